This design comes from an exercise in tuning for small area, a short achievable clock period and few clock cycles on the open sky130 flow, not from production work.
Only simulation tests tie the RTL to the original design; equivalence was not proved.
The runs stand in the order in which they began. Some may have run side by side, so a run need not build on the results above it, and the first need not be the original design.
Not every run is shown, and edits may drop behaviour that the tests do not exercise.

==> design.v <==
`default_nettype none
package kairo_pkg;
  typedef logic [31:0] word_t;
  typedef logic [4:0]  reg_num_t;
  typedef logic [15:0] ar_addr_t;
  typedef logic [10:0] op_sel_t;
  typedef logic [6:0]  opcode_t;
  typedef logic [2:0]  funct3_t;
  typedef logic [6:0]  funct7_t;
  localparam int OP_LUI    = 0;
  localparam int OP_ADDI   = 1;
  localparam int OP_ADD    = 2;
  localparam int OP_SUB    = 3;
  localparam int OP_AND    = 4;
  localparam int OP_OR     = 5;
  localparam int OP_XOR    = 6;
  localparam int OP_BEQ    = 7;
  localparam int OP_BNE    = 8;
  localparam int OP_JAL    = 9;
  localparam int OP_EBREAK = 10;
  localparam opcode_t OPC_LUI    = 7'b0110111;
  localparam opcode_t OPC_OP_IMM = 7'b0010011;
  localparam opcode_t OPC_OP     = 7'b0110011;
  localparam opcode_t OPC_BRANCH = 7'b1100011;
  localparam opcode_t OPC_JAL    = 7'b1101111;
  localparam opcode_t OPC_SYSTEM = 7'b1110011;
  localparam funct3_t F3_ADD = 3'b000;
  localparam funct3_t F3_XOR = 3'b100;
  localparam funct3_t F3_OR  = 3'b110;
  localparam funct3_t F3_AND = 3'b111;
  localparam funct3_t F3_BEQ = 3'b000;
  localparam funct3_t F3_BNE = 3'b001;
  localparam funct7_t F7_BASE = 7'b0000000;
  localparam funct7_t F7_ALT  = 7'b0100000;
  localparam logic [11:0] F12_EBREAK = 12'h001;
  localparam word_t BOOT_ADDR   = 32'h0000_8000;
  localparam int    BOOT_CYCLES = 1;
  localparam int    BOOT_CNT_W  = $clog2(BOOT_CYCLES + 1);
  typedef logic [BOOT_CNT_W-1:0] boot_cnt_t;
  localparam boot_cnt_t BOOT_LAST = boot_cnt_t'(BOOT_CYCLES - 1);
  localparam boot_cnt_t BOOT_DONE = boot_cnt_t'(BOOT_CYCLES);
  localparam word_t      INST_STEP   = 32'd4;
  localparam logic [7:0] AR_REG_PAGE = 8'h10;
  typedef enum logic [1:0] {
    S_RESET,
    S_EXEC,
    S_HALT,
    S_RESUME
  } run_state_t;
endpackage
`default_nettype wire
`default_nettype none
module kairo_run_ctrl (
  input  wire  CLK,
  input  wire  RST_N,
  input  wire  haltreq,
  input  wire  resumereq,
  input  wire  ebreak_retired,
  output logic issue,
  output logic halt,
  output logic resume,
  output logic running
);
  kairo_pkg::run_state_t state;
  kairo_pkg::run_state_t state_next;
  logic                  haltreq_q;
  always_ff @(posedge CLK) begin
    if (!RST_N) begin
      haltreq_q <= 1'b0;
    end else begin
      haltreq_q <= haltreq;
    end
  end
  always_comb begin
    state_next = state;
    case (state)
      kairo_pkg::S_RESET: begin
        state_next = kairo_pkg::S_EXEC;
      end
      kairo_pkg::S_EXEC: begin
        if (haltreq_q || ebreak_retired) begin
          state_next = kairo_pkg::S_HALT;
        end
      end
      kairo_pkg::S_HALT: begin
        if (resumereq) begin
          state_next = kairo_pkg::S_RESUME;
        end
      end
      kairo_pkg::S_RESUME: begin
        if (!resumereq) begin
          state_next = kairo_pkg::S_RESET;
        end
      end
      default: begin
        state_next = kairo_pkg::S_RESET;
      end
    endcase
  end
  always_ff @(posedge CLK) begin
    if (!RST_N) begin
      state <= kairo_pkg::S_RESET;
    end else begin
      state <= state_next;
    end
  end
  assign issue   = (state == kairo_pkg::S_EXEC) && !haltreq_q;
  assign halt    = (state == kairo_pkg::S_HALT);
  assign resume  = (state == kairo_pkg::S_RESUME);
  assign running = (state == kairo_pkg::S_RESET) || (state == kairo_pkg::S_EXEC);
endmodule
`default_nettype wire
`default_nettype none
module kairo_pc_counter (
  input  wire              CLK,
  input  wire              RST_N,
  input  wire              retire,
  input  wire  kairo_pkg::word_t pc_next,
  output kairo_pkg::word_t pc,
  output logic             fetch_en
);
  kairo_pkg::boot_cnt_t boot_cnt;
  always_ff @(posedge CLK) begin
    if (!RST_N) begin
      boot_cnt <= '0;
      pc       <= '0;
      fetch_en <= 1'b0;
    end else if (boot_cnt != kairo_pkg::BOOT_DONE) begin
      boot_cnt <= boot_cnt + 1'b1;
      if (boot_cnt == kairo_pkg::BOOT_LAST) begin
        pc       <= kairo_pkg::BOOT_ADDR;
        fetch_en <= 1'b1;
      end
    end else if (retire) begin
      pc <= pc_next;
    end
  end
endmodule
`default_nettype wire
`default_nettype none
module kairo_decode (
  input  wire kairo_pkg::word_t    inst,
  output kairo_pkg::reg_num_t      dec_rs1_num,
  output kairo_pkg::reg_num_t      dec_rs2_num,
  output kairo_pkg::reg_num_t      dec_rd_num,
  output kairo_pkg::word_t         dec_imm,
  output kairo_pkg::op_sel_t       dec_op
);
  kairo_pkg::opcode_t opcode;
  kairo_pkg::funct3_t funct3;
  kairo_pkg::funct7_t funct7;
  assign opcode = inst[6:0];
  assign funct3 = inst[14:12];
  assign funct7 = inst[31:25];
  assign dec_rs1_num = inst[19:15];
  assign dec_rs2_num = inst[24:20];
  assign dec_rd_num  = inst[11:7];
  always_comb begin
    dec_imm = '0;
    dec_op  = '0;
    case (opcode)
      kairo_pkg::OPC_LUI: begin
        dec_imm = {inst[31:12], 12'b0};
        dec_op[kairo_pkg::OP_LUI] = 1'b1;
      end
      kairo_pkg::OPC_OP_IMM: begin
        dec_imm = {{20{inst[31]}}, inst[31:20]};
        if (funct3 == kairo_pkg::F3_ADD) begin
          dec_op[kairo_pkg::OP_ADDI] = 1'b1;
        end
      end
      kairo_pkg::OPC_OP: begin
        if (funct7 == kairo_pkg::F7_BASE) begin
          case (funct3)
            kairo_pkg::F3_ADD: dec_op[kairo_pkg::OP_ADD] = 1'b1;
            kairo_pkg::F3_XOR: dec_op[kairo_pkg::OP_XOR] = 1'b1;
            kairo_pkg::F3_OR:  dec_op[kairo_pkg::OP_OR]  = 1'b1;
            kairo_pkg::F3_AND: dec_op[kairo_pkg::OP_AND] = 1'b1;
            default: ;
          endcase
        end else if (funct7 == kairo_pkg::F7_ALT && funct3 == kairo_pkg::F3_ADD) begin
          dec_op[kairo_pkg::OP_SUB] = 1'b1;
        end
      end
      kairo_pkg::OPC_BRANCH: begin
        dec_imm = {{19{inst[31]}}, inst[31], inst[7],
                   inst[30:25], inst[11:8], 1'b0};
        if (funct3 == kairo_pkg::F3_BEQ) begin
          dec_op[kairo_pkg::OP_BEQ] = 1'b1;
        end else if (funct3 == kairo_pkg::F3_BNE) begin
          dec_op[kairo_pkg::OP_BNE] = 1'b1;
        end
      end
      kairo_pkg::OPC_JAL: begin
        dec_imm = {{11{inst[31]}}, inst[31], inst[19:12],
                   inst[20], inst[30:21], 1'b0};
        dec_op[kairo_pkg::OP_JAL] = 1'b1;
      end
      kairo_pkg::OPC_SYSTEM: begin
        if (inst[31:7] == {kairo_pkg::F12_EBREAK, 13'b0}) begin
          dec_op[kairo_pkg::OP_EBREAK] = 1'b1;
        end
      end
      default: ;
    endcase
  end
endmodule
`default_nettype wire
`default_nettype none
module kairo_exec (
  input  wire                 issue,
  input  wire                 inst_ready,
  input  wire  kairo_pkg::word_t pc,
  input  wire  kairo_pkg::word_t rs1,
  input  wire  kairo_pkg::word_t rs2,
  input  wire  kairo_pkg::reg_num_t dec_rd_num,
  input  wire  kairo_pkg::word_t    dec_imm,
  input  wire  kairo_pkg::op_sel_t  dec_op,
  output logic                retire,
  output logic                ebreak_retired,
  output logic                rd_we,
  output kairo_pkg::reg_num_t rd_num,
  output kairo_pkg::word_t    rd_data,
  output kairo_pkg::word_t    pc_next
);
  kairo_pkg::word_t pc_plus;
  kairo_pkg::word_t target;
  kairo_pkg::word_t result;
  logic             has_rd;
  logic             taken;
  assign pc_plus = pc + kairo_pkg::INST_STEP;
  assign target  = pc + dec_imm;
  always_comb begin
    case (1'b1)
      dec_op[kairo_pkg::OP_LUI]:  result = dec_imm;
      dec_op[kairo_pkg::OP_ADDI]: result = rs1 + dec_imm;
      dec_op[kairo_pkg::OP_ADD]:  result = rs1 + rs2;
      dec_op[kairo_pkg::OP_SUB]:  result = rs1 - rs2;
      dec_op[kairo_pkg::OP_AND]:  result = rs1 & rs2;
      dec_op[kairo_pkg::OP_OR]:   result = rs1 | rs2;
      dec_op[kairo_pkg::OP_XOR]:  result = rs1 ^ rs2;
      dec_op[kairo_pkg::OP_JAL]:  result = pc_plus;
      default:                    result = '0;
    endcase
  end
  assign has_rd = dec_op[kairo_pkg::OP_LUI] | dec_op[kairo_pkg::OP_ADDI] |
                  dec_op[kairo_pkg::OP_ADD] | dec_op[kairo_pkg::OP_SUB] |
                  dec_op[kairo_pkg::OP_AND] | dec_op[kairo_pkg::OP_OR] |
                  dec_op[kairo_pkg::OP_XOR] | dec_op[kairo_pkg::OP_JAL];
  assign taken = (dec_op[kairo_pkg::OP_BEQ] && (rs1 == rs2)) ||
                 (dec_op[kairo_pkg::OP_BNE] && (rs1 != rs2)) ||
                 dec_op[kairo_pkg::OP_JAL];
  assign pc_next = taken ? target : pc_plus;
  assign retire         = issue & inst_ready;
  assign ebreak_retired = retire & dec_op[kairo_pkg::OP_EBREAK];
  assign rd_we          = retire & has_rd & (dec_rd_num != '0);
  assign rd_num         = dec_rd_num;
  assign rd_data        = result;
endmodule
`default_nettype wire
`default_nettype none
module kairo_regfile (
  input  wire                 CLK,
  input  wire                 RST_N,
  input  wire                 rd_we,
  input  wire  kairo_pkg::reg_num_t rd_num,
  input  wire  kairo_pkg::word_t    rd_data,
  input  wire                 dbg_en,
  input  wire                 dbg_wr,
  input  wire  kairo_pkg::ar_addr_t dbg_addr,
  input  wire  kairo_pkg::word_t    dbg_wdata,
  input  wire  kairo_pkg::reg_num_t dec_rs1_num,
  input  wire  kairo_pkg::reg_num_t dec_rs2_num,
  output kairo_pkg::word_t    rs1,
  output kairo_pkg::word_t    rs2,
  output kairo_pkg::word_t    dbg_rdata
);
  kairo_pkg::word_t    regs [1:31];
  kairo_pkg::reg_num_t dbg_num;
  logic                dbg_hit;
  assign dbg_num = dbg_addr[4:0];
  assign dbg_hit = dbg_en & (dbg_addr[15:8] == kairo_pkg::AR_REG_PAGE);
  always_ff @(posedge CLK) begin
    if (!RST_N) begin
      for (int i = 1; i < 32; i++) begin
        regs[i] <= '0;
      end
    end else begin
      if (rd_we && (rd_num != '0)) begin
        regs[rd_num] <= rd_data;
      end
      if (dbg_hit && dbg_wr && (dbg_num != '0)) begin
        regs[dbg_num] <= dbg_wdata;
      end
    end
  end
  assign rs1       = (dec_rs1_num == '0) ? '0 : regs[dec_rs1_num];
  assign rs2       = (dec_rs2_num == '0) ? '0 : regs[dec_rs2_num];
  assign dbg_rdata = (!dbg_hit || (dbg_num == '0)) ? '0 : regs[dbg_num];
endmodule
`default_nettype wire
`default_nettype none
module kairo (
  input  wire                CLK,
  input  wire                RST_N,
  output logic               i_mem_valid,
  output kairo_pkg::word_t   i_mem_addr,
  input  wire                i_mem_ready,
  input  wire  kairo_pkg::word_t i_mem_rdata,
  input  wire                haltreq,
  input  wire                resumereq,
  output logic               halt,
  output logic               resume,
  output logic               running,
  input  wire                ar_en,
  input  wire                ar_wr,
  input  wire  kairo_pkg::ar_addr_t ar_ad,
  input  wire  kairo_pkg::word_t    ar_di,
  output kairo_pkg::word_t   ar_do
);
  logic             issue;
  logic             retire;
  logic             ebreak_retired;
  logic             fetch_en;
  logic             rd_we;
  kairo_pkg::reg_num_t rd_num;
  kairo_pkg::word_t rd_data;
  kairo_pkg::word_t pc;
  kairo_pkg::word_t pc_next;
  kairo_pkg::word_t rs1;
  kairo_pkg::word_t rs2;
  kairo_pkg::reg_num_t dec_rs1_num;
  kairo_pkg::reg_num_t dec_rs2_num;
  kairo_pkg::reg_num_t dec_rd_num;
  kairo_pkg::word_t    dec_imm;
  kairo_pkg::op_sel_t  dec_op;
  kairo_run_ctrl u_run_ctrl (
    .CLK            (CLK),
    .RST_N          (RST_N),
    .haltreq        (haltreq),
    .resumereq      (resumereq),
    .ebreak_retired (ebreak_retired),
    .issue          (issue),
    .halt           (halt),
    .resume         (resume),
    .running        (running)
  );
  kairo_pc_counter u_pc_counter (
    .CLK      (CLK),
    .RST_N    (RST_N),
    .retire   (retire),
    .pc_next  (pc_next),
    .pc       (pc),
    .fetch_en (fetch_en)
  );
  assign i_mem_valid = fetch_en & running;
  assign i_mem_addr  = pc;
  kairo_decode u_decode (
    .inst (i_mem_rdata),
    .dec_rs1_num (dec_rs1_num),
    .dec_rs2_num (dec_rs2_num),
    .dec_rd_num  (dec_rd_num),
    .dec_imm     (dec_imm),
    .dec_op      (dec_op)
  );
  kairo_regfile u_regfile (
    .CLK       (CLK),
    .RST_N     (RST_N),
    .rd_we     (rd_we),
    .rd_num    (rd_num),
    .rd_data   (rd_data),
    .dbg_en    (ar_en & halt),
    .dbg_wr    (ar_wr),
    .dbg_addr  (ar_ad),
    .dbg_wdata (ar_di),
    .dec_rs1_num (dec_rs1_num),
    .dec_rs2_num (dec_rs2_num),
    .rs1       (rs1),
    .rs2       (rs2),
    .dbg_rdata (ar_do)
  );
  kairo_exec u_exec (
    .issue          (issue),
    .inst_ready     (i_mem_ready),
    .pc             (pc),
    .rs1            (rs1),
    .rs2            (rs2),
    .dec_rd_num     (dec_rd_num),
    .dec_imm        (dec_imm),
    .dec_op         (dec_op),
    .retire         (retire),
    .ebreak_retired (ebreak_retired),
    .rd_we          (rd_we),
    .rd_num         (rd_num),
    .rd_data        (rd_data),
    .pc_next        (pc_next)
  );
endmodule
`default_nettype wire
==> run.sh <==
#!/bin/bash
# synth_recipe.tcl (not shown) runs the flow's synth.tcl, then flattens the netlist and writes it again
# the make line also repeats each setting of config.mk as NAME=value (left out here)
make -C /OpenROAD-flow-scripts/flow DESIGN_CONFIG=/design/flow/config.mk WORK_HOME=/design/flow/orfs CLKGATE_MAP_FILE= SYNTH_SCRIPT=/design/flow/synth_recipe.tcl finish
==> config.mk <==
export PLATFORM = sky130hd
export DESIGN_NAME = kairo
export DESIGN_NICKNAME = kairo
export VERILOG_FILES = /design/flow/design.v
export SDC_FILE = /design/flow/constraint.sdc
export NUM_CORES = 4
export LEC_CHECK = 0
export CAP_MARGIN = 20
export CORE_MARGIN = 2
export CORE_UTILIZATION = 40
export SLEW_MARGIN = 20
==> constraint.sdc <==
create_clock -name core_clock -period 9.0 [get_ports {CLK}]
set_input_delay 1.8000 -clock core_clock [delete_from_list [all_inputs] [get_ports {CLK}]]
set_output_delay 1.8000 -clock core_clock [all_outputs]
set_load 0.01 [all_outputs]
==> flow_metrics.py, run 1 <==
metrics = {
    "die": {
        "io_pins": 155,
        "rows": 156,
        "die_area_um2": 185100,
        "die_x_um": 430.2,
        "die_h_um": 430.2,
        "fp.coreArea_um2": 180500,
        "initial_core_util_pct": 40.24,
    },
    "cts": {
        "tritoncts": "done",
        "worstSkewPairLatency_ns": 0.79,
        "clk_pin_slew_ns": 0.06,
        "cts_resized": 0,
        "cts_max_level": 3,
        "cts_hold_buf": 0,
        "post-cts-setup-buffers": 0,
        "cts-root-buf": "clkbuf_16",
        "clock-sinks": 1061,
        "clockBufferDepth": 3,
        "numCtsBuffers": 118,
    },
    "yosys": {
        "syn_inst": 5898,
        "synth_edf_count": 1024,
        "syn_area_um2": 72660,
        "synth_top_flop_cell": "edfxtp_1",
        "yosysMostFrequentCell": "nor2_1",
        "synth_warnings": 5,
        "yosysTopAreaCellShare_pct": 42.32,
        "synthTopCellsByArea": "edfxtp_1, mux4_2, nor2_1",
        "ys_seq_area_share_pct": 43.34,
        "synth.distinct_cells": 101,
        "ys_seq_elements": 1061,
        "synth_top_area_cell": "edfxtp_1",
        "synth.avg_cell_area_um2": 12.32,
        "synth-async-reset-ratio_pct": 0,
        "synth_common_cells": "nor2_1, edfxtp_1, mux4_2",
    },
    "routing": {
        "drc": 0,
        "firstDrtPassIters": 6,
        "wire_per_inst_um": 33.65,
        "viasPerCell": 6.748,
        "first_iter_violations": 7996,
        "num_vias": 56417,
        "drt_wl_total_mm": 281.4,
        "ant_nets": 0,
    },
    "placement": {
        "hpwl_mm": 186.4,
        "gp_congestion": 0.9579,
        "post-place-ws_ns": 0.5591,
        "port_buffers": 151,
        "post_dp_cell_area_um2": 77740,
    },
    "worst_setup_path": {
        "crit_type": "in2reg",
        "cp.arrival_ns": 8.21,
        "crit_path_start_kind": "input pin",
        "end_kind": "register",
        "worstPathRequired_ns": 9.48,
        "r2r_slack_ns": 2.89,
        "worstPathMaxFanout": 68,
    },
    "global_route": {
        "grtUsageMet2_pct": 47.81,
        "grt_pass1_vias": 54791,
        "grt_remaining_overflow": 0,
        "grt_most_used_layer": "met2",
        "antenna_found_initial": 13,
        "gr-usage-met1_pct": 37.99,
        "met3_usage_pct": 7.969,
        "grt_usage_pct": 29.88,
        "grt_pass1_wl_mm": 397.0,
        "grt_max_degree": 103,
    },
    "min_path": {
        "hold_class": "reg2reg",
    },
    "timing": {
        "tightest_slew_ns": 1.307,
        "rsz0062_at_grt": "false",
        "finalHoldViolations": 0,
        "fmax_mhz": 129.4,
        "layout_setup_ws_ns": 1.272,
        "period_share_pct": 85.87,
        "tns_ns": 0,
        "slew_viol_final": 0,
        "worst_clock_skew_ns": 0.06063,
        "relSlewSlack_pct": 12.86,
        "min_period_ns": 7.728,
        "setup_viol": 0,
    },
    "cells_and_area": {
        "final_design_area_no_fill_um2": 81610,
        "fin_nets": 6145,
        "layout-drive-gt1-share_pct": 24.62,
        "syn2layout_area_growth_pct": 12.31,
    },
    "job": {
        "cap_violations": 0,
    },
    "run_status": {
        "run_status": "no timing/DRC/antenna violations",
    },
}
==> path summary, 6_finish.rpt <==
check,from,end,depth (start not counted)
max,i_mem_rdata[15],u_regfile.regs[28][31]$_SDFFCE_PN0P_,17
min,u_pc_counter.fetch_en$_SDFFE_PN0N_,u_pc_counter.fetch_en$_SDFFE_PN0N_,2
max reg2reg,u_regfile.regs[11][7]$_SDFFCE_PN0P_,u_regfile.regs[21][30]$_SDFFCE_PN0P_,15
min reg2reg,u_pc_counter.fetch_en$_SDFFE_PN0N_,u_pc_counter.fetch_en$_SDFFE_PN0N_,2
==> registers in the layout, summed over array words and instances (netlist names), named ones only <==
| signal | count |
|---|---|
| u_regfile.regs | 1024 |
| u_pc_counter.boot_cnt | 1 |
| u_pc_counter.fetch_en | 1 |
| u_run_ctrl.state | 2 |
| u_pc_counter.pc | 30 |
| u_run_ctrl.haltreq_q | 1 |
==> critical path, cell delays in order <==
cell and delay (ns):
buf_8 0.66, buf_12 0.37, mux4_2 0.58, mux4_2 0.60, nand2b_1 0.13, a21oi_1 0.30, ha_1 0.69, nor3_1 0.15
a311oi_1 0.60, a31oi_1 0.33, a21oi_1 0.45, o21ai_0 0.28, xnor2_1 0.20, o2111ai_1 0.18, a211oi_4 0.33, buf_12 0.22
nor3_1 0.09
==> routing by layer <==
metal,wire length [µm],vias to the layer above
met5,138,-
met4,15470,20
met3,35060,845
met2,130900,4014
met1,99810,28661
li1,-,22877
==> layout make-up <==
cell class                      instances  area, µm²
Antenna cell                            3      7.507
Clock buffer                          139       3053
Clock inverter                         77      773.2
Fill cell                           16142      98940
Inverter                              172      650.6
Multi-Input combinational cell       4137      38790
Sequential cell                      1061      31490
Tap cell                             2370       2965
Timing Repair Buffer                  402       3874
==> cells by family after synthesis <==
family                     Yosys count  share of synthesized area (%)
AOI/OAI and AO/OA                  886                          7.928
xor gates and xnor gates            95                          1.145
adders and majority gates          166                          2.900
buffers and inverters              731                          3.918
DFF                               1061                          43.34
muxes                             1010                          29.24
other                                1                       0.005161
and+or+nand+nor                   1948                          11.52
==> per-stage QoR <==
| stage | utilization (%) | hold slack [ns] | cells |
|---|---|---|---|
| floorplan | - | 0.4304 | 5929 |
| global placement | 43.06 | 0.4444 | 8141 |
| detailed placement | 43.06 | 0.4500 | 8141 |
| CTS | 45.18 | 0.4574 | 8357 |
| global route | 45.20 | 0.5039 | 8359 |
| finish | 45.20 | 0.4527 | 8361 |
==> layout by cell type, fill, tap and decap left out, drive strengths merged, types with 17 or more instances in the layout <==
| cell type | count |
|---|---|
| clkinv | 60 |
| nand4 | 19 |
| nor2b | 23 |
| clkbuf | 139 |
| and2 | 20 |
| o211ai | 25 |
| a22oi | 18 |
| a21oi | 267 |
| inv | 172 |
| mux4 | 889 |
| nor4 | 17 |
| nor3 | 184 |
| and3 | 20 |
| ha | 162 |
| o21a | 24 |
| nand3 | 55 |
| xor2 | 29 |
| o21ai | 184 |
| a31oi | 25 |
| nand2b | 63 |
| buf | 266 |
| nand2 | 363 |
| a211oi | 37 |
| xnor2 | 66 |
| o22ai | 50 |
| edfxtp | 1024 |
| a221oi | 23 |
| o221ai | 29 |
| conb | 32 |
| nor2 | 1099 |
| o31ai | 38 |
| clkdlybuf4s50 | 136 |
| mux2i | 110 |
| a21o | 56 |
| dfxtp | 37 |
Testbench counts, summed over its fixed seeds: cycles 14,309.
Power of run 1 is not shown: the default activity estimate is doubtful for this run.
==> run 2, diff against run 1 <==
==> design.v (replaced) <==
`default_nettype none
package kairo_pkg;
  typedef logic [31:0] word_t;
  typedef logic [4:0]  reg_num_t;
  typedef logic [15:0] ar_addr_t;
  typedef logic [6:0]  opcode_t;
  typedef logic [2:0]  funct3_t;
  typedef logic [6:0]  funct7_t;
  localparam opcode_t OPC_LUI    = 7'b0110111;
  localparam opcode_t OPC_OP_IMM = 7'b0010011;
  localparam opcode_t OPC_OP     = 7'b0110011;
  localparam opcode_t OPC_BRANCH = 7'b1100011;
  localparam opcode_t OPC_JAL    = 7'b1101111;
  localparam funct3_t F3_ADD = 3'b000;
  localparam funct3_t F3_XOR = 3'b100;
  localparam funct3_t F3_OR  = 3'b110;
  localparam funct3_t F3_AND = 3'b111;
  localparam funct7_t F7_BASE = 7'b0000000;
  localparam funct7_t F7_ALT  = 7'b0100000;
  localparam word_t EBREAK_WORD = 32'h0010_0073;
  localparam logic [29:0] BOOT_WADDR  = 30'h0000_2000;   
  localparam logic [7:0]  AR_REG_PAGE = 8'h10;
endpackage
`default_nettype wire
`default_nettype none
module kairo_run_ctrl (
  input  wire  CLK,
  input  wire  RST_N,
  input  wire  haltreq,
  input  wire  resumereq,
  input  wire  ebreak_retired,
  output logic halt,
  output logic resume,
  output logic running
);
  always_ff @(posedge CLK) begin
    if (!RST_N) begin
      running <= 1'b1;
      halt    <= 1'b0;
      resume  <= 1'b0;
    end else if (running) begin
      if (haltreq || ebreak_retired) begin
        running <= 1'b0;
        halt    <= 1'b1;
      end
    end else if (halt) begin
      if (resumereq) begin
        halt   <= 1'b0;
        resume <= 1'b1;
      end
    end else begin
      if (!resumereq) begin
        resume  <= 1'b0;
        running <= 1'b1;
      end
    end
  end
endmodule
`default_nettype wire
`default_nettype none
module kairo_pc_counter (
  input  wire         CLK,
  input  wire         RST_N,
  input  wire         retire,
  input  wire  [31:2] pc_next,
  output logic [31:2] pc
);
  always_ff @(posedge CLK) begin
    if (!RST_N) begin
      pc <= kairo_pkg::BOOT_WADDR;
    end else if (retire) begin
      pc <= pc_next;
    end
  end
endmodule
`default_nettype wire
`default_nettype none
module kairo_decode (
  input  wire  kairo_pkg::word_t inst,
  output logic                   is_lui,
  output logic                   is_addi,
  output logic                   is_rr,      
  output logic                   is_sub,
  output logic                   is_beq,
  output logic                   is_bne,
  output logic                   is_jal,
  output logic                   is_ebreak,
  output kairo_pkg::word_t       imm_i,
  output kairo_pkg::word_t       imm_u,
  output kairo_pkg::word_t       imm_bj      
);
  kairo_pkg::opcode_t opcode;
  kairo_pkg::funct3_t funct3;
  kairo_pkg::funct7_t funct7;
  assign opcode = inst[6:0];
  assign funct3 = inst[14:12];
  assign funct7 = inst[31:25];
  assign is_lui    = (opcode == kairo_pkg::OPC_LUI);
  assign is_addi   = (opcode == kairo_pkg::OPC_OP_IMM) && (funct3 == kairo_pkg::F3_ADD);
  assign is_rr     = (opcode == kairo_pkg::OPC_OP) && (funct7 == kairo_pkg::F7_BASE) &&
                     ((funct3 == kairo_pkg::F3_ADD) || (funct3 == kairo_pkg::F3_XOR) ||
                      (funct3 == kairo_pkg::F3_OR)  || (funct3 == kairo_pkg::F3_AND));
  assign is_sub    = (opcode == kairo_pkg::OPC_OP) && (funct7 == kairo_pkg::F7_ALT) &&
                     (funct3 == kairo_pkg::F3_ADD);
  assign is_beq    = (opcode == kairo_pkg::OPC_BRANCH) && (funct3 == 3'b000);
  assign is_bne    = (opcode == kairo_pkg::OPC_BRANCH) && (funct3 == 3'b001);
  assign is_jal    = (opcode == kairo_pkg::OPC_JAL);
  assign is_ebreak = (inst == kairo_pkg::EBREAK_WORD);
  assign imm_i  = {{20{inst[31]}}, inst[31:20]};
  assign imm_u  = {inst[31:12], 12'b0};
  assign imm_bj = opcode[3] ?
                  {{11{inst[31]}}, inst[31], inst[19:12], inst[20], inst[30:21], 1'b0} :
                  {{19{inst[31]}}, inst[31], inst[7], inst[30:25], inst[11:8], 1'b0};
endmodule
`default_nettype wire
`default_nettype none
module kairo_exec (
  input  wire  [31:2]            pc,
  input  wire  kairo_pkg::word_t rs1,
  input  wire  kairo_pkg::word_t rs2,
  input  wire  kairo_pkg::funct3_t funct3,
  input  wire                    is_lui,
  input  wire                    is_addi,
  input  wire                    is_rr,
  input  wire                    is_sub,
  input  wire                    is_beq,
  input  wire                    is_bne,
  input  wire                    is_jal,
  input  wire  kairo_pkg::word_t imm_i,
  input  wire  kairo_pkg::word_t imm_u,
  input  wire  kairo_pkg::word_t imm_bj,
  output logic                   has_rd,
  output kairo_pkg::word_t       result,
  output logic [31:2]            pc_next
);
  logic [31:2]      pc_plus;
  logic [31:2]      target;
  kairo_pkg::word_t opb;
  kairo_pkg::word_t sum;
  kairo_pkg::word_t logic_res;
  logic             eq;
  logic             taken;
  logic             is_arith;
  assign pc_plus = pc + 30'd1;
  assign target  = pc + imm_bj[31:2];
  assign opb = is_addi ? imm_i : (is_sub ? ~rs2 : rs2);
  kairo_add u_add (
    .a   (rs1),
    .b   (opb),
    .cin (is_sub),
    .s   (sum)
  );
  always_comb begin
    case (funct3[1:0])
      2'b11:   logic_res = rs1 & rs2;
      2'b10:   logic_res = rs1 | rs2;
      default: logic_res = rs1 ^ rs2;
    endcase
  end
  assign is_arith = is_addi | is_sub | (is_rr & ~funct3[2]);
  always_comb begin
    result = '0;
    if (is_arith)                result = sum;
    else if (is_rr)              result = logic_res;
    else if (is_lui)             result = imm_u;
    else if (is_jal)             result = {pc_plus, 2'b00};
  end
  assign has_rd = is_lui | is_addi | is_rr | is_sub | is_jal;
  assign eq      = (rs1 == rs2);
  assign taken   = is_jal | (is_beq & eq) | (is_bne & ~eq);
  assign pc_next = taken ? target : pc_plus;
endmodule
module kairo_add (
  input  wire  [31:0] a,
  input  wire  [31:0] b,
  input  wire         cin,
  output logic [31:0] s
);
  logic [31:0] p;
  logic [31:0] g [0:5];
  logic [31:0] t [0:5];
  assign p    = a ^ b;
  assign g[0] = (a & b) | {31'b0, p[0] & cin};
  assign t[0] = p;
  for (genvar l = 0; l < 5; l++) begin : g_lvl
    for (genvar i = 0; i < 32; i++) begin : g_bit
      if ((i >> l) & 1) begin : g_op
        localparam int J = ((i >> l) << l) - 1;
        assign g[l+1][i] = g[l][i] | (t[l][i] & g[l][J]);
        assign t[l+1][i] = t[l][i] & t[l][J];
      end else begin : g_pass
        assign g[l+1][i] = g[l][i];
        assign t[l+1][i] = t[l][i];
      end
    end
  end
  assign s = p ^ {g[5][30:0], cin};
endmodule
`default_nettype wire
`default_nettype none
module kairo_regfile (
  input  wire                      CLK,
  input  wire                      RST_N,
  input  wire                      we,
  input  wire  kairo_pkg::reg_num_t waddr,
  input  wire  kairo_pkg::word_t    wdata,
  input  wire  kairo_pkg::reg_num_t raddr_a,
  input  wire  kairo_pkg::reg_num_t raddr_b,
  output kairo_pkg::word_t          rdata_a,
  output kairo_pkg::word_t          rdata_b
);
  kairo_pkg::word_t regs [1:31];
  logic [31:1]      valid;
  logic [31:1]      wsel;
  logic [31:1]      sel_a;
  logic [31:1]      sel_b;
  always_comb begin
    for (int i = 1; i < 32; i++) begin
      wsel[i]  = we && (waddr == 5'(i));
      sel_a[i] = valid[i] && (raddr_a == 5'(i));
      sel_b[i] = valid[i] && (raddr_b == 5'(i));
    end
  end
  always_ff @(posedge CLK) begin
    if (!RST_N) begin
      valid <= '0;
    end else begin
      valid <= valid | wsel;
    end
  end
  always_ff @(posedge CLK) begin
    for (int i = 1; i < 32; i++) begin
      if (wsel[i]) begin
        regs[i] <= wdata;
      end
    end
  end
  always_comb begin
    rdata_a = '0;
    rdata_b = '0;
    for (int i = 1; i < 32; i++) begin
      rdata_a = rdata_a | ({32{sel_a[i]}} & regs[i]);
      rdata_b = rdata_b | ({32{sel_b[i]}} & regs[i]);
    end
  end
endmodule
`default_nettype wire
`default_nettype none
module kairo (
  input  wire                CLK,
  input  wire                RST_N,
  output logic               i_mem_valid,
  output kairo_pkg::word_t   i_mem_addr,
  input  wire                i_mem_ready,
  input  wire  kairo_pkg::word_t i_mem_rdata,
  input  wire                haltreq,
  input  wire                resumereq,
  output logic               halt,
  output logic               resume,
  output logic               running,
  input  wire                ar_en,
  input  wire                ar_wr,
  input  wire  kairo_pkg::ar_addr_t ar_ad,
  input  wire  kairo_pkg::word_t    ar_di,
  output kairo_pkg::word_t   ar_do
);
  logic                retire;
  logic [31:2]         pc;
  logic [31:2]         pc_next;
  kairo_pkg::word_t    rs1;
  kairo_pkg::word_t    rs2;
  kairo_pkg::word_t    result;
  logic                has_rd;
  logic                dbg_hit;
  logic                rf_we;
  kairo_pkg::reg_num_t rf_waddr;
  kairo_pkg::word_t    rf_wdata;
  kairo_pkg::reg_num_t rf_raddr_a;
  logic             is_lui, is_addi, is_rr, is_sub, is_beq, is_bne, is_jal, is_ebreak;
  kairo_pkg::word_t imm_i, imm_u, imm_bj;
  kairo_run_ctrl u_run_ctrl (
    .CLK            (CLK),
    .RST_N          (RST_N),
    .haltreq        (haltreq),
    .resumereq      (resumereq),
    .ebreak_retired (retire & is_ebreak),
    .halt           (halt),
    .resume         (resume),
    .running        (running)
  );
  kairo_pc_counter u_pc_counter (
    .CLK     (CLK),
    .RST_N   (RST_N),
    .retire  (retire),
    .pc_next (pc_next),
    .pc      (pc)
  );
  assign i_mem_valid = running;
  assign i_mem_addr  = {pc, 2'b00};
  assign retire      = running & i_mem_ready;
  kairo_decode u_decode (
    .inst      (i_mem_rdata),
    .is_lui    (is_lui),
    .is_addi   (is_addi),
    .is_rr     (is_rr),
    .is_sub    (is_sub),
    .is_beq    (is_beq),
    .is_bne    (is_bne),
    .is_jal    (is_jal),
    .is_ebreak (is_ebreak),
    .imm_i     (imm_i),
    .imm_u     (imm_u),
    .imm_bj    (imm_bj)
  );
  assign dbg_hit    = halt & ar_en & (ar_ad[15:8] == kairo_pkg::AR_REG_PAGE);
  assign rf_we      = (retire & has_rd) | (dbg_hit & ar_wr);
  assign rf_waddr   = halt ? ar_ad[4:0] : i_mem_rdata[11:7];
  assign rf_wdata   = halt ? ar_di : result;
  assign rf_raddr_a = halt ? ar_ad[4:0] : i_mem_rdata[19:15];
  kairo_regfile u_regfile (
    .CLK     (CLK),
    .RST_N   (RST_N),
    .we      (rf_we),
    .waddr   (rf_waddr),
    .wdata   (rf_wdata),
    .raddr_a (rf_raddr_a),
    .raddr_b (i_mem_rdata[24:20]),
    .rdata_a (rs1),
    .rdata_b (rs2)
  );
  assign ar_do = dbg_hit ? rs1 : '0;
  kairo_exec u_exec (
    .pc      (pc),
    .rs1     (rs1),
    .rs2     (rs2),
    .funct3  (i_mem_rdata[14:12]),
    .is_lui  (is_lui),
    .is_addi (is_addi),
    .is_rr   (is_rr),
    .is_sub  (is_sub),
    .is_beq  (is_beq),
    .is_bne  (is_bne),
    .is_jal  (is_jal),
    .imm_i   (imm_i),
    .imm_u   (imm_u),
    .imm_bj  (imm_bj),
    .has_rd  (has_rd),
    .result  (result),
    .pc_next (pc_next)
  );
endmodule
`default_nettype wire
==> run 2 against run 1 <==
Still clean. Via count is 21% lower. Critical path depth is 5 lower. Clock skew decreased by 0.031 ns. Synthesized cell count down 33%. Die area decreased by 30%. Sequential cell count decreased by 5. Area after synthesis is 30% lower. Maximum frequency down 6.5%. Final area shrank 27%. Cell count is 30% lower. Global-route usage up 7.1 points. Core utilization grew 2.0 points. Critical path type is now in2out.
==> flow_metrics.py, run 2 <==
metrics = {
    "cts": {
        "cts-root-buf": "clkbuf_16",
        "numCtsBuffers": 107,
        "post-cts-setup-buffers": 0,
        "clockBufferDepth": 3,
        "cts_hold_buf": 0,
        "tritoncts": "done",
        "cts_resized": 0,
        "cts_max_level": 3,
        "clk_pin_slew_ns": 0.06,
        "worstSkewPairLatency_ns": 0.73,
        "clock-sinks": 1056,
    },
    "timing": {
        "finalHoldViolations": 0,
        "worst_clock_skew_ns": 0.02929,
        "relSlewSlack_pct": 9.519,
        "min_period_ns": 8.269,
        "rsz0062_at_grt": "false",
        "period_share_pct": 91.88,
        "tightest_slew_ns": 1.354,
        "fmax_mhz": 120.9,
        "setup_viol": 0,
        "layout_setup_ws_ns": 0.7308,
        "tns_ns": 0,
        "slew_viol_final": 0,
    },
    "min_path": {
        "hold_path_startpoint": "u_regfile.valid[15]$_SDFF_PN0_",
        "hold_class": "reg2reg",
        "worstHoldPathCells": 1,
        "min_to": "u_regfile.valid[15]$_SDFF_PN0_",
    },
    "yosys": {
        "synth_common_cells": "edfxtp_1, a22oi_1, a221oi_1",
        "synth-async-reset-ratio_pct": 0,
        "synthTopCellsByArea": "edfxtp_1, a22oi_1, a221oi_1",
        "ys_seq_elements": 1056,
        "syn_area_um2": 50860,
        "syn_inst": 3965,
        "synth_warnings": 8,
        "synth.distinct_cells": 86,
        "synth.avg_cell_area_um2": 12.83,
        "yosysTopAreaCellShare_pct": 58.57,
        "ys_seq_area_share_pct": 61.09,
        "synth_top_flop_cell": "edfxtp_1",
        "synth_top_area_cell": "edfxtp_1",
        "yosysMostFrequentCell": "edfxtp_1",
        "synth_edf_count": 992,
    },
    "cells_and_area": {
        "multi_input_area_um2": 18540,
        "syn2layout_area_growth_pct": 16.83,
        "fill_cells": 11091,
        "final_cell_mix": "edfxtp_1, a22oi_1, a221oi_1",
        "top_regs": "u_regfile.regs: 992 flops, u_regfile.valid: 31 flops, u_pc_counter.pc: 30 flops",
        "layout.cells.non_filler": 5871,
        "largest_register": "u_regfile.regs",
        "fin_nets": 4349,
        "layout-drive-gt1-share_pct": 13.55,
        "largest_reg_flops": 992,
        "final_common_cell": "edfxtp_1",
        "ff_latch_area_um2": 31070,
    },
    "routing": {
        "ant_nets": 0,
        "drt_wl_total_mm": 249.6,
        "num_vias": 44500,
        "wire_per_inst_um": 42.52,
        "first_iter_violations": 10568,
        "drc": 0,
        "viasPerCell": 7.580,
        "firstDrtPassIters": 14,
    },
    "placement": {
        "gp_congestion": 1.019,
        "place_inst": 5673,
        "port_buffers": 149,
        "hpwl_mm": 146.7,
        "post-place-ws_ns": 0.1900,
    },
    "worst_setup_path": {
        "crit_type": "in2out",
        "cp.arrival_ns": 6.47,
        "worstPathRequired_ns": 7.20,
        "worstPathMaxFanout": 11,
        "ff2ff_path_depth": 19,
        "crit_path_start_kind": "input pin",
        "rr_startpoint": "u_run_ctrl.halt$_SDFFE_PN0P_",
        "r2r_slack_ns": 1.95,
        "end_kind": "primary output",
        "r2r_end": "u_regfile.regs[29][29]$_DFFE_PP_",
    },
    "global_route": {
        "grt_remaining_overflow": 0,
        "met3_usage_pct": 15.44,
        "grt_max_degree": 70,
        "antenna_found_initial": 3,
        "gr-usage-met1_pct": 45.25,
        "grt_usage_pct": 37.01,
        "grt_most_used_layer": "met2",
        "grt_pass1_vias": 41442,
        "grtUsageMet2_pct": 53.07,
        "grt_pass1_wl_mm": 335.7,
    },
    "run_status": {
        "run_status": "no timing/DRC/antenna violations",
    },
    "die": {
        "rows": 130,
        "io_pins": 155,
        "die_area_um2": 130000,
        "die_x_um": 360.6,
        "initial_core_util_pct": 40.40,
        "fp.coreArea_um2": 125900,
        "die_h_um": 360.6,
    },
    "job": {
        "cap_violations": 0,
    },
}
run 2: cell types whose count changed after synthesis, moves of 86 or more:
| cell | before | now |
|---|---|---|
| a22o_1 | 4 | 236 |
| mux4_2 | 889 | 1 |
| a222oi_1 | 1 | 153 |
| a221oi_1 | 20 | 240 |
| mux2i_1 | 110 | 24 |
| nand4_1 | 19 | 137 |
| nor3_1 | 184 | 39 |
| a21oi_1 | 263 | 110 |
| nand2_1 | 363 | 198 |
| a22oi_1 | 18 | 282 |
| nor2_1 | 1095 | 157 |
| clkbuf_1 | 381 | 209 |
run 2: per-layer routing:
layer,up-vias,share of wire [%]
met5,-,0.10
met4,8,8.9
met3,1333,18
met2,4903,41
met1,21450,33
li1,16806,-
run 2: worst max-delay path: stages:
cell	delay, ns
clkdlybuf4s50_1	0.71
nand2b_1	0.10
o21ai_1	0.84
and3_2	0.68
buf_4	0.26
a22o_1	0.15
a221oi_1	0.05
nand4_1	0.12
nor2_1	0.05
nand4_1	0.42
nor2b_1	0.60
clkdlybuf4s50_1	0.66
run 2: through the flow:
stage	hold slack (ns)	instance area [µm²]	utilization (%)
finish	0.4792	59410	47.19
global route	0.5045	59410	47.19
CTS	0.4764	59390	47.17
detailed placement	0.4616	55860	44.37
global placement	0.4604	55750	44.29
floorplan	0.4462	50860	-
run 2: area by class of cell:
| type | count | share of cell area, % |
|---|---|---|
| diodes | 1 | 0.004212 |
| clock buffers | 127 | 4.810 |
| clock inverters | 70 | 1.137 |
| inverters | 99 | 0.6254 |
| multi-input cells | 2495 | 31.21 |
| flip-flops and latches | 1056 | 52.30 |
| well taps | 1650 | 3.475 |
| repair buffers | 373 | 6.440 |
run 2: how the worst max path moves through the flow:
stage / from / depth (start not counted) / to
floorplan: i_mem_rdata[24] / 22 / u_regfile.regs[10][22]$_DFFE_PP_
global placement: i_mem_rdata[22] / 23 / u_regfile.regs[3][27]$_DFFE_PP_
detailed placement: i_mem_rdata[22] / 23 / u_regfile.regs[20][27]$_DFFE_PP_
CTS: i_mem_rdata[22] / 23 / u_regfile.regs[21][27]$_DFFE_PP_
global route: i_mem_rdata[18] / 13 / ar_do[15]
finish: i_mem_rdata[15] / 12 / ar_do[19]
run 2: cells by family (layout without fill, tap and decap cells):
group | Yosys count | count (layout) | synth area share (%)
buf+inv | 415 | 669 | 3.343
compound gates | 1380 | 1380 | 21.27
flops | 1056 | 1056 | 61.09
xor+xnor | 73 | 73 | 1.284
mux | 47 | 47 | 1.004
fa+ha+maj | 130 | 130 | 3.302
other cells | 1 | 3 | 0.007374
simple gates | 863 | 863 | 8.702
Testbench counts for the RTL of run 2, summed over its fixed seeds: cycles 14,261.
Power of run 2 is not shown: the default activity estimate is doubtful for this run.
==> run 3, diff against run 2 <==
--- a/design.v
+++ b/design.v
@@ -29,6 +29,7 @@
   input  wire  haltreq,
   input  wire  resumereq,
   input  wire  ebreak_retired,
+  input  wire  wb_pending,
   output logic halt,
   output logic resume,
   output logic running
@@ -39,7 +40,7 @@
       halt    <= 1'b0;
       resume  <= 1'b0;
     end else if (running) begin
-      if (haltreq || ebreak_retired) begin
+      if (ebreak_retired || (haltreq && !wb_pending)) begin
         running <= 1'b0;
         halt    <= 1'b1;
       end
@@ -177,10 +178,11 @@
   output logic [31:0] s
 );
   logic [31:0] p;
+  logic [31:0] c;
   logic [31:0] g [0:5];
   logic [31:0] t [0:5];
   assign p    = a ^ b;
-  assign g[0] = (a & b) | {31'b0, p[0] & cin};
+  assign g[0] = a & b;
   assign t[0] = p;
   for (genvar l = 0; l < 5; l++) begin : g_lvl
     for (genvar i = 0; i < 32; i++) begin : g_bit
@@ -194,7 +196,8 @@
       end
     end
   end
-  assign s = p ^ {g[5][30:0], cin};
+  assign c = {g[5][30:0] | (t[5][30:0] & {31{cin}}), cin};
+  assign s = p ^ c;
 endmodule
 `default_nettype wire
 `default_nettype none
@@ -265,6 +268,11 @@
   output kairo_pkg::word_t   ar_do
 );
   logic                retire;
+  logic                wb_valid;
+  kairo_pkg::reg_num_t wb_rd;
+  kairo_pkg::word_t    wb_data;
+  logic                byp_a;
+  logic                byp_b;
   logic [31:2]         pc;
   logic [31:2]         pc_next;
   kairo_pkg::word_t    rs1;
@@ -276,6 +284,8 @@
   kairo_pkg::reg_num_t rf_waddr;
   kairo_pkg::word_t    rf_wdata;
   kairo_pkg::reg_num_t rf_raddr_a;
+  kairo_pkg::word_t    rf_rdata_a;
+  kairo_pkg::word_t    rf_rdata_b;
   logic             is_lui, is_addi, is_rr, is_sub, is_beq, is_bne, is_jal, is_ebreak;
   kairo_pkg::word_t imm_i, imm_u, imm_bj;
   kairo_run_ctrl u_run_ctrl (
@@ -284,6 +294,7 @@
     .haltreq        (haltreq),
     .resumereq      (resumereq),
     .ebreak_retired (retire & is_ebreak),
+    .wb_pending     (wb_valid),
     .halt           (halt),
     .resume         (resume),
     .running        (running)
@@ -297,7 +308,7 @@
   );
   assign i_mem_valid = running;
   assign i_mem_addr  = {pc, 2'b00};
-  assign retire      = running & i_mem_ready;
+  assign retire      = running & ~haltreq & i_mem_ready;
   kairo_decode u_decode (
     .inst      (i_mem_rdata),
     .is_lui    (is_lui),
@@ -312,10 +323,23 @@
     .imm_u     (imm_u),
     .imm_bj    (imm_bj)
   );
+  always_ff @(posedge CLK) begin
+    if (!RST_N) begin
+      wb_valid <= 1'b0;
+    end else begin
+      wb_valid <= retire & has_rd & (i_mem_rdata[11:7] != '0);
+    end
+  end
+  always_ff @(posedge CLK) begin
+    wb_rd   <= i_mem_rdata[11:7];
+    wb_data <= result;
+  end
+  assign byp_a = wb_valid & (wb_rd == i_mem_rdata[19:15]);
+  assign byp_b = wb_valid & (wb_rd == i_mem_rdata[24:20]);
   assign dbg_hit    = halt & ar_en & (ar_ad[15:8] == kairo_pkg::AR_REG_PAGE);
-  assign rf_we      = (retire & has_rd) | (dbg_hit & ar_wr);
-  assign rf_waddr   = halt ? ar_ad[4:0] : i_mem_rdata[11:7];
-  assign rf_wdata   = halt ? ar_di : result;
+  assign rf_we      = wb_valid | (dbg_hit & ar_wr);
+  assign rf_waddr   = halt ? ar_ad[4:0] : wb_rd;
+  assign rf_wdata   = halt ? ar_di : wb_data;
   assign rf_raddr_a = halt ? ar_ad[4:0] : i_mem_rdata[19:15];
   kairo_regfile u_regfile (
     .CLK     (CLK),
@@ -325,10 +349,12 @@
     .wdata   (rf_wdata),
     .raddr_a (rf_raddr_a),
     .raddr_b (i_mem_rdata[24:20]),
-    .rdata_a (rs1),
-    .rdata_b (rs2)
+    .rdata_a (rf_rdata_a),
+    .rdata_b (rf_rdata_b)
   );
-  assign ar_do = dbg_hit ? rs1 : '0;
+  assign ar_do = dbg_hit ? rf_rdata_a : '0;
+  assign rs1 = byp_a ? wb_data : rf_rdata_a;
+  assign rs2 = byp_b ? wb_data : rf_rdata_b;
   kairo_exec u_exec (
     .pc      (pc),
     .rs1     (rs1),
--- a/config.mk
+++ b/config.mk
@@ -8,4 +8,6 @@
 export CAP_MARGIN = 20
 export CORE_MARGIN = 2
 export CORE_UTILIZATION = 40
+export SETUP_SLACK_MARGIN = 3.0
 export SLEW_MARGIN = 20
+export TNS_END_PERCENT = 5
==> run 3 against run 2 <==
Non-clock buffer count grew 373. Clock skew up 0.022 ns. Setup slack better by 2.0 ns. Via count up 12%. Die area increased by 3.5%. First-iteration DRC count grew 17%. Clock-buffer cell count up 10. Final area grew 13%. Cell count increased by 12%.
==> flow_metrics.py, run 3 <==
metrics = {
    "worst_setup_path": {
        "worstSetupPathDepth": 11,
        "cp_num_buf_inv": 4,
        "cp_slowest_stage_delay_ns": 0.44,
        "ff2ff_path_depth": 23,
        "slowest_stage": "or3b_4",
        "worstPathRequired_ns": 7.20,
        "cp_top_family": "simple AND/OR/NAND/NOR gates",
        "end_kind": "primary output",
        "cp.arrival_ns": 4.48,
        "crit_path_start_kind": "input pin",
        "worstPathMaxFanout": 8,
        "crit_type": "in2out",
        "crit_chain": "buf_6 -> or3b_4 -> a21oi_4 -> and3_4 -> buf_4 -> buf_16 -> a22oi_1 -> nand4_1 -> or3_4 -> and2_4 -> dlygate4sd2_1",
    },
    "cells_and_area": {
        "top_regs": "u_regfile.regs: 992 flops, wb_data: 32 flops, u_regfile.valid: 31 flops",
        "layout-drive-gt1-share_pct": 27.00,
        "final_design_area_no_fill_um2": 67130,
        "final_common_cell": "edfxtp_1",
        "final_cell_mix": "edfxtp_1, a22oi_1, buf_4",
        "largest_register": "u_regfile.regs",
        "fill_cells": 11175,
        "syn2layout_area_growth_pct": 27.51,
        "fin_nets": 4925,
        "largest_reg_flops": 992,
    },
    "yosys": {
        "synth.distinct_cells": 86,
        "syn_area_um2": 52650,
        "ys_seq_area_share_pct": 60.46,
        "synth_top_flop_cell": "edfxtp_1",
        "ys_seq_elements": 1094,
        "synth_top_area_cell": "edfxtp_1",
        "syn_inst": 4171,
        "yosysMostFrequentCell": "edfxtp_1",
        "synth_edf_count": 992,
        "yosysTopAreaCellShare_pct": 56.58,
        "synthTopCellsByArea": "edfxtp_1, a22oi_1, dfxtp_1",
        "synth_common_cells": "edfxtp_1, a22oi_1, clkbuf_1",
        "synth-async-reset-ratio_pct": 0,
        "synth.avg_cell_area_um2": 12.62,
        "synth_warnings": 9,
    },
    "timing": {
        "period_share_pct": 69.73,
        "worst_clock_skew_ns": 0.05105,
        "slew_viol_final": 0,
        "min_period_ns": 6.276,
        "tns_ns": 0,
        "rsz0062_at_grt": "true",
        "finalHoldViolations": 0,
        "fmax_mhz": 159.3,
        "setup_viol": 0,
        "relSlewSlack_pct": 6.803,
        "tightest_slew_ns": 1.398,
    },
    "routing": {
        "firstDrtPassIters": 17,
        "drt_wl_total_mm": 286.5,
        "viasPerCell": 7.597,
        "ant_nets": 0,
        "wire_per_inst_um": 43.49,
        "num_vias": 50049,
        "first_iter_violations": 12331,
        "drc": 0,
    },
    "placement": {
        "gp_congestion": 1.002,
        "post_dp_cell_area_um2": 57800,
        "port_buffers": 149,
        "hpwl_mm": 165.9,
    },
    "global_route": {
        "grt_pass1_wl_mm": 379.0,
        "grt_usage_pct": 40.76,
        "grt_max_degree": 69,
        "grt_remaining_overflow": 0,
        "grt_pass1_vias": 45352,
        "antenna_found_initial": 28,
    },
    "die": {
        "fp.coreArea_um2": 131100,
        "die_x_um": 366.8,
        "die_area_um2": 134500,
        "die_h_um": 366.8,
        "initial_core_util_pct": 40.15,
        "rows": 133,
        "io_pins": 155,
    },
    "cts": {
        "clk_pin_slew_ns": 0.06,
        "worstSkewPairLatency_ns": 0.79,
        "cts-root-buf": "clkbuf_16",
        "clockBufferDepth": 3,
        "cts_max_level": 3,
        "cts_hold_buf": 0,
        "tritoncts": "done",
        "numCtsBuffers": 113,
        "clock-sinks": 1094,
    },
    "run_status": {
        "run_status": "no timing/DRC/antenna violations",
    },
    "job": {
        "cap_violations": 0,
    },
    "min_path": {
        "worstHoldPathCells": 2,
        "hold_class": "reg2reg",
    },
}
run 3: area by class of cell:
cell class                 instances  area [µm²]  share of cell area (%)
multi-input combinational       2660       21210                   31.59
inverter                          96       364.1                  0.5423
clock inverter                    75       923.4                   1.375
clock buffer                     137        2949                   4.393
antenna                           25       62.56                 0.09319
sequential                      1094       31830                   47.42
timing repair buffer             746        7600                   11.32
tap                             1755        2196                   3.271
run 3: cell families after synthesis:
logic type,count (synthesis),synth area share (%)
flip-flops,1094,60.46
other,1,0.007123
AO/OA/AOI/OAI,1387,20.18
AND/OR/NAND/NOR,950,9.534
multiplexers,103,2.146
buffers and inverters,426,3.251
adder cells (fa/ha/maj),127,3.047
XOR/XNOR,83,1.381
run 3: metrics by stage:
step / hold slack [ns] / cells / worst slack, ns / util, %
after floorplan: 0.4462 / 4172 / 2.898 / -
after global placement: 0.4657 / 6008 / 0.8421 / 44.05
after detailed placement: 0.4687 / 6009 / 0.7903 / 44.08
after CTS: 0.4995 / 6491 / 2.900 / 50.15
after global routing: 0.5355 / 6574 / 2.739 / 51.17
final: 0.5100 / 6588 / 2.724 / 51.20
run 3: path summary, 6_finish.rpt:
kind / start / endpoint / slack, ns
max: i_mem_rdata[18] / ar_do[25] / 2.72
min: u_run_ctrl.resume$_SDFFE_PN0P_ / u_run_ctrl.resume$_SDFFE_PN0P_ / 0.51
max reg2reg: u_run_ctrl.halt$_SDFFE_PN0P_ / wb_data[30]$_DFF_P_ / 3.08
min reg2reg: u_run_ctrl.resume$_SDFFE_PN0P_ / u_run_ctrl.resume$_SDFFE_PN0P_ / 0.51
run 3: worst register-to-register path, stage by stage, from the launching register on:
cell	delay [ns]
dfxtp_4	0.55
buf_6	0.47
o32ai_4	0.18
buf_12	0.17
and3_4	0.23
buf_12	0.15
buf_4	0.17
a222oi_1	0.24
nand3_1	0.11
or4_4	0.65
buf_6	0.18
mux2_4	0.30
ha_4	0.23
a21o_1	0.20
a211oi_2	0.22
nor2_2	0.09
or4_4	0.45
nand3_4	0.10
o21ai_2	0.08
a211oi_2	0.25
nor4b_2	0.08
buf_4	0.16
buf_4	0.12
o31ai_1	0.39
run 3: layer usage:
layer	up-vias	part of all wire, %	track usage, %
met2	5944	38	55.15
met4	44	9.4	27.49
met3	1846	19	23.51
met5	-	0.67	8.939
met1	23977	33	47.75
li1	18238	-	-
run 3: what timing repair did:
item	in CTS	in global routing
setup buffers	261	70
cloned	9	2
endpoints found under the setup margin	90	85
endpoints found under the hold margin	0	0
resized for setup	526	149
pin swaps	167	99
Testbench counts for the RTL of run 3, summed over its fixed seeds: cycles 14,261.
Power of run 3 is not shown: the default activity estimate is doubtful for this run.
==> run 4, diff against run 3 <==
==> flow/run.sh (new file) <==
#!/bin/bash
# The standard layout (standard synthesis unchanged), with the ports buffered
# by buf_4 cells instead of the delay cells buffer_ports picks by default.
set -euo pipefail
bash standard.sh BUFFER_PORTS_ARGS="-buffer_cell sky130_fd_sc_hd__buf_4" finish > orfs_make.log 2>&1
==> standard.sh (new file) <==
#!/bin/bash
# synth_recipe.tcl (not shown) runs the flow's synth.tcl, then flattens the netlist and writes it again
# the make line also repeats each setting of config.mk as NAME=value (left out here)
make -C /OpenROAD-flow-scripts/flow DESIGN_CONFIG=/design/flow/config.mk WORK_HOME=/design/flow/orfs CLKGATE_MAP_FILE= SYNTH_SCRIPT=/design/flow/synth_recipe.tcl "${@:-finish}"
--- a/config.mk
+++ b/config.mk
@@ -8,6 +8,7 @@
 export CAP_MARGIN = 20
 export CORE_MARGIN = 2
 export CORE_UTILIZATION = 40
+export CTS_BUF_LIST = sky130_fd_sc_hd__clkbuf_8
 export SETUP_SLACK_MARGIN = 3.0
 export SLEW_MARGIN = 20
 export TNS_END_PERCENT = 5
removed: run.sh
==> run 4 against run 3 <==
Synthesized cell count is the same. Highest routed layer unchanged. Critical path type unchanged. Register-to-register slack improved by 0.24 ns. Still clean. Setup slack better by 0.018 ns. Clock skew grew 0.021 ns. Clock-buffer cell count grew 51. Hold slack worse by 0.0024 ns. Global-route usage down 0.69 points. Critical path depth increased by 1. Sequential cell count unchanged. Core utilization is 2.6 points lower. Routed wire length decreased by 2.1%.
==> flow_metrics.py, run 4 <==
metrics = {
    "cells_and_area": {
        "postLayoutCoreUtil_pct": 48.57,
        "top_regs": "u_regfile.regs: 992 flops, wb_data: 32 flops, u_regfile.valid: 31 flops",
        "layout-drive-gt1-share_pct": 24.88,
        "fin_nets": 4805,
        "final_cell_mix": "edfxtp_1, a22oi_1, buf_4",
        "final_common_cell": "edfxtp_1",
        "largest_register": "u_regfile.regs",
        "syn2layout_area_growth_pct": 20.97,
        "fill_cells": 11429,
        "largest_reg_flops": 992,
    },
    "global_route": {
        "grt_remaining_overflow": 0,
        "grt_usage_pct": 40.07,
        "grt_max_degree": 70,
        "antenna_found_initial": 45,
        "grt_pass1_vias": 44388,
        "grt_pass1_wl_mm": 371.1,
    },
    "timing": {
        "layout_setup_ws_ns": 2.743,
        "relSlewSlack_pct": 7.667,
        "tightest_slew_ns": 1.382,
        "worst_clock_skew_ns": 0.07161,
        "fmax_mhz": 159.8,
        "setup_viol": 0,
        "period_share_pct": 69.53,
        "rsz0062_at_grt": "true",
        "tns_ns": 0,
        "slew_viol_final": 0,
        "min_period_ns": 6.258,
        "finalHoldViolations": 0,
    },
    "worst_setup_path": {
        "worstPathRequired_ns": 7.20,
        "crit_type": "in2out",
        "cp_top_family": "simple AND/OR/NAND/NOR gates",
        "slowest_stage": "or3_4",
        "crit_chain": "buf_12 -> or3b_4 -> nand2_8 -> buf_12 -> buf_4 -> and3_4 -> a22o_1 -> a221oi_1 -> nand4_1 -> or3_4 -> and2_1 -> buf_4",
        "end_kind": "primary output",
        "crit_path_start_kind": "input pin",
        "cp.arrival_ns": 4.46,
        "worstPathMaxFanout": 11,
        "cp_num_buf_inv": 4,
        "cp_slowest_stage_delay_ns": 0.48,
    },
    "placement": {
        "gp_congestion": 0.9753,
        "port_buffers": 149,
        "hpwl_mm": 157.8,
        "post-place-ws_ns": 1.092,
    },
    "run_status": {
        "run_status": "no timing/DRC/antenna violations",
    },
    "yosys": {
        "syn_area_um2": 52650,
        "syn_inst": 4171,
        "synth-async-reset-ratio_pct": 0,
        "synth_edf_count": 992,
        "synth_common_cells": "edfxtp_1, a22oi_1, clkbuf_1",
        "yosysTopAreaCellShare_pct": 56.58,
        "synth_top_area_cell": "edfxtp_1",
        "synth.avg_cell_area_um2": 12.62,
        "yosysMostFrequentCell": "edfxtp_1",
        "synth_warnings": 9,
        "synthTopCellsByArea": "edfxtp_1, a22oi_1, dfxtp_1",
        "synth_top_flop_cell": "edfxtp_1",
        "synth.distinct_cells": 86,
        "ys_seq_elements": 1094,
        "ys_seq_area_share_pct": 60.46,
    },
    "die": {
        "die_area_um2": 134500,
        "initial_core_util_pct": 40.15,
        "rows": 133,
        "io_pins": 155,
        "fp.coreArea_um2": 131100,
        "die_x_um": 366.8,
        "die_h_um": 366.8,
    },
    "cts": {
        "clock-sinks": 1094,
        "worstSkewPairLatency_ns": 0.95,
        "cts_max_level": 4,
        "cts-root-buf": "clkbuf_8",
        "clockBufferDepth": 3,
        "clk_pin_slew_ns": 0.06,
        "numCtsBuffers": 180,
        "tritoncts": "done",
    },
    "routing": {
        "viasPerCell": 7.610,
        "num_vias": 49588,
        "ant_nets": 0,
        "wire_per_inst_um": 43.04,
        "drt_wl_total_mm": 280.4,
        "first_iter_violations": 13019,
        "firstDrtPassIters": 17,
        "drc": 0,
    },
    "min_path": {
        "hold_class": "reg2reg",
    },
    "job": {
        "cap_violations": 0,
    },
}
-- run 4: cell counts after synthesis --
Identical to the previous run, type by type.
-- run 4: timing repair --
| item | 4_1_cts | 5_1_grt |
|---|---|---|
| gates resized for setup | 226 | 99 |
| setup endpoints to repair | 87 | 79 |
| setup buffers | 181 | 43 |
| gates cloned | 11 | 2 |
| pin swaps | 91 | 75 |
| hold buffers | 0 | 0 |
-- run 4: area by class of cell --
class                           count  area, µm²  share of cell area (%)
Timing Repair Buffer              556       5161                   8.104
Inverter                           96      360.3                  0.5658
Sequential cell                  1094      31830                   49.98
Multi-Input combinational cell   2663      20690                   32.49
Clock buffer                      188       2587                   4.063
Antenna cell                       31      77.57                  0.1218
Clock inverter                    133      780.7                   1.226
Tap cell                         1755       2196                   3.448
-- run 4: path summary, 6_finish.rpt --
| check | start | endpoint | slack, ns | cells past startpoint |
|---|---|---|---|---|
| setup / recovery | i_mem_rdata[18] | ar_do[28] | 2.74 | 12 |
| hold / removal | u_run_ctrl.resume$_SDFFE_PN0P_ | u_run_ctrl.resume$_SDFFE_PN0P_ | 0.51 | 2 |
| setup reg to reg | u_run_ctrl.halt$_SDFFE_PN0P_ | wb_data[22]$_DFF_P_ | 3.32 | 21 |
| hold reg to reg | u_run_ctrl.resume$_SDFFE_PN0P_ | u_run_ctrl.resume$_SDFFE_PN0P_ | 0.51 | 2 |
-- run 4: cell families (layout without fill, tap and decap cells) --
group                    after synthesis  after routing  share of synthesized area [%]
AO/OA/AOI/OAI                       1387           1387                          20.18
AND/OR/NAND/NOR                      950            961                          9.534
multiplexers                         103            103                          2.146
other                                  1             33                       0.007123
flip-flops                          1094           1094                          60.46
adder cells (fa/ha/maj)              127            127                          3.047
XOR/XNOR                              83             83                          1.381
buffers and inverters                426            973                          3.251
-- run 4: per-layer routing --
metal	GRT usage [%]	vias to the layer above	wire, µm
met5	3.276	-	979
met4	29.15	38	28520
met3	24.83	1904	54030
met2	53.30	6116	106500
met1	46.23	23481	90430
li1	-	18049	-
-- run 4: per-stage QoR --
stage / instance area (µm²) / hold WS [ns] / cells
floorplan: 52680 / 0.4462 / 4172
global placement: 56570 / 0.4618 / 5926
detailed placement: 56590 / 0.4711 / 5927
CTS: 62690 / 0.5029 / 6440
global route: 63620 / 0.5313 / 6489
finish: 63690 / 0.5076 / 6516
-- run 4: worst register-to-register path: cells and delay by family (launching register included) --
family / cells / cell delay (ns)
muxes: 3 / 0.80
buffers and inverters: 3 / 0.46
DFF: 1 / 0.59
adders and majority gates: 1 / 0.34
AOI/OAI and AO/OA: 7 / 1.45
and+or+nand+nor: 6 / 1.52
xor gates and xnor gates: 1 / 0.37
Power of run 4 is not shown: the default activity estimate is doubtful for this run.
==> run 5, diff against run 4 <==
--- a/design.v
+++ b/design.v
@@ -138,6 +138,8 @@
   logic [31:2]      target;
   kairo_pkg::word_t opb;
   kairo_pkg::word_t sum;
+  kairo_pkg::word_t pa;       
+  kairo_pkg::word_t ga;       
   kairo_pkg::word_t logic_res;
   logic             eq;
   logic             taken;
@@ -149,13 +151,15 @@
     .a   (rs1),
     .b   (opb),
     .cin (is_sub),
+    .p   (pa),
+    .g   (ga),
     .s   (sum)
   );
   always_comb begin
     case (funct3[1:0])
-      2'b11:   logic_res = rs1 & rs2;
-      2'b10:   logic_res = rs1 | rs2;
-      default: logic_res = rs1 ^ rs2;
+      2'b11:   logic_res = ga;
+      2'b10:   logic_res = pa | ga;
+      default: logic_res = pa;
     endcase
   end
   assign is_arith = is_addi | is_sub | (is_rr & ~funct3[2]);
@@ -167,7 +171,7 @@
     else if (is_jal)             result = {pc_plus, 2'b00};
   end
   assign has_rd = is_lui | is_addi | is_rr | is_sub | is_jal;
-  assign eq      = (rs1 == rs2);
+  assign eq      = ~|pa;
   assign taken   = is_jal | (is_beq & eq) | (is_bne & ~eq);
   assign pc_next = taken ? target : pc_plus;
 endmodule
@@ -175,28 +179,30 @@
   input  wire  [31:0] a,
   input  wire  [31:0] b,
   input  wire         cin,
+  output logic [31:0] p,
+  output logic [31:0] g,
   output logic [31:0] s
 );
-  logic [31:0] p;
   logic [31:0] c;
-  logic [31:0] g [0:5];
+  logic [31:0] gl [0:5];
   logic [31:0] t [0:5];
-  assign p    = a ^ b;
-  assign g[0] = a & b;
-  assign t[0] = p;
+  assign p     = a ^ b;
+  assign g     = a & b;
+  assign gl[0] = g;
+  assign t[0]  = p;
   for (genvar l = 0; l < 5; l++) begin : g_lvl
     for (genvar i = 0; i < 32; i++) begin : g_bit
       if ((i >> l) & 1) begin : g_op
         localparam int J = ((i >> l) << l) - 1;
-        assign g[l+1][i] = g[l][i] | (t[l][i] & g[l][J]);
+        assign gl[l+1][i] = gl[l][i] | (t[l][i] & gl[l][J]);
         assign t[l+1][i] = t[l][i] & t[l][J];
       end else begin : g_pass
-        assign g[l+1][i] = g[l][i];
+        assign gl[l+1][i] = gl[l][i];
         assign t[l+1][i] = t[l][i];
       end
     end
   end
-  assign c = {g[5][30:0] | (t[5][30:0] & {31{cin}}), cin};
+  assign c = {gl[5][30:0] | (t[5][30:0] & {31{cin}}), cin};
   assign s = p ^ c;
 endmodule
 `default_nettype wire
@@ -213,28 +219,22 @@
   output kairo_pkg::word_t          rdata_b
 );
   kairo_pkg::word_t regs [1:31];
-  logic [31:1]      valid;
+  kairo_pkg::word_t wdata_rst;
   logic [31:1]      wsel;
   logic [31:1]      sel_a;
   logic [31:1]      sel_b;
   always_comb begin
     for (int i = 1; i < 32; i++) begin
-      wsel[i]  = we && (waddr == 5'(i));
-      sel_a[i] = valid[i] && (raddr_a == 5'(i));
-      sel_b[i] = valid[i] && (raddr_b == 5'(i));
-    end
-  end
-  always_ff @(posedge CLK) begin
-    if (!RST_N) begin
-      valid <= '0;
-    end else begin
-      valid <= valid | wsel;
+      wsel[i]  = !RST_N || (we && (waddr == 5'(i)));
+      sel_a[i] = (raddr_a == 5'(i));
+      sel_b[i] = (raddr_b == 5'(i));
     end
   end
+  assign wdata_rst = wdata & {32{RST_N}};
   always_ff @(posedge CLK) begin
     for (int i = 1; i < 32; i++) begin
       if (wsel[i]) begin
-        regs[i] <= wdata;
+        regs[i] <= wdata_rst;
       end
     end
   end
==> run 5 against run 4 <==
Still clean. Routed wire length is 1.3% lower. Non-clock buffer count is 45 higher. Cell count is 0.20% lower. Critical endpoint is now ar_do[26]. Hold slack worse by 0.012 ns.
==> flow_metrics.py, run 5 <==
metrics = {
    "run_status": {
        "run_status": "no timing/DRC/antenna violations",
    },
    "timing": {
        "period_share_pct": 69.78,
        "worst_clock_skew_ns": 0.04304,
        "fmax_mhz": 159.2,
        "min_period_ns": 6.280,
        "tns_ns": 0,
        "rsz0062_at_grt": "true",
        "relSlewSlack_pct": 10.95,
        "setup_viol": 0,
        "finalHoldViolations": 0,
        "tightest_slew_ns": 1.331,
        "slew_viol_final": 0,
    },
    "worst_setup_path": {
        "end_kind": "primary output",
        "crit_type": "in2out",
        "cp.arrival_ns": 4.48,
        "worstPathMaxFanout": 8,
        "worstPathRequired_ns": 7.20,
        "cp_slowest_stage_delay_ns": 0.62,
        "crit_chain": "buf_8 -> and3_4 -> a31oi_4 -> buf_8 -> buf_12 -> nor2_4 -> buf_6 -> a222oi_1 -> nand3_1 -> or4_4 -> buf_6 -> and2_1 -> buf_4",
        "ff2ff_path_depth": 22,
        "crit_path_start_kind": "input pin",
        "slowest_stage": "or4_4",
    },
    "cts": {
        "clockBufferDepth": 3,
        "clock-sinks": 1063,
        "worstSkewPairLatency_ns": 0.94,
        "cts_max_level": 4,
        "cts_hold_buf": 0,
        "cts-root-buf": "clkbuf_8",
        "tritoncts": "done",
        "numCtsBuffers": 175,
        "clk_pin_slew_ns": 0.06,
    },
    "yosys": {
        "synth_common_cells": "edfxtp_1, a22oi_1, nand2_1",
        "synthTopCellsByArea": "edfxtp_1, a22oi_1, dfxtp_1",
        "synth_warnings": 9,
        "synth.avg_cell_area_um2": 12.25,
        "ys_seq_elements": 1063,
        "yosysMostFrequentCell": "edfxtp_1",
        "synth_edf_count": 992,
        "syn_area_um2": 51590,
        "synth_top_area_cell": "edfxtp_1",
        "yosysTopAreaCellShare_pct": 57.74,
        "synth_top_flop_cell": "edfxtp_1",
        "synth.distinct_cells": 81,
        "syn_inst": 4213,
        "synth-async-reset-ratio_pct": 0,
        "ys_seq_area_share_pct": 60.50,
    },
    "cells_and_area": {
        "fin_nets": 4876,
        "final_cell_mix": "edfxtp_1, a22oi_1, buf_4",
        "final_common_cell": "edfxtp_1",
        "layout-drive-gt1-share_pct": 22.94,
        "largest_reg_flops": 992,
        "top_regs": "u_regfile.regs: 992 flops, wb_data: 32 flops, u_pc_counter.pc: 30 flops",
        "ff_latch_area_um2": 31210,
        "syn2layout_area_growth_pct": 22.82,
        "fill_cells": 11086,
        "largest_register": "u_regfile.regs",
        "multi_input_area_um2": 20730,
    },
    "routing": {
        "first_iter_violations": 11471,
        "wire_per_inst_um": 42.55,
        "viasPerCell": 7.456,
        "drt_wl_total_mm": 276.7,
        "ant_nets": 0,
        "firstDrtPassIters": 13,
        "num_vias": 48485,
        "drc": 0,
    },
    "job": {
        "cap_violations": 0,
    },
    "placement": {
        "hpwl_mm": 156.2,
        "port_buffers": 149,
        "gp_congestion": 0.9853,
    },
    "global_route": {
        "grt_usage_pct": 40.55,
        "grt_pass1_vias": 44495,
        "antenna_found_initial": 23,
        "grt_pass1_wl_mm": 366.0,
        "grt_max_degree": 70,
        "grt_remaining_overflow": 0,
    },
    "die": {
        "die_h_um": 363.1,
        "io_pins": 155,
        "die_x_um": 363.1,
        "rows": 131,
        "die_area_um2": 131900,
        "initial_core_util_pct": 40.35,
        "fp.coreArea_um2": 127800,
    },
    "min_path": {
        "hold_class": "reg2reg",
        "worstHoldPathCells": 2,
    },
}
==> run 5: cell count changes after synthesis, sizes merged, moves of 47 or more <==
cell	delta
a221oi	-80
a22o	-74
a22oi	+200
and3	-51
buf	-47
inv	-62
mux2i	+93
nand2	+164
o21ai	+47
==> run 5: logic make-up after synthesis <==
family	synth area share [%]
AOI/OAI and AO/OA	20.39
DFF	60.50
and+or+nand+nor	9.793
buffers and inverters	2.522
muxes	3.078
adders and majority gates	2.357
xor gates and xnor gates	1.358
other	0.007269
==> run 5: timing repair <==
action | in CTS | in global routing
pin swaps | 81 | 36
setup endpoints to repair | 89 | 87
setup buffers | 165 | 37
cloned | 8 | 2
gates resized for setup | 206 | 76
==> run 5: metrics by stage <==
| step | setup WS (ns) | util [%] | std cells | instance area [µm²] | hold slack, ns |
|---|---|---|---|---|---|
| 2_1_floorplan | 2.969 | - | 4214 | 51620 | 0.5045 |
| 3_3_place_gp | 1.079 | 44.23 | 5959 | 56540 | 0.4769 |
| 3_5_place_dp | 1.081 | 44.36 | 5965 | 56710 | 0.4861 |
| 4_1_cts | 2.860 | 48.98 | 6452 | 62620 | 0.5003 |
| 5_1_grt | 2.714 | 49.55 | 6497 | 63350 | 0.5557 |
| 6_report | 2.720 | 49.56 | 6503 | 63360 | 0.4954 |
==> run 5: cell type report <==
cell class              count  area share [%]
flip-flops and latches   1063           49.26
diodes                     11         0.04344
multi-input cells        2817           32.71
clock buffers             184           3.997
repair buffers            601           9.405
inverters                  35          0.2093
well taps                1662           3.282
clock inverters           130           1.092
==> run 5: critical path: cells and delay by family <==
family | cells | cell delay [ns]
buffers and inverters | 6 | 0.92
AOI/OAI and AO/OA | 2 | 0.56
and+or+nand+nor | 5 | 1.17
==> run 5: worst paths after layout <==
| kind | slack, ns | start | endpoint |
|---|---|---|---|
| worst max register to register | 3.17 | u_run_ctrl.halt$_SDFFE_PN0P_ | u_pc_counter.pc[24]$_SDFFE_PN0P_ |
| worst min-delay path | 0.50 | u_run_ctrl.resume$_SDFFE_PN0P_ | u_run_ctrl.resume$_SDFFE_PN0P_ |
| worst min register to register | 0.50 | u_run_ctrl.resume$_SDFFE_PN0P_ | u_run_ctrl.resume$_SDFFE_PN0P_ |
| worst max-delay path | 2.72 | ar_ad[1] | ar_do[26] |
==> run 5: layer usage <==
layer | wire length, µm | track usage, % | share of wire, %
met1 | 87840 | 46.42 | 32
met2 | 109800 | 56.52 | 40
met3 | 50510 | 22.05 | 18
met4 | 28240 | 30.61 | 10
met5 | 306 | 0.2542 | 0.11
Testbench counts for the RTL of run 5, summed over its fixed seeds: cycles 14,261.
Power of run 5 is not shown: the default activity estimate is doubtful for this run.

-- port drivers added, routing unchanged --
How much do the figures lean on ideal ports? The routed layouts below were timed once more, with nothing changed but the port constraints.
Step 1 sets driving cells, clkbuf_16 on the clock port and buf_2 on the other inputs (assumed; they add their load-dependent delay and slew).
Step 2 adds t to the input delays and takes it off the output delays; t is the mean of the earliest and latest rising clock arrival at the registers after step 1. Input paths then give back, and output paths get back, about the clock's delay inside the block.
a / b / c = ideal / step 1 / step 2; a / b = the first two.
run	shift t [ns]	setup WS [ns]	worst register clock-pin slew, ns
run 1	0.855	1.272 / 1.318 / 0.463	0.07 / 0.07
run 2	0.798	0.731 / 0.658 / 0.257	0.07 / 0.07
run 3	0.835	2.724 / 2.668 / 2.024	0.07 / 0.07
run 4	0.992	2.743 / 2.688 / 1.831	0.07 / 0.07
run 5	0.998	2.720 / 2.659 / 1.869	0.08 / 0.08
After both steps setup and hold are still met in every run listed. For run 4, which loses most, drivers alone change the setup slack by -0.055 ns; drivers and shift together by -0.912 ns.
